This is an optimization exercise on Yosys and OpenROAD, whose aim is small area and a short achievable clock period, not a production implementation.
Where RTL was checked, it was by simulation tests only, not by an equivalence proof against the original.
The runs stand in the order in which they began. Some may have run side by side, so a run need not build on the results above it, and the first need not be the original design.
The series may have gaps, and a smaller design here may also do less where the tests do not look.
The RTL of runs 2 and 3 was laid out without a check of its function.
Power figures rest on the tool's default switching activity, not on a simulated workload.

**flow/run.sh**
```bash
#!/bin/bash
# synth_recipe.tcl (not shown) runs the flow's synth.tcl, then flattens the netlist and writes it again
# the make line also repeats each setting of config.mk as NAME=value (left out here)
make -C /OpenROAD-flow-scripts/flow DESIGN_CONFIG=/design/flow/config.mk WORK_HOME=/design/flow/orfs CLKGATE_MAP_FILE= SYNTH_SCRIPT=/design/flow/synth_recipe.tcl finish
```
**flow/design.v**
```verilog
module data_mem_responder #(
  parameter int    DEPTH       = 256,
  parameter int    WAIT_CYCLES = 2
) (
  input  logic        ck,
  input  logic        rst_n,
  input  logic        is_load,
  input  logic        is_write,
  input  logic [8:0]  load_addr,
  input  logic [8:0]  write_addr,
  input  logic [15:0] data,
  output logic        mem_ready,
  output logic        ld_valid,
  output logic [15:0] ld_data,
  output logic        addr_err,
  output logic [1:0]  dbg_state
);
  localparam int AW = (DEPTH > 1) ? $clog2(DEPTH) : 1;
  typedef enum logic [1:0] {
    S_IDLE = 2'd0,
    S_WAIT = 2'd1,
    S_RESP = 2'd2
  } state_t;
  state_t      r_state;
  logic [3:0]  r_cnt;
  logic        r_ld;
  logic        r_wr;
  logic [8:0]  r_laddr;
  logic [8:0]  r_waddr;
  logic [15:0] r_data;
  logic        r_ready;
  logic        r_vld;
  logic [15:0] r_ld_data;
  logic        r_err;
  logic [15:0] r_mem [DEPTH];
  logic [AW-1:0] w_lidx;
  logic [AW-1:0] w_widx;
  logic          w_commit;
  logic          w_lerr;
  logic          w_werr;
  logic          w_do_wr;
  logic [15:0]   w_rd_val;
  logic          w_err_hit;
  logic          w_unused_hi;
  assign w_lidx      = r_laddr[AW-1:0];
  assign w_widx      = r_waddr[AW-1:0];
  assign w_unused_hi = ^{r_laddr, r_waddr};
  assign w_commit    = (r_state == S_WAIT) && (r_cnt == 4'd0);
  assign w_lerr = ({1'b0, r_laddr} >= 10'(DEPTH));
  assign w_werr = ({1'b0, r_waddr} >= 10'(DEPTH));
  assign w_do_wr   = r_wr && !w_werr;
  assign w_err_hit = (r_ld && w_lerr) || (r_wr && w_werr);
  always_comb begin
    w_rd_val = r_mem[w_lidx];
    if (w_lerr)
      w_rd_val = 16'hDEAD;
    else if (w_do_wr && (w_widx == w_lidx))
      w_rd_val = r_data;
  end
  always_ff @(posedge ck or negedge rst_n) begin
    if (!rst_n) begin
      r_state   <= S_IDLE;
      r_cnt     <= 4'd0;
      r_ld      <= 1'b0;
      r_wr      <= 1'b0;
      r_laddr   <= 9'd0;
      r_waddr   <= 9'd0;
      r_data    <= 16'h0;
      r_ready   <= 1'b1;
      r_vld     <= 1'b0;
      r_ld_data <= 16'h0;
      r_err     <= 1'b0;
    end else begin
      case (r_state)
        S_IDLE: begin
          if (is_load || is_write) begin
            r_ld    <= is_load;
            r_wr    <= is_write;
            r_laddr <= load_addr;
            r_waddr <= write_addr;
            r_data  <= data;
            r_cnt   <= 4'(WAIT_CYCLES);
            r_ready <= 1'b0;
            r_state <= S_WAIT;
          end
        end
        S_WAIT: begin
          if (r_cnt == 4'd0) begin
            r_vld   <= r_ld;
            r_err   <= w_err_hit;
            if (r_ld)
              r_ld_data <= w_rd_val;
            r_state <= S_RESP;
          end else begin
            r_cnt <= r_cnt - 4'd1;
          end
        end
        S_RESP: begin
          r_vld   <= 1'b0;
          r_err   <= 1'b0;
          r_ready <= 1'b1;
          r_state <= S_IDLE;
        end
        default: begin
          r_vld   <= 1'b0;
          r_err   <= 1'b0;
          r_ready <= 1'b1;
          r_state <= S_IDLE;
        end
      endcase
    end
  end
  always_ff @(posedge ck) begin
    if (w_commit && w_do_wr)
      r_mem[w_widx] <= r_data;
  end
  assign mem_ready = r_ready;
  assign ld_valid  = r_vld;
  assign ld_data   = r_ld_data;
  assign dbg_state = r_state;
  assign addr_err  = r_err;
endmodule
```
**flow/constraint.sdc**
```tcl
create_clock -name core_clock -period 4.0 [get_ports {ck}]
set_input_delay 0.8000 -clock core_clock [delete_from_list [all_inputs] [get_ports {ck}]]
set_output_delay 0.8000 -clock core_clock [all_outputs]
set_load 0.01 [all_outputs]
```
**flow/config.mk**
```make
export PLATFORM = sky130hd
export DESIGN_NAME = data_mem_responder
export DESIGN_NICKNAME = data_mem_responder
export VERILOG_FILES = /design/flow/design.v
export SDC_FILE = /design/flow/constraint.sdc
export NUM_CORES = 4
export LEC_CHECK = 0
export ABC_CLOCK_PERIOD_IN_PS = 1500
export CAP_MARGIN = 20
export CORE_MARGIN = 2
export CORE_UTILIZATION = 40
export SLEW_MARGIN = 20
export SYNTH_MEMORY_MAX_BITS = 8192
```
==> impl_metrics.ini, run 1 <==
[outcome]
status = timing/DRC/antenna clean

[floorplanning]
fp.dieW_um = 636
start_util_pct = 40.1
die_height_um = 636
core-area_um2 = 399000
dieArea_um2 = 405000
num_rows = 232
io-pin-count = 59

[yosys]
syn_area_um2 = 160000
synth_cell_types = 71
synth_seq_cells = 4157
seq_area_frac_synth_pct = 77.9
synth.largest_area_cell = edfxtp_1
syn-num-nets = 7235
synth_edf_count = 4096
postSynthCellCount = 7195
ys_warn_count = 1
synthesis.area_per_instance_um2 = 22.2
ys.flop_type = edfxtp_1
synth_top_cell_area_share_pct = 77.0
synth_area_leaders = edfxtp_1, mux4_2, mux2i_1, mux4_1, a22oi_1
async_reset_ff_share_pct = 1.47

[routing]
via_per_inst = 5.91
drt-initial-drc-count = 10700
drt_pass1_iterations = 6
wl_per_cell_um = 32.5
vias = 80500
wl_mm = 442
final_antenna_net_count = 0
route.detailed.drc = 0

[setup_path]
crit_chain = buf_12, buf_12, buf_12, mux4_2, a22oi_1, a21oi_1, nor4_2, buf_4, or3_1, a21oi_1
path_common_cell = buf_12
crit_path_end_kind = register
slowest_stage = dfrtp_4
crit_fanout = 29
rrSetupSlack_ns = 0.04
critPathRequiredTime_ns = 4.86
critPathMaxStageDelay_ns = 0.72
worstPathArrival_ns = 4.81
crit_type = register to register
worst_setup_path_start_kind = register

[placement]
routabilityCongestion = 0.856
hpwl_mm = 272
pre_cts_ws_ns = -0.152
port_buffers = 58
place_inst = 12800

[timing]
tightest_slew_ns = 1.14
setup_viol = 0
relSlewSlack_pct = 23.6
rsz0062_at_grt = no
fmax_ghz = 0.253
finClkSkew_ns = 0.0580
drv_slew = 0
fin_ws_ns = 0.0441
hold_viol_final = 0
finalCritPeriodShare_pct = 98.9
period_minus_slack_ns = 3.96
tns_ns = 0

[grt]
grt_max_degree = 169
grt_first_pass_wirelength_mm = 618
grt.overflow.total = 0
antenna_found_initial = 30
grt_util_all_layers_pct = 21.4
grt_pass1_vias = 79400

[power_and_ir_drop]
vdd_drop_max_mv = 0.774
p_per_area_nw_per_um2 = 747
power_leakage_nw = 58.4

[cells_and_area]
drive_above_1_share_pct = 28.1
final_cells = 13600
finalNetCount = 8031
areaGrowthSynthToFinish_pct = 15.6

[clock_tree]
cts_tree = done
cts_buffers = 412
cts_sinks = 4157
clk_pin_slew_ns = 0.07
htreeDepth = 5
cts_setup_buffers = 0
cts-root-buf = clkbuf_16
cts_buffer_depth = 4
clock_latency_ns = 0.98

[job]
max-cap-violations = 0

[hold_path]
hold_path.class = primary input to register
## synth_stat cells, types with 5 or more instances
library cell	n
o31ai_1	10
a22o_1	15
a221oi_1	8
or4_1	15
mux4_2	874
buf_8	14
o21ai_0	27
buf_2	108
a31oi_1	16
mux4_1	69
a21oi_1	173
a2bb2oi_1	10
a22oi_1	239
nand3_1	24
nor4_1	25
o32ai_1	12
o21ai_1	5
buf_6	35
buf_12	16
nand2_1	122
o22ai_1	115
buf_4	78
o221ai_1	54
or2_2	5
a32oi_1	10
a211oi_1	21
dfrtp_1	60
nor2b_1	29
nand2b_1	16
or3_1	8
clkbuf_8	14
a2111oi_0	14
buf_1	20
a211o_1	5
edfxtp_1	4096
a41oi_1	11
xor2_1	7
a21o_1	6
mux2_2	37
mux2i_1	240
nor2_1	301
clkbuf_1	131
nor3_1	53
## worst paths after layout
kind | start | end | depth (start not counted)
worst max-delay path | r_laddr[0]$_DFFE_PN0P_ | r_ld_data[12]$_DFFE_PN0P_ | 10
worst min-delay path | data[3] | r_data[3]$_DFFE_PN0P_ | 2
worst max register to register | r_laddr[0]$_DFFE_PN0P_ | r_ld_data[12]$_DFFE_PN0P_ | 10
worst min register to register | r_ready$_DFFE_PN1P_ | r_ready$_DFFE_PN1P_ | 2
max in group asynchronous | rst_n | r_ld_data[14]$_DFFE_PN0P_ | 3
min in group asynchronous | rst_n | r_data[9]$_DFFE_PN0P_ | 2
## worst max-delay path, delay by kind of cell, from the launching register on
kind | cells | cell delay (ns)
buffers and inverters | 4 | 0.95
muxes | 1 | 0.54
DFF | 1 | 0.72
AOI/OAI and AO/OA | 3 | 0.85
and+or+nand+nor | 2 | 0.71
## final cells by class
cell class,instances,area (µm²)
Clock buffer,507,10900
Sequential cell,4157,125000
Clock inverter,249,2440
Multi-Input combinational cell,2615,32700
Inverter,5,23.8
Antenna cell,10,25.0
Fill cell,32600,214000
Tap cell,5265,6590
Timing Repair Buffer,800,7440
## metrics by stage
step | utilization [%] | instance area [µm²] | power [mW] | hold slack, ns
3_3_place_gp | 43.0 | 171000 | 99.6 | 0.476
4_1_cts | 46.3 | 185000 | 138 | 0.377
3_5_place_dp | 43.0 | 171000 | 100 | 0.486
6_report | 46.3 | 185000 | 138 | 0.442
5_1_grt | 46.3 | 185000 | 142 | 0.420
2_1_floorplan | - | 160000 | 82.0 | 0.464
## timing repair
item,in CTS,in global routing
resized for setup,5,3
hold buffers,1,0
endpoints found under the setup margin,4,3
hold endpoints to repair,53,0
## power breakdown
group          switching (mW)  internal [mW]  leakage (nW)
logic                    26.6           15.8          14.3
clock network            16.5           22.0          6.53
registers                2.44           54.7          37.6
total                    45.5           92.5          58.4
## metal layers
metal | up-vias | part of all wire (%) | global-route usage [%]
met1 | 43500 | 40 | 29.8
li1 | 32300 | - | -
met2 | 4046 | 48 | 34.3
met5 | - | 0.015 | 0
met4 | 10 | 3.3 | 6.59
met3 | 666 | 8.9 | 3.88
## registers in the layout, summed over array words and instances (netlist names)
| signal | cells |
|---|---|
| r_laddr | 9 |
| r_wr | 1 |
| r_state | 2 |
| r_cnt | 4 |
| r_vld | 1 |
| r_ld_data | 16 |
| r_data | 16 |
| r_err | 1 |
| r_waddr | 9 |
| r_ld | 1 |
| r_ready | 1 |
| r_mem | 4096 |
## logic make-up after synthesis
logic type                 synth area share [%]
and+or+nand+nor                            1.75
buffers and inverters                      1.78
muxes                                      15.2
adders and majority gates                0.0157
AOI/OAI and AO/OA                          3.27
xor gates and xnor gates                 0.0438
DFF                                        77.9
## placed cells by master, fill, tap and decap left out, drive strengths merged, types with 24 or more instances in the layout
master,n
mux2,37
nor3,53
o22ai,115
clkinv,179
clkdlybuf4s50,57
nand3,24
nor2,302
clkbuf,507
mux4,943
a21oi,173
bufinv,41
nor2b,29
dfrtp,60
mux2i,240
nor4,25
buf,742
edfxtp,4096
o21ai,32
nand2,123
a22oi,239
o221ai,54
==> run 2, diff against run 1 <==
==> flow/design.v (replaced) <==
module data_mem_responder (
  input  logic        ck,
  input  logic        rst_n,
  input  logic        is_load,
  input  logic        is_write,
  input  logic [8:0]  load_addr,
  input  logic [8:0]  write_addr,
  input  logic [15:0] data,
  output logic        mem_ready,
  output logic        ld_valid,
  output logic [15:0] ld_data,
  output logic        addr_err,
  output logic [1:0]  dbg_state
);
  logic r_ready, r_t1, r_t2, r_t3, r_st0, r_st1, r_vld, r_err;
  logic w_req, w_acc;
  assign w_req = is_load | is_write;
  assign w_acc = r_ready & w_req;
  logic        r_ld, r_lerr, r_err_any, r_byp;
  logic [15:0] r_data;
  logic [15:0] r_rhi, r_rlo;      
  logic [15:0] r_whi, r_wlo;      
  logic        w_lerr, w_werr, w_byp, w_rd_mem, w_wr_mem;
  assign w_lerr   = load_addr[8];
  assign w_werr   = write_addr[8];
  assign w_wr_mem = is_write & !w_werr;
  assign w_byp    = w_wr_mem & !w_lerr & (load_addr[7:0] == write_addr[7:0]);
  assign w_rd_mem = is_load & !w_lerr & !w_byp;
  always_ff @(posedge ck) begin
    if (r_ready) begin
      r_ld      <= is_load;
      r_lerr    <= w_lerr;
      r_err_any <= (is_load & w_lerr) | (is_write & w_werr);
      r_byp     <= w_byp;
      r_data    <= data;
      for (int i = 0; i < 16; i++) begin
        r_rhi[i] <= w_rd_mem & (load_addr[7:4] == 4'(i));
        r_rlo[i] <= (load_addr[3:0] == 4'(i));
        r_whi[i] <= w_wr_mem & (write_addr[7:4] == 4'(i));
        r_wlo[i] <= (write_addr[3:0] == 4'(i));
      end
    end
  end
  always_ff @(posedge ck or negedge rst_n) begin
    if (!rst_n) begin
      r_ready <= 1'b1;
      r_t1    <= 1'b0;
      r_t2    <= 1'b0;
      r_t3    <= 1'b0;
      r_st0   <= 1'b0;
      r_st1   <= 1'b0;
      r_vld   <= 1'b0;
      r_err   <= 1'b0;
    end else begin
      r_ready <= (r_ready & !w_req) | r_st1;
      r_t1    <= w_acc;
      r_t2    <= r_t1;
      r_t3    <= r_t2;
      r_st0   <= w_acc | r_t1 | r_t2;
      r_st1   <= r_t3;
      r_vld   <= r_t3 & r_ld;
      r_err   <= r_t3 & r_err_any;
    end
  end
  logic [15:0] r_mem [256];
  always_ff @(posedge ck) begin
    for (int w = 0; w < 256; w++)
      if (r_t3 & r_whi[w / 16] & r_wlo[w % 16])
        r_mem[w] <= r_data;
  end
  logic [15:0] w_part [4];
  logic [15:0] r_part [4];
  always_comb begin
    for (int k = 0; k < 4; k++) begin
      w_part[k] = 16'h0;
      for (int j = 0; j < 64; j++)
        w_part[k] = w_part[k] |
          ({16{r_rhi[(64 * k + j) / 16] & r_rlo[(64 * k + j) % 16]}} & r_mem[64 * k + j]);
    end
  end
  always_ff @(posedge ck) begin
    for (int k = 0; k < 4; k++)
      r_part[k] <= w_part[k];
  end
  logic [15:0] w_rd;
  assign w_rd = r_part[0] | r_part[1] | r_part[2] | r_part[3] |
                ({16{r_byp}} & r_data) | ({16{r_lerr}} & 16'hDEAD);
  logic [15:0] r_ld_data;
  always_ff @(posedge ck or negedge rst_n) begin
    if (!rst_n)
      r_ld_data <= 16'h0;
    else if (r_t3 & r_ld)
      r_ld_data <= w_rd;
  end
  assign mem_ready = r_ready;
  assign ld_valid  = r_vld;
  assign ld_data   = r_ld_data;
  assign addr_err  = r_err;
  assign dbg_state = {r_st1, r_st0};
endmodule
==> flow/flow/run.sh (new file) <==
#!/bin/bash
# Standard layout with footprint-free resizing, so repair_timing can resize the port buffers.
set -euo pipefail
bash standard.sh MATCH_CELL_FOOTPRINT=0 finish > flow_make.log 2>&1
==> flow/standard.sh (new file) <==
#!/bin/bash
# synth_recipe.tcl (not shown) runs the flow's synth.tcl, then flattens the netlist and writes it again
# the make line also repeats each setting of config.mk as NAME=value (left out here)
make -C /OpenROAD-flow-scripts/flow DESIGN_CONFIG=/design/flow/config.mk WORK_HOME=/design/flow/orfs CLKGATE_MAP_FILE= SYNTH_SCRIPT=/design/flow/synth_recipe.tcl "${@:-finish}"
--- a/flow/config.mk
+++ b/flow/config.mk
@@ -8,6 +8,7 @@
 export ABC_CLOCK_PERIOD_IN_PS = 1500
 export CAP_MARGIN = 20
 export CORE_MARGIN = 2
-export CORE_UTILIZATION = 40
+export CORE_UTILIZATION = 45
+export SETUP_SLACK_MARGIN = 1.8
 export SLEW_MARGIN = 20
 export SYNTH_MEMORY_MAX_BITS = 8192
removed: flow/run.sh
==> impl_metrics.ini, run 2 <==
[outcome]
status = timing/DRC/antenna clean

[floorplanning]
num_rows = 216
io-pin-count = 59
dieArea_um2 = 351000
die_height_um = 592
fp.dieW_um = 592
start_util_pct = 45.1
core-area_um2 = 345000

[yosys]
synth_edf_count = 4180
synth_commonest_cells = edfxtp_1, a22oi_1, a22o_1
synth_xor_area_share_pct = 0.0450
syn-num-nets = 8533
synth.largest_area_cell = edfxtp_1
synth_comb_area_leader = compound AO/OA/AOI/OAI gates
synthesis.area_per_instance_um2 = 18.3
synth_mux_area_share_pct = 0
synth_seq_cells = 4268
synth-simple-area-share_pct = 3.88
synth_cell_types = 38
synth.most_common_cell = edfxtp_1
synth_top_cell_area_share_pct = 80.5
synth_compound_area_share_pct = 12.3
async_reset_ff_share_pct = 0.562
seq_area_frac_synth_pct = 81.8
ys.flop_type = edfxtp_1
synth_area_leaders = edfxtp_1, a22oi_1, a22o_1, a222oi_1, clkbuf_1
postSynthCellCount = 8495
syn_area_um2 = 156000
ys_warn_count = 4
synth_fa_ha_area_share_pct = 0

[routing]
drt-initial-drc-count = 19100
vias = 95500
drt_pass1_iterations = 10
via_per_inst = 6.77
final_antenna_net_count = 0
route.detailed.drc = 0
wl_mm = 531
wl_per_cell_um = 37.7

[cells_and_area]
regArea_um2 = 127000
stdcell_area_um2 = 185000
largest_register_ffs = 4096
top_register = r_mem
final_cell_mix = edfxtp_1, a22oi_1, a22o_1
drive_above_1_share_pct = 19.4
n_fill_cell = 26600
largest_registers = r_mem (4096), r_part (64)
final_common_cell = edfxtp_1
finalNetCount = 9131
areaGrowthSynthToFinish_pct = 18.6
multi_input_area_um2 = 27000

[timing]
setup_viol = 0
hold_viol_final = 0
tns_ns = 0
drv_slew = 0
relSlewSlack_pct = 22.4
finalCritPeriodShare_pct = 70.3
holdWs_ns = 0.377
finClkSkew_ns = 0.0647
rsz0062_at_grt = yes
tightest_slew_ns = 1.16
fmax_ghz = 0.356
period_minus_slack_ns = 2.81

[clock_tree]
clock_latency_ns = 1.01
cts_sinks = 4268
cts_buffers = 426
cts_buffer_depth = 4
htreeDepth = 5
clk_pin_slew_ns = 0.06
cts-root-buf = clkbuf_16
cts_tree = done

[setup_path]
worst_setup_path_start_kind = register
crit_type = register to register
worstPathArrival_ns = 3.61
crit_path_end_kind = register
crit_fanout = 24
critPathRequiredTime_ns = 4.79

[placement]
hpwl_mm = 270
routabilityCongestion = 0.862
post_dp_cell_area_um2 = 163000
port_buffers = 58

[job]
max-cap-violations = 0

[hold_path]
hold_path.class = register to register

[grt]
grt.overflow.total = 0
antenna_found_initial = 57
grt_max_degree = 142
grt_first_pass_wirelength_mm = 709
grt_pass1_vias = 87300
grt_util_all_layers_pct = 28.8
run 2: cell types whose count changed in the layout (fill, tap and decap cells not counted), sizes merged, moves of 240 or more:
cell    change
nor2      -241
a22oi     +944
mux4      -943
mux2i     -240
and3      +257
a222oi    +387
a22o      +544
run 2: what timing repair did:
item,in CTS,in global routing
pin swaps,218,216
cloned,87,29
hold endpoints to repair,23,0
endpoints found under the setup margin,3016,451
setup buffers,169,101
gates resized for setup,678,230
hold buffers,1,0
run 2: critical path, stage by stage, from the launching register on:
cell,delay (ns)
edfxtp_1,0.44
clkbuf_16,0.27
buf_8,0.23
a22oi_2,0.21
nand4_1,0.28
a222oi_1,1.00
nand3_1,0.17
run 2: path summary, 6_finish.rpt:
kind,startpoint,to,slack (ns),cells after the start
setup / recovery,r_rlo[7]$_DFFE_PP_,r_part[0][12]$_DFF_P_,1.19,6
hold / removal,r_t1$_DFF_PN0_,r_t2$_DFF_PN0_,0.38,0
setup reg to reg,r_rlo[7]$_DFFE_PP_,r_part[0][12]$_DFF_P_,1.19,6
hold reg to reg,r_t1$_DFF_PN0_,r_t2$_DFF_PN0_,0.38,0
max in group asynchronous,rst_n,r_ld_data[4]$_DFFE_PN0P_,2.85,2
min in group asynchronous,rst_n,r_err$_DFF_PN0_,0.47,2
run 2: cell families (layout without fill, tap and decap cells):
kind of cell	Yosys count	in the layout
XOR/XNOR	8	8
AO/OA/AOI/OAI	2340	2340
other	0	73
buffers and inverters	755	1712
AND/OR/NAND/NOR	1124	1126
flip-flops	4268	4268
run 2: cell type report:
type	count	area share, %
Clock inverter	251	1.34
Sequential cell	4268	68.9
Multi-Input combinational cell	3474	14.6
Inverter	93	0.191
Timing Repair inverter	1	0.00271
Tap cell	4578	3.10
Antenna cell	73	0.0988
Clock buffer	538	6.11
Timing Repair Buffer	829	5.67
run 2: stage by stage:
stage	utilization (%)	cells	setup slack [ns]
4_1_cts	52.8	13900	1.31
3_5_place_dp	47.3	12900	0.703
5_1_grt	53.5	14000	1.25
2_1_floorplan	-	8495	-0.0635
6_report	53.5	14100	1.19
3_3_place_gp	47.3	12800	0.545
run 2: metal layers:
layer | vias to the layer above | global-route usage (%) | part of all wire (%)
met4 | 30 | 11.1 | 4.3
met3 | 1046 | 7.35 | 14
met2 | 7628 | 44.1 | 45
met1 | 49300 | 39.7 | 37
li1 | 37500 | - | -
met5 | - | 0 | 0.040
Power of run 2 is not shown: the default activity estimate is doubtful for this run.
==> run 3, diff against run 2 <==
--- a/flow/design.v
+++ b/flow/design.v
@@ -12,9 +12,10 @@
   output logic        addr_err,
   output logic [1:0]  dbg_state
 );
-  logic r_ready, r_t1, r_t2, r_t3, r_st0, r_st1, r_vld, r_err;
+  logic r_busy, r_ready, r_t1, r_t2, r_t3, r_st0, r_st1, r_vld, r_err;
   logic w_req, w_acc;
   assign w_req = is_load | is_write;
+  assign r_ready = !r_busy;
   assign w_acc = r_ready & w_req;
   logic        r_ld, r_lerr, r_err_any, r_byp;
   logic [15:0] r_data;
@@ -43,7 +44,7 @@
   end
   always_ff @(posedge ck or negedge rst_n) begin
     if (!rst_n) begin
-      r_ready <= 1'b1;
+      r_busy  <= 1'b0;
       r_t1    <= 1'b0;
       r_t2    <= 1'b0;
       r_t3    <= 1'b0;
@@ -52,7 +53,7 @@
       r_vld   <= 1'b0;
       r_err   <= 1'b0;
     end else begin
-      r_ready <= (r_ready & !w_req) | r_st1;
+      r_busy  <= (r_busy | w_req) & !r_st1;
       r_t1    <= w_acc;
       r_t2    <= r_t1;
       r_t3    <= r_t2;
@@ -68,22 +69,38 @@
       if (r_t3 & r_whi[w / 16] & r_wlo[w % 16])
         r_mem[w] <= r_data;
   end
-  logic [15:0] w_part [4];
-  logic [15:0] r_part [4];
+  logic [255:0] w_sel;
   always_comb begin
-    for (int k = 0; k < 4; k++) begin
-      w_part[k] = 16'h0;
-      for (int j = 0; j < 64; j++)
-        w_part[k] = w_part[k] |
-          ({16{r_rhi[(64 * k + j) / 16] & r_rlo[(64 * k + j) % 16]}} & r_mem[64 * k + j]);
+    for (int w = 0; w < 256; w++)
+      w_sel[w] = r_rhi[w / 16] & r_rlo[w % 16];
+  end
+  logic [15:0] w_slice_n [86];
+  for (genvar i = 0; i < 85; i++) begin : g_slice
+    for (genvar b = 0; b < 16; b++) begin : g_bit
+      dmem_aoi222 u_aoi (
+        .a0(w_sel[3 * i]),     .b0(r_mem[3 * i][b]),
+        .a1(w_sel[3 * i + 1]), .b1(r_mem[3 * i + 1][b]),
+        .a2(w_sel[3 * i + 2]), .b2(r_mem[3 * i + 2][b]),
+        .y(w_slice_n[i][b])
+      );
     end
   end
+  assign w_slice_n[85] = ~({16{w_sel[255]}} & r_mem[255]);
+  logic [15:0] w_part [8];
+  always_comb begin
+    for (int k = 0; k < 8; k++)
+      w_part[k] = 16'h0;
+    for (int i = 0; i < 86; i++)
+      w_part[i * 8 / 86] = w_part[i * 8 / 86] | ~w_slice_n[i];
+  end
+  logic [15:0] r_part [8];
   always_ff @(posedge ck) begin
-    for (int k = 0; k < 4; k++)
+    for (int k = 0; k < 8; k++)
       r_part[k] <= w_part[k];
   end
   logic [15:0] w_rd;
   assign w_rd = r_part[0] | r_part[1] | r_part[2] | r_part[3] |
+                r_part[4] | r_part[5] | r_part[6] | r_part[7] |
                 ({16{r_byp}} & r_data) | ({16{r_lerr}} & 16'hDEAD);
   logic [15:0] r_ld_data;
   always_ff @(posedge ck or negedge rst_n) begin
@@ -98,3 +115,9 @@
   assign addr_err  = r_err;
   assign dbg_state = {r_st1, r_st0};
 endmodule
+module dmem_aoi222 (
+  input  logic a0, b0, a1, b1, a2, b2,
+  output logic y
+);
+  assign y = ~((a0 & b0) | (a1 & b1) | (a2 & b2));
+endmodule
--- a/flow/config.mk
+++ b/flow/config.mk
@@ -8,7 +8,10 @@
 export ABC_CLOCK_PERIOD_IN_PS = 1500
 export CAP_MARGIN = 20
 export CORE_MARGIN = 2
-export CORE_UTILIZATION = 45
+export CORE_UTILIZATION = 50
+export CTS_CLUSTER_DIAMETER = 100
+export CTS_CLUSTER_SIZE = 26
 export SETUP_SLACK_MARGIN = 1.8
 export SLEW_MARGIN = 20
+export SYNTH_HIERARCHICAL = 1
 export SYNTH_MEMORY_MAX_BITS = 8192
==> impl_metrics.ini, run 3 <==
[outcome]
status = timing/DRC/antenna clean

[cells_and_area]
final_util_pct = 55.7
largest_register_ffs = 4096
final_cell_mix = edfxtp_1, a222oi_1, nand4_1
top_register = r_mem
multi_input_area_um2 = 22100
final_common_cell = edfxtp_1
stdcell_area_um2 = 167000
drive_above_1_share_pct = 14.9
finalNetCount = 7650
largest_registers = r_mem (4096), r_part (128)
n_fill_cell = 22300
areaGrowthSynthToFinish_pct = 11.2
regArea_um2 = 129000

[grt]
grt_util_all_layers_pct = 29.1
grt_pass1_vias = 77600
grt_first_pass_wirelength_mm = 619
antenna_found_initial = 63
grt.overflow.total = 0
grt_max_degree = 168

[power_and_ir_drop]
p_per_area_nw_per_um2 = 488
intPower_mw = 62.3
swShare_pct = 23.5
power_leakage_nw = 50.8
clkPwrFrac_pct = 28.0
vdd_drop_max_mv = 0.333
power.switching_mw = 19.1
p_comb_share_pct = 8.5
p_seq_share_pct = 63.6

[routing]
wl_mm = 454
vias = 84200
wl_per_cell_um = 38.5
route.detailed.drc = 0
via_per_inst = 7.13
final_antenna_net_count = 0
drt_pass1_iterations = 10
drt-initial-drc-count = 19300

[timing]
drv_slew = 0
tightest_slew_ns = 1.25
fin_ws_ns = 1.02
fmax_ghz = 0.336
hold_viol_final = 0
relSlewSlack_pct = 16.5
finClkSkew_ns = 0.0635
finalCritPeriodShare_pct = 74.5
tns_ns = 0
rsz0062_at_grt = yes
setup_viol = 0
holdWs_ns = 0.225
period_minus_slack_ns = 2.98

[setup_path]
crit_type = register to register
crit_fanout = 6
crit_path_end_kind = register
rrSetupSlack_ns = 1.02
reg2reg_depth = 10
critPathRequiredTime_ns = 4.62
r2r_end = r_part[1][3]$_DFF_P_
worstPathArrival_ns = 3.60
r2r-start = r_rlo[0]$_DFFE_PN_
worst_setup_path_start_kind = register

[yosys]
synth_area_leaders = edfxtp_1, a222oi_1, dfxtp_1, nand4_1, and2_1
synth_cell_types = 34
async_reset_ff_share_pct = 0.554
synth_mux_area_share_pct = 0
synth_top_cell_area_share_pct = 83.7
synth_xor_area_share_pct = 0.0517
synth_comb_area_leader = compound AO/OA/AOI/OAI gates
syn-num-nets = 7053
postSynthCellCount = 7015
synth_edf_count = 4180
synth_fa_ha_area_share_pct = 0
synthesis.area_per_instance_um2 = 21.4
synth_commonest_cells = edfxtp_1, a222oi_1, nand4_1
synth_compound_area_share_pct = 9.30
ys_warn_count = 15
synth.most_common_cell = edfxtp_1
syn_area_um2 = 150000
seq_area_frac_synth_pct = 85.8
synth.largest_area_cell = edfxtp_1
synth_seq_cells = 4332
ys.flop_type = edfxtp_1
synth-simple-area-share_pct = 4.54

[floorplanning]
dieArea_um2 = 304000
fp.dieW_um = 552
num_rows = 201
core-area_um2 = 299000
die_height_um = 552
start_util_pct = 50.1
io-pin-count = 59

[clock_tree]
cts_hold_buf = 0
clock_latency_ns = 0.95
cts_buffer_depth = 4
cts_buffers = 189
cts_tree = done
cts-root-buf = clkbuf_16
cts_sinks = 4332
htreeDepth = 4
clk_pin_slew_ns = 0.11

[hold_path]
hold_path.class = primary input to async pin

[placement]
hpwl_mm = 271
routabilityCongestion = 0.884
pre_cts_ws_ns = 0.194
port_buffers = 58
post_dp_cell_area_um2 = 157000

[job]
max-cap-violations = 0
run 3: cell types whose count changed in the layout (fill, tap and decap cells not counted), sizes merged, moves of 74 or more:
cell | previous run | this run
a22oi | 1183 | 0
a222oi | 387 | 1360
a22o | 560 | 1
clkbuf | 630 | 339
buf | 700 | 447
and2 | 24 | 276
nand3 | 262 | 19
clkinv | 186 | 7
nand2 | 171 | 27
nand4 | 225 | 337
inv | 102 | 5
a32oi | 74 | 0
run 3: worst max path at each step:
stage / startpoint / end
floorplan: r_data[13]$_DFFE_PN_ / r_mem[0][13]$_DFFE_PP_
global placement: r_rlo[0]$_DFFE_PN_ / r_part[1][12]$_DFF_P_
detailed placement: r_rhi[2]$_DFFE_PN_ / r_part[1][9]$_DFF_P_
CTS: r_rlo[13]$_DFFE_PN_ / r_part[1][12]$_DFF_P_
global route: r_rlo[0]$_DFFE_PN_ / r_part[1][2]$_DFF_P_
finish: r_rlo[0]$_DFFE_PN_ / r_part[1][3]$_DFF_P_
run 3: critical path, stage by stage (launching register included):
cell and delay [ns]:
edfxtp_1 0.44, clkbuf_16 0.18, buf_12 0.13, buf_12 0.14, and2_4 0.21, buf_4 0.15, buf_6 0.12, a222oi_1 0.30
nand4_1 0.27, nor2_1 0.24, nand4_1 0.46
run 3: per-module statistics from Yosys (local to each module, per instance):
module / area [µm²] / copies in the design / flops+latches
data_mem_responder: 136000 / 1 / 4332
dmem_aoi222: 10.0 / 1360 / 0
run 3: metrics by stage:
stage,power [mW],instances
CTS,81.3,11600
floorplan,55.5,7015
global placement,58.7,11100
global route,83.2,11700
detailed placement,58.8,11100
finish,81.4,11800
run 3: area by class of cell:
class	count	area share, %
Inverter	2	0.00975
Clock inverter	11	0.104
Timing Repair Buffer	499	3.19
Clock buffer	324	3.19
Timing Repair inverter	1	0.00450
Tap cell	3958	2.97
Multi-Input combinational cell	2587	13.2
Antenna cell	88	0.132
Sequential cell	4332	77.2
run 3: power by group through the flow:
stage,combinational (mW),sequential (mW),clock [mW]
5_1_grt,7.06,51.8,24.4
3_3_place_gp,5.82,52.9,0
6_report,6.89,51.7,22.8
2_1_floorplan,2.46,53.1,0
4_1_cts,6.64,51.7,22.9
3_5_place_dp,5.92,52.9,0
run 3: what timing repair did:
action	4_1_cts	5_1_grt
gates cloned	16	6
pin swaps	428	249
resized for setup	730	134
endpoints found under the setup margin	4535	667
setup buffers	205	65
run 3: kinds of logic (layout without fill, tap and decap cells):
family,after synthesis,after routing
xor gates and xnor gates,8,8
buffers and inverters,115,837
other,0,88
AOI/OAI and AO/OA,1410,1410
DFF,4332,4332
and+or+nand+nor,1150,1169
run 3: per-layer routing:
layer	up-vias	global-route usage (%)	part of all wire (%)
met3	647	5.34	12
met5	-	0	0.026
met1	44100	41.8	37
met2	5954	45.1	47
met4	12	9.99	3.4
li1	33400	-	-
==> run 4, diff against run 3 <==
--- a/flow/design.v
+++ b/flow/design.v
@@ -69,23 +69,23 @@
       if (r_t3 & r_whi[w / 16] & r_wlo[w % 16])
         r_mem[w] <= r_data;
   end
-  logic [255:0] w_sel;
-  always_comb begin
+  logic [255:0] r_sel;
+  always_ff @(posedge ck) begin
     for (int w = 0; w < 256; w++)
-      w_sel[w] = r_rhi[w / 16] & r_rlo[w % 16];
+      r_sel[w] <= r_rhi[w / 16] & r_rlo[w % 16];
   end
   logic [15:0] w_slice_n [86];
   for (genvar i = 0; i < 85; i++) begin : g_slice
     for (genvar b = 0; b < 16; b++) begin : g_bit
       dmem_aoi222 u_aoi (
-        .a0(w_sel[3 * i]),     .b0(r_mem[3 * i][b]),
-        .a1(w_sel[3 * i + 1]), .b1(r_mem[3 * i + 1][b]),
-        .a2(w_sel[3 * i + 2]), .b2(r_mem[3 * i + 2][b]),
+        .a0(r_sel[3 * i]),     .b0(r_mem[3 * i][b]),
+        .a1(r_sel[3 * i + 1]), .b1(r_mem[3 * i + 1][b]),
+        .a2(r_sel[3 * i + 2]), .b2(r_mem[3 * i + 2][b]),
         .y(w_slice_n[i][b])
       );
     end
   end
-  assign w_slice_n[85] = ~({16{w_sel[255]}} & r_mem[255]);
+  assign w_slice_n[85] = ~({16{r_sel[255]}} & r_mem[255]);
   logic [15:0] w_part [8];
   always_comb begin
     for (int k = 0; k < 8; k++)
==> impl_metrics.ini, run 4 <==
[timing]
setup_viol = 0
rsz0062_at_grt = yes
fmax_ghz = 0.414
tightest_slew_ns = 1.24
fin_ws_ns = 1.58
finClkSkew_ns = 0.0625
hold_viol_final = 0
holdWs_ns = 0.0540
tns_ns = 0
finalCritPeriodShare_pct = 60.4
period_minus_slack_ns = 2.42
drv_slew = 0
relSlewSlack_pct = 17.4

[setup_path]
critPathRequiredTime_ns = 3.20
slowest_stage = dfrtp_2
worst_setup_path_start_kind = register
critPathMaxStageDelay_ns = 0.51
worstPathArrival_ns = 1.62
crit_chain = buf_6
crit_fanout = 2
crit_path_end_kind = output pin
crit_family = flip-flops
crit_type = register to output pin
cp_num_buf_inv = 1
rrSetupSlack_ns = 1.74

[routing]
final_antenna_net_count = 3
wl_per_cell_um = 36.5
drt-initial-drc-count = 17600
wl_mm = 437
via_per_inst = 6.94
vias = 82900
drt_pass1_iterations = 10
route.detailed.drc = 0

[power_and_ir_drop]
power_leakage_nw = 50.8
power_mw = 85.0
p_per_area_nw_per_um2 = 504
vdd_drop_max_mv = 0.357

[clock_tree]
clock_latency_ns = 0.94
cts_buffers = 198
clk_pin_slew_ns = 0.10
cts-root-buf = clkbuf_16
cts_sinks = 4588
cts_tree = done
cts_buffer_depth = 4
htreeDepth = 4

[cells_and_area]
final_util_pct = 54.6
finalNetCount = 7592
top_register = r_mem
largest_register_ffs = 4096
areaGrowthSynthToFinish_pct = 8.75
final_cells = 11900
drive_above_1_share_pct = 9.19
final_cell_mix = edfxtp_1, a222oi_1, nand4_1
largest_registers = r_mem (4096), r_sel (256), r_part (128)
final_common_cell = edfxtp_1
stdcell_area_um2 = 169000

[yosys]
synthesis.area_per_instance_um2 = 21.3
synth_cell_types = 35
synth_area_leaders = edfxtp_1, a222oi_1, dfxtp_1, nand4_1, and2_1
ys_warn_count = 15
synth.largest_area_cell = edfxtp_1
synth_commonest_cells = edfxtp_1, a222oi_1, dfxtp_1
synth_edf_count = 4180
syn-num-nets = 7312
syn_area_um2 = 155000
postSynthCellCount = 7274
synth_top_cell_area_share_pct = 80.9
ys.flop_type = edfxtp_1
seq_area_frac_synth_pct = 86.3
synth_seq_cells = 4588
synth.most_common_cell = edfxtp_1
async_reset_ff_share_pct = 0.523

[placement]
post_dp_cell_area_um2 = 162000
pre_cts_ws_ns = 0.627
hpwl_mm = 257
place_inst = 11500
port_buffers = 58
routabilityCongestion = 0.878

[grt]
grt_pass1_vias = 77100
grt_max_degree = 167
grt_first_pass_wirelength_mm = 600
grt.overflow.total = 0
grt_util_all_layers_pct = 27.0
antenna_found_initial = 61

[outcome]
status = failed layout checks
so_faults = antenna rules

[hold_path]
hold_path.class = primary input to async pin

[floorplanning]
start_util_pct = 50.2
dieArea_um2 = 315000
num_rows = 204
die_height_um = 561
core-area_um2 = 309000
fp.dieW_um = 561
io-pin-count = 59

[job]
max-cap-violations = 0
==> run 4: cell count changes in the layout (fill, tap and decap cells not counted), sizes merged, moves of 4 or more <==
cell and change:
a211oi +16, a21oi -16, and2 -19, and4 -16, buf -293, clkbuf +23
dfxtp +256, diode +19, nand2 +17, nand3 -17, nand4 +16, nor4 -4
==> run 4: worst paths after layout <==
path	startpoint	to	cells past startpoint
setup / recovery	r_ld_data[15]$_DFFE_PN0P_	ld_data[15]	1
hold / removal	rst_n	r_err$_DFF_PN0_	1
setup reg to reg	r_sel[242]$_DFF_P_	r_part[7][8]$_DFF_P_	5
hold reg to reg	r_t1$_DFF_PN0_	r_t2$_DFF_PN0_	0
max in group asynchronous	rst_n	r_t3$_DFF_PN0_	1
min in group core_clock	r_t1$_DFF_PN0_	r_t2$_DFF_PN0_	0
==> run 4: layout make-up <==
cell class | count | area, µm²
Timing Repair Buffer | 193 | 2130
Sequential cell | 4588 | 134000
Antenna cell | 107 | 268
Clock buffer | 359 | 5640
Timing Repair inverter | 1 | 7.51
Fill cell | 23400 | 140000
Inverter | 2 | 16.3
Tap cell | 4120 | 5150
Clock inverter | 9 | 114
Multi-Input combinational cell | 2570 | 21400
==> run 4: layer usage <==
layer	vias up	share of wire, %	global-route usage, %	routed length [µm]
li1	33600	-	-	-
met1	43400	39	39.6	169000
met2	5390	47	41.5	204000
met3	554	11	4.63	50200
met4	6	3.1	8.71	13400
met5	-	0.0069	0	30
==> run 4: Yosys stat by module, one instance, submodules excluded <==
module	flops+latches	cells inside
data_mem_responder	4588	5914
dmem_aoi222	0	1
==> run 4: logic make-up (layout without fill, tap and decap cells) <==
logic type,Yosys count,after routing,share of synthesized area [%]
other,0,107,0
XOR/XNOR,8,8,0.0452
flip-flops,4588,4588,86.3
AO/OA/AOI/OAI,1410,1410,9.02
AND/OR/NAND/NOR,1152,1152,4.36
buffers and inverters,116,564,0.298
==> run 4: timing repair <==
item | in CTS | in global routing
cloned | 1 | 0
endpoints found under the setup margin | 3914 | 422
setup buffers | 13 | 6
hold buffers | 0 | 0
resized for setup | 401 | 78
pin swaps | 34 | 59
==> run 4: where the power goes <==
group | total, mW | leakage, nW | switching, mW | internal, mW
clock | 23.8 | 2.72 | 14.1 | 9.70
sequential | 55.7 | 41.2 | 1.73 | 54.0
combinational | 5.51 | 6.84 | 4.02 | 1.50
total | 85.0 | 50.8 | 19.8 | 65.2
==> run 5, diff against run 4 <==
--- a/flow/design.v
+++ b/flow/design.v
@@ -12,15 +12,14 @@
   output logic        addr_err,
   output logic [1:0]  dbg_state
 );
-  logic r_busy, r_ready, r_t1, r_t2, r_t3, r_st0, r_st1, r_vld, r_err;
+  logic r_busy, r_busy_o, r_ready, r_t1, r_t2, r_t3, r_st0, r_st1, r_vld, r_err;
   logic w_req, w_acc;
   assign w_req = is_load | is_write;
   assign r_ready = !r_busy;
   assign w_acc = r_ready & w_req;
-  logic        r_ld, r_lerr, r_err_any, r_byp;
+  logic        r_ld, r_lerr, r_err_any, r_byp, r_rd_mem, r_wr_mem;
   logic [15:0] r_data;
-  logic [15:0] r_rhi, r_rlo;      
-  logic [15:0] r_whi, r_wlo;      
+  logic [7:0]  r_laddr, r_waddr;
   logic        w_lerr, w_werr, w_byp, w_rd_mem, w_wr_mem;
   assign w_lerr   = load_addr[8];
   assign w_werr   = write_addr[8];
@@ -34,17 +33,26 @@
       r_err_any <= (is_load & w_lerr) | (is_write & w_werr);
       r_byp     <= w_byp;
       r_data    <= data;
-      for (int i = 0; i < 16; i++) begin
-        r_rhi[i] <= w_rd_mem & (load_addr[7:4] == 4'(i));
-        r_rlo[i] <= (load_addr[3:0] == 4'(i));
-        r_whi[i] <= w_wr_mem & (write_addr[7:4] == 4'(i));
-        r_wlo[i] <= (write_addr[3:0] == 4'(i));
-      end
+      r_rd_mem  <= w_rd_mem;
+      r_wr_mem  <= w_wr_mem;
+      r_laddr   <= load_addr[7:0];
+      r_waddr   <= write_addr[7:0];
+    end
+  end
+  logic [255:0] r_sel;
+  logic [15:0]  r_whi, r_wlo;
+  always_ff @(posedge ck) begin
+    for (int w = 0; w < 256; w++)
+      r_sel[w] <= r_rd_mem & (r_laddr == 8'(w));
+    for (int i = 0; i < 16; i++) begin
+      r_whi[i] <= r_wr_mem & (r_waddr[7:4] == 4'(i));
+      r_wlo[i] <= (r_waddr[3:0] == 4'(i));
     end
   end
   always_ff @(posedge ck or negedge rst_n) begin
     if (!rst_n) begin
-      r_busy  <= 1'b0;
+      r_busy   <= 1'b0;
+      r_busy_o <= 1'b0;
       r_t1    <= 1'b0;
       r_t2    <= 1'b0;
       r_t3    <= 1'b0;
@@ -53,7 +61,8 @@
       r_vld   <= 1'b0;
       r_err   <= 1'b0;
     end else begin
-      r_busy  <= (r_busy | w_req) & !r_st1;
+      r_busy   <= (r_busy | w_req) & !r_st1;
+      r_busy_o <= w_acc | r_t1 | r_t2 | r_t3;
       r_t1    <= w_acc;
       r_t2    <= r_t1;
       r_t3    <= r_t2;
@@ -68,11 +77,6 @@
     for (int w = 0; w < 256; w++)
       if (r_t3 & r_whi[w / 16] & r_wlo[w % 16])
         r_mem[w] <= r_data;
-  end
-  logic [255:0] r_sel;
-  always_ff @(posedge ck) begin
-    for (int w = 0; w < 256; w++)
-      r_sel[w] <= r_rhi[w / 16] & r_rlo[w % 16];
   end
   logic [15:0] w_slice_n [86];
   for (genvar i = 0; i < 85; i++) begin : g_slice
@@ -109,7 +113,7 @@
     else if (r_t3 & r_ld)
       r_ld_data <= w_rd;
   end
-  assign mem_ready = r_ready;
+  assign mem_ready = !r_busy_o;
   assign ld_valid  = r_vld;
   assign ld_data   = r_ld_data;
   assign addr_err  = r_err;
--- a/flow/config.mk
+++ b/flow/config.mk
@@ -9,9 +9,10 @@
 export CAP_MARGIN = 20
 export CORE_MARGIN = 2
 export CORE_UTILIZATION = 50
+export CTS_BUF_LIST = sky130_fd_sc_hd__clkbuf_8 sky130_fd_sc_hd__clkbuf_16
 export CTS_CLUSTER_DIAMETER = 100
 export CTS_CLUSTER_SIZE = 26
-export SETUP_SLACK_MARGIN = 1.8
+export SETUP_SLACK_MARGIN = 1.85
 export SLEW_MARGIN = 20
 export SYNTH_HIERARCHICAL = 1
 export SYNTH_MEMORY_MAX_BITS = 8192
==> impl_metrics.ini, run 5 <==
[outcome]
status = timing/DRC/antenna clean

[grt]
grt_pass1_vias = 77500
grt_max_degree = 157
grt.overflow.total = 0
grt_util_all_layers_pct = 27.7
grt_first_pass_wirelength_mm = 605
antenna_found_initial = 39

[cells_and_area]
areaGrowthSynthToFinish_pct = 8.98
top_register = r_mem
largest_registers = r_mem (4096), r_sel (256), r_part (128)
n_fill_cell = 23200
largest_register_ffs = 4096
final_common_cell = edfxtp_1
final_cell_mix = edfxtp_1, a222oi_1, nor2_1
final_util_pct = 54.8
finalNetCount = 7600
drive_above_1_share_pct = 10.3

[power_and_ir_drop]
intPower_mw = 62.3
clkPwrFrac_pct = 29.7
p_comb_share_pct = 3.1
p_seq_share_pct = 67.1
vdd_drop_max_mv = 0.479
power_leakage_nw = 51.7
p_per_area_nw_per_um2 = 472
power.switching_mw = 16.7
swShare_pct = 21.1

[setup_path]
slowest_stage = dfrtp_2
worst_setup_path_start_kind = register
crit_chain = clkinv_4, buf_6
crit_path_end_kind = output pin
crit_type = register to output pin
crit_fanout = 1
critPathMaxStageDelay_ns = 0.52
critPathRequiredTime_ns = 3.20
rrSetupSlack_ns = 1.68
worstPathArrival_ns = 1.75

[yosys]
ys.flop_type = edfxtp_1
synth_edf_count = 4134
synth_cell_types = 33
async_reset_ff_share_pct = 0.546
synth_commonest_cells = edfxtp_1, a222oi_1, dfxtp_1
synth_top_cell_area_share_pct = 80.8
ys_warn_count = 15
syn-num-nets = 7293
synthesis.area_per_instance_um2 = 21.2
syn_area_um2 = 154000
synth.largest_area_cell = edfxtp_1
synth.most_common_cell = edfxtp_1
synth_area_leaders = edfxtp_1, a222oi_1, dfxtp_1, nand4_1, and3_1
synth_seq_cells = 4575
postSynthCellCount = 7255
seq_area_frac_synth_pct = 86.6

[floorplanning]
fp.dieW_um = 558
die_height_um = 558
num_rows = 203
io-pin-count = 59
dieArea_um2 = 312000
core-area_um2 = 306000
start_util_pct = 50.3

[timing]
finalCritPeriodShare_pct = 63.7
period_minus_slack_ns = 2.55
fmax_ghz = 0.392
setup_viol = 0
hold_viol_final = 0
finClkSkew_ns = 0.0715
drv_slew = 0
rsz0062_at_grt = yes
fin_ws_ns = 1.45
tightest_slew_ns = 1.27
relSlewSlack_pct = 15.6

[hold_path]
hold_path.class = register to register

[clock_tree]
cts-root-buf = clkbuf_16
htreeDepth = 4
cts_buffer_depth = 4
cts_buffers = 198
cts_sinks = 4575
clk_pin_slew_ns = 0.10
clock_latency_ns = 0.95
cts_tree = done

[routing]
final_antenna_net_count = 0
wl_met1_mm = 165
drt-initial-drc-count = 17600
top_layer = met5
wl_mm = 443
via_per_inst = 6.95
wl_per_cell_um = 37.2
drt_pass1_iterations = 9
met2_length_mm = 213
route.detailed.drc = 0
met3WireLength_mm = 45.8
vias = 82800

[placement]
pre_cts_ws_ns = 1.03
hpwl_mm = 266
routabilityCongestion = 0.899
port_buffers = 58

[job]
max-cap-violations = 0
[run 5: cell count changes after synthesis, moves of 12 or more]
cell	delta
dfxtp_1	+32
nand3_1	+12
buf_2	+28
nor3_1	-18
nor2_1	+248
and2_1	-256
edfxtp_1	-46
clkbuf_1	-37
nand2_1	+18
[run 5: worst max-delay path, delay by kind of cell (launching register included)]
kind     cells  cell delay, ns
buf+inv      2            0.30
flops        1            0.52
[run 5: metrics by stage]
| step | area [µm²] | instances | hold slack (ns) | setup TNS [ns] | total power, mW |
|---|---|---|---|---|---|
| finish | 168000 | 11900 | 0.385 | 0 | 79.0 |
| global route | 167000 | 11800 | 0.377 | 0 | 80.7 |
| CTS | 167000 | 11800 | 0.331 | 0 | 79.1 |
| detailed placement | 160000 | 11400 | 0.361 | 0 | 56.4 |
| global placement | 160000 | 11400 | 0.356 | 0 | 56.4 |
| floorplan | 154000 | 7255 | 0.348 | -250.66 | 54.7 |
[run 5: power by group through the flow]
stage | Clock [mW] | Combinational, mW | Sequential [mW]
after floorplan | 0 | 0.415 | 54.3
after global placement | 0 | 2.26 | 54.1
after detailed placement | 0 | 2.31 | 54.1
after CTS | 23.7 | 2.46 | 53.0
after global routing | 25.2 | 2.54 | 53.0
final | 23.5 | 2.49 | 53.0
[run 5: cells by family (layout without fill, tap and decap cells)]
logic type / count (synthesis) / in the layout / synth area share [%]
AO/OA/AOI/OAI: 1410 / 1410 / 9.10
XOR/XNOR: 8 / 8 / 0.0456
buffers and inverters: 105 / 580 / 0.284
flip-flops: 4575 / 4575 / 86.6
other: 0 / 83 / 0
AND/OR/NAND/NOR: 1157 / 1157 / 3.99
[run 5: layout make-up]
class	count	area, µm²	share of cell area, %
Antenna cell	83	208	0.124
Clock buffer	202	5050	3.02
Clock inverter	166	716	0.427
Inverter	3	20.0	0.0119
Multi-Input combinational cell	2575	20900	12.5
Sequential cell	4575	133000	79.6
Tap cell	4100	5130	3.06
Timing Repair Buffer	208	2210	1.32
Timing Repair inverter	1	7.51	0.00448
[run 5: path summary, 6_finish.rpt]
| path | from | end | cells after the start |
|---|---|---|---|
| setup / recovery | r_busy_o$_DFF_PN0_ | mem_ready | 2 |
| hold / removal | r_t1$_DFF_PN0_ | r_t2$_DFF_PN0_ | 0 |
| setup reg to reg | r_sel[111]$_DFF_P_ | r_part[3][2]$_DFF_P_ | 5 |
| hold reg to reg | r_t1$_DFF_PN0_ | r_t2$_DFF_PN0_ | 0 |
| max in group asynchronous | rst_n | r_t3$_DFF_PN0_ | 2 |
| min in group asynchronous | rst_n | r_vld$_DFF_PN0_ | 2 |
[run 5: layer usage]
layer,vias to the layer above,track usage (%)
met5,-,0
met4,2,11.6
met3,692,4.21
met2,5232,44.3
met1,43300,38.4
li1,33500,-
[run 5: what timing repair did]
| item | in CTS | in global routing |
|---|---|---|
| setup endpoints to repair | 4417 | 484 |
| endpoints found under the hold margin | 25 | 0 |
| cloned | 1 | 0 |
| gates resized for setup | 401 | 103 |
| hold buffers | 1 | 0 |
| setup buffers | 28 | 13 |
| pin swaps | 56 | 58 |
[run 5: Yosys stat by module, one instance, submodules excluded]
module	times used	flip-flops and latches	cells	area, µm²
dmem_aoi222	1360	0	1	10.0
data_mem_responder	1	4575	5895	140000
==> run 6, diff against run 5 <==
==> flow/flow/run.sh (replaced) <==
#!/bin/bash
# Standard layout with three changes: footprint-free resizing (so repair_timing can resize
# the port buffers), more antenna-repair iterations, and, between placement and CTS, the
# output-port flip-flops moved next to their port buffers at the pins.
set -euo pipefail
VARS="MATCH_CELL_FOOTPRINT=0 MAX_REPAIR_ANTENNAS_ITER_GRT=15 MAX_REPAIR_ANTENNAS_ITER_DRT=15"
bash standard.sh $VARS place > flow_make_place.log 2>&1
RESULTS=$PWD/orfs/results/$FLOW_PLATFORM/data_mem_responder/base openroad -no_init -exit flow/place_outputs.tcl > flow_place_outputs.log 2>&1
bash standard.sh $VARS finish > flow_make_finish.log 2>&1
==> flow/flow/move_out.tcl (new file) <==
# Place each output port's buffer, and the flip-flop (with any gates between them) that
# drives it, at the port's pin, just inside the core; detailed_placement legalizes them.
set block [ord::get_db_block]
set core [$block getCoreArea]
set cx0 [expr {[$core xMin] + 2000}]; set cx1 [expr {[$core xMax] - 8000}]
set cy0 [expr {[$core yMin] + 2000}]; set cy1 [expr {[$core yMax] - 4000}]
foreach bterm [$block getBTerms] {
  if {[$bterm getIoType] ne "OUTPUT"} { continue }
  set box [lindex [[lindex [$bterm getBPins] 0] getBoxes] 0]
  set x [expr {([$box xMin] + [$box xMax]) / 2}]
  set y [expr {([$box yMin] + [$box yMax]) / 2}]
  set x [expr {max($cx0, min($cx1, $x))}]
  set y [expr {max($cy0, min($cy1, $y))}]
  set net [$bterm getNet]
  set cur ""
  foreach it [$net getITerms] { if {[$it isOutputSignal]} { set cur [$it getInst] } }
  set buf $cur
  if {$buf eq ""} { continue }
  for {set depth 0} {$cur ne "" && $depth < 4} {incr depth} {
    set master [[$cur getMaster] getName]
    $cur setLocation $x $y
    $cur setPlacementStatus PLACED
    puts "port [$bterm getName]: moved [$cur getName] ($master)"
    if {[string match *df* $master]} {
      # also the other loads of the flip-flop's output (the hold mux of an enable register)
      foreach it [$cur getITerms] {
        if {![$it isOutputSignal]} { continue }
        set qn [$it getNet]
        if {$qn eq "NULL" || $qn eq ""} { continue }
        foreach l [$qn getITerms] {
          set li [$l getInst]
          if {$li ne $cur && [[$li getMaster] getName] ne [[$buf getMaster] getName]} {
            $li setLocation $x $y
            $li setPlacementStatus PLACED
            puts "port [$bterm getName]: moved load [$li getName] ([[$li getMaster] getName])"
          }
        }
      }
      break
    }
    set innet ""
    foreach it [$cur getITerms] {
      if {[$it isInputSignal] && [[$it getMTerm] getSigType] eq "SIGNAL"} { set innet [$it getNet] }
    }
    set cur ""
    if {$innet ne "" && $innet ne "NULL"} {
      foreach it [$innet getITerms] { if {[$it isOutputSignal]} { set cur [$it getInst] } }
    }
  }
}
==> flow/flow/place_outputs.tcl (new file) <==
# Runs between ORFS's place and cts steps: puts the output-port flip-flops next to their
# port buffers at the pins (move_out.tcl), legalizes, and writes 3_place.odb back.
set odb $::env(RESULTS)/3_place.odb
read_db $odb
source [file join [file dirname [info script]] move_out.tcl]
detailed_placement
check_placement -verbose
write_db $odb
==> impl_metrics.ini, run 6 <==
[floorplanning]
dieArea_um2 = 312000
core-area_um2 = 306000
start_util_pct = 50.3
die_height_um = 558
fp.dieW_um = 558
io-pin-count = 59
num_rows = 203

[routing]
drt-initial-drc-count = 18100
vias = 82800
wl_mm = 447
final_antenna_net_count = 0
drt_pass1_iterations = 13
via_per_inst = 6.95
route.detailed.drc = 0
wl_per_cell_um = 37.6

[power_and_ir_drop]
p_per_area_nw_per_um2 = 473
vdd_drop_max_mv = 0.493
clkPwrFrac_pct = 29.8
power.switching_mw = 16.9
power_mw = 79.3
power_leakage_nw = 51.7
p_comb_share_pct = 3.6
swShare_pct = 21.3
p_seq_share_pct = 66.6
intPower_mw = 62.5

[grt]
met1_usage_pct = 38.2
busiest_layer = met2
use_met2_pct = 45.0
grt.overflow.total = 0
grt_max_degree = 157
grtUsageMet3_pct = 4.34
grt_first_pass_wirelength_mm = 608
antenna_found_initial = 43
grt_util_all_layers_pct = 28.0
grt_pass1_vias = 77500

[setup_path]
crit_type = register to register
critPathMaxStageDelay_ns = 0.62
slowest_stage = nor3b_2
crit_path_end_kind = register
crit_family = simple AND/OR/NAND/NOR gates
cp_num_buf_inv = 0
critPathRequiredTime_ns = 4.79
worstPathArrival_ns = 3.20
crit_fanout = 11
crit_chain = nor3b_2, nand2_4, nor2_1
worst_setup_path_start_kind = register

[yosys]
synth_top_cell_area_share_pct = 80.8
synth.most_common_cell = edfxtp_1
synth_commonest_cells = edfxtp_1, a222oi_1, dfxtp_1
synth_edf_count = 4134
synth_cell_types = 33
synthesis.area_per_instance_um2 = 21.2
postSynthCellCount = 7255
synth_seq_cells = 4575
async_reset_ff_share_pct = 0.546
ys_warn_count = 15
syn-num-nets = 7293
ys.flop_type = edfxtp_1
synth.largest_area_cell = edfxtp_1
seq_area_frac_synth_pct = 86.6
synth_area_leaders = edfxtp_1, a222oi_1, dfxtp_1, nand4_1, and3_1
syn_area_um2 = 154000

[timing]
tns_ns = 0
tightest_slew_ns = 1.35
holdWs_ns = 0.375
finalCritPeriodShare_pct = 60.3
rsz0062_at_grt = yes
relSlewSlack_pct = 10.2
hold_viol_final = 0
setup_viol = 0
period_minus_slack_ns = 2.41
drv_slew = 0
finClkSkew_ns = 0.0687
fmax_ghz = 0.415

[clock_tree]
htreeDepth = 4
cts_buffer_depth = 4
cts_tree = done
cts_buffers = 199
clk_pin_slew_ns = 0.11
cts-root-buf = clkbuf_16
cts_sinks = 4575
clock_latency_ns = 0.96

[cells_and_area]
final_util_pct = 54.9
largest_register_ffs = 4096
areaGrowthSynthToFinish_pct = 9.14
top_register = r_mem
final_common_cell = edfxtp_1
finalNetCount = 7600
largest_registers = r_mem (4096), r_sel (256), r_part (128)
final_cell_mix = edfxtp_1, a222oi_1, nor2_1
drive_above_1_share_pct = 10.7

[placement]
port_buffers = 58
hpwl_mm = 266
routabilityCongestion = 0.899

[outcome]
status = timing/DRC/antenna clean

[hold_path]
hold_path.class = register to register

[job]
max-cap-violations = 0
## run 6: changes by cell type in the layout (fill, tap and decap cells not counted), moves of 9 or more
cell / before / now
nor4_4: 1 / 11
buf_6: 20 / 9
and3_1: 48 / 7
dfrtp_2: 19 / 0
diode_2: 83 / 69
and3_2: 209 / 241
dfrtp_1: 4 / 24
and3_4: 0 / 9
clkbuf_2: 2 / 12
## run 6: through the flow
stage	instances	cell area (µm²)	setup WS, ns
detailed placement	11400	160000	1.03
global placement	11400	160000	1.07
finish	11900	168000	1.59
global route	11800	168000	1.60
CTS	11800	167000	1.55
floorplan	7255	154000	-0.0635
## run 6: power groups by stage
stage,Sequential [mW],Combinational (mW),Clock (mW)
after floorplan,54.3,0.415,0
after global placement,54.1,2.26,0
after detailed placement,54.1,2.31,0
after CTS,52.9,2.71,23.8
after global routing,52.9,2.87,25.3
final,52.9,2.85,23.6
## run 6: worst paths after layout
kind | start | end | slack, ns | cells after the start
worst min register to register | r_t1$_DFF_PN0_ | r_t2$_DFF_PN0_ | 0.37 | 0
max in group asynchronous | rst_n | r_t3$_DFF_PN0_ | 2.60 | 2
worst min-delay path | r_t1$_DFF_PN0_ | r_t2$_DFF_PN0_ | 0.37 | 0
worst max-delay path | r_laddr[3]$_DFFE_PN_ | r_sel[114]$_DFF_P_ | 1.59 | 3
worst max register to register | r_laddr[3]$_DFFE_PN_ | r_sel[114]$_DFF_P_ | 1.59 | 3
min in group asynchronous | rst_n | r_ld_data[3]$_DFFE_PN0P_ | 0.66 | 2
## run 6: per-module statistics from Yosys, one instance, submodules excluded
| module | copies in the design | cells |
|---|---|---|
| data_mem_responder | 1 | 5895 |
| dmem_aoi222 | 1360 | 1 |
## run 6: layout make-up
type / instances / area, µm²
well taps: 4100 / 5130
inverters: 3 / 15.0
fillers: 23100 / 138000
repair buffers: 207 / 2150
clock buffers: 203 / 5080
repair inverters: 1 / 5.00
multi-input cells: 2575 / 21200
diodes: 69 / 173
clock inverters: 168 / 779
flip-flops and latches: 4575 / 133000
## run 6: logic make-up after synthesis
group                  count (synthesis)  share of synthesized area [%]
AND/OR/NAND/NOR                     1157                           3.99
XOR/XNOR                               8                         0.0456
AO/OA/AOI/OAI                       1410                           9.10
buffers and inverters                105                          0.284
flip-flops                          4575                           86.6
## run 6: timing repair
action                                  CTS  global route
endpoints found under the hold margin    25             0
gates resized for setup                 187           342
cloned                                    1             0
hold buffers                              1             0
setup endpoints to repair              4408          3218
pin swaps                                 1            98
setup buffers                            18            21
## run 6: layer usage
layer,vias to the layer above,part of all wire [%]
li1,33500,-
met4,10,4.5
met5,-,0.015
met3,739,10
met1,43100,37
met2,5450,48
==> run 7, diff against run 6 <==
--- a/flow/config.mk
+++ b/flow/config.mk
@@ -12,7 +12,7 @@
 export CTS_BUF_LIST = sky130_fd_sc_hd__clkbuf_8 sky130_fd_sc_hd__clkbuf_16
 export CTS_CLUSTER_DIAMETER = 100
 export CTS_CLUSTER_SIZE = 26
-export SETUP_SLACK_MARGIN = 1.85
+export SETUP_SLACK_MARGIN = 2.05
 export SLEW_MARGIN = 20
 export SYNTH_HIERARCHICAL = 1
 export SYNTH_MEMORY_MAX_BITS = 8192
==> impl_metrics.ini, run 7 <==
[outcome]
status = timing/DRC/antenna clean

[grt]
antenna_found_initial = 24
grt_util_all_layers_pct = 28.3
grtUsageMet3_pct = 4.58
met1_usage_pct = 38.6
busiest_layer = met2
grt_first_pass_wirelength_mm = 614
grt.overflow.total = 0
grt_max_degree = 157
grt_pass1_vias = 78100
use_met2_pct = 45.1

[clock_tree]
cts_sinks = 4575
cts-root-buf = clkbuf_16
clk_pin_slew_ns = 0.10
cts_tree = done
htreeDepth = 4
cts_buffer_depth = 4
clock_latency_ns = 0.96
cts_buffers = 199

[yosys]
syn-num-nets = 7293
ys.flop_type = edfxtp_1
synth_top_cell_area_share_pct = 80.8
syn_area_um2 = 154000
seq_area_frac_synth_pct = 86.6
synth.most_common_cell = edfxtp_1
async_reset_ff_share_pct = 0.546
synth_edf_count = 4134
synth_commonest_cells = edfxtp_1, a222oi_1, dfxtp_1
ys_warn_count = 15
synth_seq_cells = 4575
postSynthCellCount = 7255
synth_area_leaders = edfxtp_1, a222oi_1, dfxtp_1, nand4_1, and3_1
synth.largest_area_cell = edfxtp_1
synthesis.area_per_instance_um2 = 21.2
synth_cell_types = 33

[timing]
drv_slew = 0
fmax_ghz = 0.412
relSlewSlack_pct = 11.5
finClkSkew_ns = 0.0707
tightest_slew_ns = 1.33
rsz0062_at_grt = yes
setup_viol = 0
finalCritPeriodShare_pct = 60.7
holdWs_ns = 0.394
period_minus_slack_ns = 2.43
hold_viol_final = 0
tns_ns = 0

[setup_path]
critPathRequiredTime_ns = 4.80
crit_start = r_laddr[2]$_DFFE_PN_
worst_setup_path_start_kind = register
crit_path_end_kind = register
worstPathArrival_ns = 3.23
crit_type = register to register
crit_fanout = 12
r2r-start = r_laddr[2]$_DFFE_PN_

[power_and_ir_drop]
power_leakage_nw = 52.5
p_comb_share_pct = 4.0
p_per_area_nw_per_um2 = 466
power_mw = 79.6
intPower_mw = 62.5
clkPwrFrac_pct = 29.7
power.switching_mw = 17.1
p_seq_share_pct = 66.3
swShare_pct = 21.4
vdd_drop_max_mv = 0.490

[routing]
wl_per_cell_um = 37.9
via_per_inst = 6.97
drt_pass1_iterations = 10
route.detailed.drc = 0
final_antenna_net_count = 0
wl_mm = 457
drt-initial-drc-count = 18300
vias = 84000

[cells_and_area]
largest_register_ffs = 4096
finalNetCount = 7769
n_fill_cell = 22800
areaGrowthSynthToFinish_pct = 11.2
final_cells = 12100
top_register = r_mem
final_common_cell = edfxtp_1
largest_registers = r_mem (4096), r_sel (256), r_part (128)
final_cell_mix = edfxtp_1, a222oi_1, nand4_1
drive_above_1_share_pct = 14.6

[placement]
routabilityCongestion = 0.899
port_buffers = 58
place_inst = 11400
hpwl_mm = 266

[floorplanning]
start_util_pct = 50.3
num_rows = 203
dieArea_um2 = 312000
die_height_um = 558
fp.dieW_um = 558
core-area_um2 = 306000
io-pin-count = 59

[hold_path]
hold_path_startpoint = data[4]
hold_path.class = primary input to register

[job]
max-cap-violations = 0
==> run 7: cell counts after synthesis <==
Identical to the previous run, type by type.
==> run 7: layout make-up <==
cell class              instances  area (µm²)  area share, %
flip-flops and latches       4575      133000           78.1
multi-input cells            2606       22600           13.2
well taps                    4100        5130           3.00
clock buffers                 203        5080           2.97
repair buffers                345        3710           2.17
clock inverters               168         779          0.456
diodes                         50         125         0.0732
inverters                       3        15.0        0.00879
repair inverters                1        5.00        0.00293
==> run 7: logic make-up (layout without fill, tap and decap cells) <==
| group | after synthesis | after routing | share of synthesized area, % |
|---|---|---|---|
| buf+inv | 105 | 720 | 0.284 |
| other cells | 0 | 50 | 0 |
| simple gates | 1157 | 1188 | 3.99 |
| xor+xnor | 8 | 8 | 0.0456 |
| flops | 4575 | 4575 | 86.6 |
| compound gates | 1410 | 1410 | 9.10 |
==> run 7: what timing repair did <==
action	4_1_cts	5_1_grt
setup buffers	33	139
gates cloned	29	8
hold endpoints to repair	25	0
gates resized for setup	262	778
pin swaps	25	372
setup endpoints to repair	4800	3844
hold buffers	1	0
==> run 7: critical path: stages, from the launching register on <==
cell	delay, ns
edfxtp_1	0.56
nor3b_2	0.59
nand2_4	0.51
nor2_1	0.52
==> run 7: power by group through the flow <==
stage	Sequential, mW	Clock (mW)	Combinational [mW]
CTS	52.8	23.8	2.83
floorplan	54.3	0	0.415
global placement	54.1	0	2.26
global route	52.8	25.4	3.18
finish	52.8	23.6	3.17
detailed placement	54.1	0	2.31
==> run 7: Yosys stat by module (local to each module, per instance) <==
module	cell area, µm²	flops+latches
dmem_aoi222	10.0	0
data_mem_responder	140000	4575
==> run 7: worst paths after layout <==
check	slack, ns	cells past startpoint	end
max	1.57	3	r_sel[114]$_DFF_P_
min	0.39	1	r_data[4]$_DFFE_PN_
max reg2reg	1.57	3	r_sel[114]$_DFF_P_
min reg2reg	0.39	0	r_t2$_DFF_PN0_
max in group asynchronous	2.62	2	r_t3$_DFF_PN0_
min in group asynchronous	0.64	2	r_ld_data[7]$_DFFE_PN0P_
==> run 7: metrics by stage <==
stage | worst slack [ns] | util [%] | cell area (µm²)
final | 1.57 | 55.9 | 171000
after global placement | 1.07 | 52.4 | 160000
after CTS | 1.59 | 54.8 | 168000
after detailed placement | 1.03 | 52.4 | 160000
after global routing | 1.62 | 55.9 | 171000
after floorplan | -0.0635 | - | 154000
==> run 7: metal layers <==
layer,routed length [µm],vias to the layer above
met5,37,-
met4,22100,6
met3,48000,759
met2,219000,5388
met1,168000,43900
li1,-,33900
==> run 8, diff against run 7 <==
--- a/flow/config.mk
+++ b/flow/config.mk
@@ -8,7 +8,7 @@
 export ABC_CLOCK_PERIOD_IN_PS = 1500
 export CAP_MARGIN = 20
 export CORE_MARGIN = 2
-export CORE_UTILIZATION = 50
+export CORE_UTILIZATION = 62
 export CTS_BUF_LIST = sky130_fd_sc_hd__clkbuf_8 sky130_fd_sc_hd__clkbuf_16
 export CTS_CLUSTER_DIAMETER = 100
 export CTS_CLUSTER_SIZE = 26
==> impl_metrics.ini, run 8 <==
[routing]
wl_per_cell_um = 39.0
final_antenna_net_count = 0
drt_pass1_iterations = 8
vias = 83100
via_per_inst = 7.39
drt-initial-drc-count = 16900
wl_mm = 439
route.detailed.drc = 0

[placement]
port_buffers = 58
hpwl_mm = 256
routabilityCongestion = 0.880
post_dp_cell_area_um2 = 159000
place_inst = 10600
pre_cts_ws_ns = 0.941

[timing]
tns_ns = 0
relSlewSlack_pct = 16.7
finalCritPeriodShare_pct = 56.2
period_minus_slack_ns = 2.25
fin_ws_ns = 1.75
tightest_slew_ns = 1.25
rsz0062_at_grt = yes
finClkSkew_ns = 0.0332
hold_viol_final = 0
drv_slew = 0
fmax_ghz = 0.444
setup_viol = 0

[clock_tree]
htreeDepth = 4
cts_sinks = 4575
clk_pin_slew_ns = 0.10
clock_latency_ns = 0.88
cts_tree = done
cts-root-buf = clkbuf_16
cts_hold_buf = 0
cts_buffers = 193
cts_buffer_depth = 3

[cells_and_area]
final_common_cell = edfxtp_1
areaGrowthSynthToFinish_pct = 10.5
largest_registers = r_mem (4096), r_sel (256), r_part (128)
largest_register_ffs = 4096
final_cell_mix = edfxtp_1, a222oi_1, nand4_1
finalNetCount = 7781
top_register = r_mem
stdcell_area_um2 = 170000
final_cells = 11200
drive_above_1_share_pct = 14.9

[yosys]
postSynthCellCount = 7255
ys.flop_type = edfxtp_1
syn_area_um2 = 154000
synth_area_leaders = edfxtp_1, a222oi_1, dfxtp_1, nand4_1, and3_1
syn-num-nets = 7293
seq_area_frac_synth_pct = 86.6
synth_top_cell_area_share_pct = 80.8
async_reset_ff_share_pct = 0.546
synth_seq_cells = 4575
synth_cell_types = 33
synthesis.area_per_instance_um2 = 21.2
synth.largest_area_cell = edfxtp_1
synth_edf_count = 4134
synth_commonest_cells = edfxtp_1, a222oi_1, dfxtp_1
ys_warn_count = 15
synth.most_common_cell = edfxtp_1

[floorplanning]
dieArea_um2 = 252000
core-area_um2 = 246000
fp.dieW_um = 502
num_rows = 182
die_height_um = 502
start_util_pct = 62.4
io-pin-count = 59

[power_and_ir_drop]
power_mw = 78.7
vdd_drop_max_mv = 0.492
power_leakage_nw = 52.7
p_per_area_nw_per_um2 = 463

[grt]
grt_max_degree = 158
grt_pass1_vias = 78000
grt.overflow.total = 0
antenna_found_initial = 23
grt_first_pass_wirelength_mm = 600
grt_util_all_layers_pct = 34.2

[hold_path]
hold_path.class = primary input to async pin

[setup_path]
critPathMaxStageDelay_ns = 0.43
crit_type = register to output pin
crit_fanout = 2
crit_family = flip-flops
worst_setup_path_start_kind = register
slowest_stage = dfrtp_1
crit_path_end_kind = output pin
rrSetupSlack_ns = 1.78
worstPathArrival_ns = 1.45
crit_chain = clkbuf_2
critPathRequiredTime_ns = 3.20
cp_num_buf_inv = 1

[job]
max-cap-violations = 0

[outcome]
status = timing/DRC/antenna clean
==> run 8: cell counts after synthesis <==
Identical to the previous run, type by type.
==> run 8: through the flow <==
stage / hold slack, ns / utilization, %
2_1_floorplan: 0.348 / -
6_report: 0.377 / 69.0
5_1_grt: 0.348 / 69.0
3_3_place_gp: 0.366 / 64.7
4_1_cts: 0.333 / 68.6
3_5_place_dp: 0.388 / 64.7
==> run 8: final timing paths <==
| kind | startpoint | endpoint | cells past startpoint |
|---|---|---|---|
| min in group core_clock | r_t1$_DFF_PN0_ | r_t2$_DFF_PN0_ | 0 |
| hold / removal | rst_n | r_ld_data[5]$_DFFE_PN0P_ | 2 |
| hold reg to reg | r_t1$_DFF_PN0_ | r_t2$_DFF_PN0_ | 0 |
| setup / recovery | r_ld_data[6]$_DFFE_PN0P_ | ld_data[6] | 1 |
| max in group asynchronous | rst_n | r_t3$_DFF_PN0_ | 2 |
| setup reg to reg | r_sel[246]$_DFF_P_ | r_part[7][1]$_DFF_P_ | 4 |
==> run 8: area by class of cell <==
| cell class | instances | area (µm²) |
|---|---|---|
| fill | 15400 | 76300 |
| timing repair buffer | 389 | 3900 |
| inverter | 3 | 15.0 |
| multi-input combinational | 2580 | 22700 |
| sequential | 4575 | 133000 |
| clock buffer | 199 | 4980 |
| timing repair inverter | 1 | 5.00 |
| tap | 3312 | 4140 |
| clock inverter | 160 | 626 |
| antenna | 23 | 57.6 |
==> run 8: per-module statistics from Yosys (local to each module, per instance) <==
| module | cell area, µm² | flip-flops and latches | cells | times used |
|---|---|---|---|---|
| data_mem_responder | 140000 | 4575 | 5895 | 1 |
| dmem_aoi222 | 10.0 | 0 | 1 | 1360 |
==> run 8: routing by layer <==
layer | part of all wire (%) | GRT usage (%) | vias to the layer above
met5 | 0.0091 | 0 | -
met4 | 4.6 | 13.8 | 6
met3 | 9.7 | 5.48 | 651
met2 | 49 | 54.8 | 4867
met1 | 37 | 47.8 | 43800
li1 | - | - | 33800
==> run 8: logic make-up after synthesis <==
logic type / share of synthesized area [%]
AOI/OAI and AO/OA: 9.10
and+or+nand+nor: 3.99
buffers and inverters: 0.284
xor gates and xnor gates: 0.0456
DFF: 86.6
==> run 8: where the power goes <==
part	total, mW	internal [mW]	switching, mW	leakage (nW)
Clock	22.9	9.12	13.8	3.30
Combinational	2.97	0.718	2.25	8.48
Sequential	52.7	52.4	0.365	40.9
Total	78.7	62.2	16.4	52.7
==> run 8: what timing repair did <==
| action | 4_1_cts | 5_1_grt |
|---|---|---|
| setup buffers | 160 | 48 |
| resized for setup | 990 | 124 |
| cloned | 2 | 6 |
| pin swaps | 247 | 192 |
| setup endpoints to repair | 4523 | 1316 |
==> run 9, diff against run 8 <==
--- a/flow/config.mk
+++ b/flow/config.mk
@@ -12,7 +12,7 @@
 export CTS_BUF_LIST = sky130_fd_sc_hd__clkbuf_8 sky130_fd_sc_hd__clkbuf_16
 export CTS_CLUSTER_DIAMETER = 100
 export CTS_CLUSTER_SIZE = 26
-export SETUP_SLACK_MARGIN = 2.05
+export SETUP_SLACK_MARGIN = 1.85
 export SLEW_MARGIN = 20
 export SYNTH_HIERARCHICAL = 1
 export SYNTH_MEMORY_MAX_BITS = 8192
==> impl_metrics.ini, run 9 <==
[outcome]
status = timing/DRC/antenna clean

[routing]
vias = 82100
drt-initial-drc-count = 17000
route.detailed.drc = 0
via_per_inst = 7.41
wl_per_cell_um = 39.0
final_antenna_net_count = 0
wl_mm = 432
drt_pass1_iterations = 10

[grt]
grt_pass1_vias = 77200
grt.overflow.total = 0
antenna_found_initial = 26
grt_util_all_layers_pct = 33.8
grt_max_degree = 158
grt_first_pass_wirelength_mm = 594

[timing]
relSlewSlack_pct = 16.8
fmax_ghz = 0.423
finClkSkew_ns = 0.0286
rsz0062_at_grt = yes
period_minus_slack_ns = 2.37
tightest_slew_ns = 1.25
hold_viol_final = 0
finalCritPeriodShare_pct = 59.1
setup_viol = 0
drv_slew = 0

[floorplanning]
dieArea_um2 = 252000
core-area_um2 = 246000
num_rows = 182
fp.dieW_um = 502
io-pin-count = 59
die_height_um = 502
start_util_pct = 62.4

[setup_path]
crit_chain = clkdlybuf4s50_1, nor2b_1, nand4_1, buf_4, nor4_1, nor3b_1
slowest_stage = nor2b_1
critPathMaxStageDelay_ns = 0.66
crit_family = simple AND/OR/NAND/NOR gates
worst_setup_path_start_kind = primary input
crit_type = primary input to register
worstPathArrival_ns = 2.98
critPathRequiredTime_ns = 4.62
crit_path_end_kind = register
crit_fanout = 3
cp_num_buf_inv = 2

[cells_and_area]
finalNetCount = 7623
largest_register_ffs = 4096
drive_above_1_share_pct = 11.3
largest_registers = r_mem (4096), r_sel (256), r_part (128)
top_register = r_mem
final_cells = 11100
areaGrowthSynthToFinish_pct = 8.93
final_common_cell = edfxtp_1
n_fill_cell = 15700
final_cell_mix = edfxtp_1, a222oi_1, nand4_1

[yosys]
ys_warn_count = 15
synth_commonest_cells = edfxtp_1, a222oi_1, dfxtp_1
synth_area_leaders = edfxtp_1, a222oi_1, dfxtp_1, nand4_1, and3_1
synth_seq_cells = 4575
ys.flop_type = edfxtp_1
postSynthCellCount = 7255
synth.most_common_cell = edfxtp_1
seq_area_frac_synth_pct = 86.6
synth_edf_count = 4134
async_reset_ff_share_pct = 0.546
syn-num-nets = 7293
synth_top_cell_area_share_pct = 80.8
synthesis.area_per_instance_um2 = 21.2
synth_cell_types = 33
synth.largest_area_cell = edfxtp_1
syn_area_um2 = 154000

[clock_tree]
cts_buffer_depth = 3
clock_latency_ns = 0.88
cts-root-buf = clkbuf_16
cts_tree = done
cts_buffers = 193
clk_pin_slew_ns = 0.10
htreeDepth = 4
cts_sinks = 4575

[power_and_ir_drop]
p_per_area_nw_per_um2 = 469
power_mw = 78.5
vdd_drop_max_mv = 0.495
power_leakage_nw = 51.5

[placement]
routabilityCongestion = 0.880
port_buffers = 58
hpwl_mm = 256
place_inst = 10600

[job]
max-cap-violations = 0

[hold_path]
hold_path.class = primary input to async pin
[run 9: cell counts after synthesis]
No cell type changed its count.
[run 9: report_power, final]
group	switching, mW	internal (mW)
registers	0.407	52.4
clock network	13.8	9.11
logic	2.14	0.614
total	16.3	62.1
[run 9: worst register-to-register path, cell delays in order (launching register included)]
cell and delay [ns]:
dfxtp_2 0.45, a222oi_1 0.84, nand4_1 0.36, or3_4 0.47
[run 9: final timing paths]
check | start | endpoint | slack (ns) | depth (start not counted)
max in group asynchronous | rst_n | r_t3$_DFF_PN0_ | 3.19 | 2
worst min-delay path | rst_n | r_ld_data[14]$_DFFE_PN0P_ | 0.38 | 2
worst min register to register | r_t1$_DFF_PN0_ | r_t2$_DFF_PN0_ | 0.40 | 0
worst max register to register | r_sel[121]$_DFF_P_ | r_part[3][7]$_DFF_P_ | 1.78 | 3
worst max-delay path | is_write | r_rd_mem$_DFFE_PN_ | 1.63 | 6
min in group core_clock | r_t1$_DFF_PN0_ | r_t2$_DFF_PN0_ | 0.40 | 0
[run 9: cell type report]
cell class	instances	area (µm²)	area share, %
diodes	26	65.1	0.0389
clock buffers	199	4980	2.97
clock inverters	160	626	0.374
inverters	3	15.0	0.00897
multi-input cells	2575	22000	13.1
flip-flops and latches	4575	133000	79.6
well taps	3312	4140	2.47
repair buffers	236	2320	1.39
repair inverters	1	5.00	0.00299
[run 9: cells by family (layout without fill, tap and decap cells)]
logic type,Yosys count,count (layout),share of synthesized area (%)
xor+xnor,8,8,0.0456
simple gates,1157,1157,3.99
other cells,0,26,0
compound gates,1410,1410,9.10
buf+inv,105,599,0.284
flops,4575,4575,86.6
[run 9: per-module statistics from Yosys (local to each module, per instance)]
module,flops+latches,cells inside,copies in the design,cell area [µm²]
data_mem_responder,4575,5895,1,140000
dmem_aoi222,0,1,1360,10.0
[run 9: through the flow]
stage / setup slack (ns) / cell area (µm²) / TNS (ns) / utilization, % / hold WS, ns
global placement: 0.812 / 159000 / 0 / 64.7 / 0.366
global route: 1.67 / 167000 / 0 / 68.0 / 0.358
CTS: 1.55 / 167000 / 0 / 67.7 / 0.333
detailed placement: 0.941 / 159000 / 0 / 64.7 / 0.388
floorplan: -0.0635 / 154000 / -250.66 / - / 0.348
finish: 1.63 / 167000 / 0 / 68.0 / 0.379
[run 9: layer usage]
layer | track usage (%) | vias up | wire, µm | part of all wire (%)
met5 | 0 | - | 27 | 0.0062
met4 | 13.1 | 4 | 18900 | 4.4
met3 | 5.65 | 615 | 43000 | 9.9
met2 | 54.4 | 4837 | 210000 | 49
met1 | 47.2 | 43200 | 160000 | 37
li1 | - | 33500 | - | -
[run 9: timing repair]
| item | CTS | global route |
|---|---|---|
| setup buffers | 40 | 17 |
| endpoints found under the setup margin | 4101 | 2164 |
| hold buffers | 0 | 0 |
| cloned | 1 | 0 |
| resized for setup | 611 | 148 |
| pin swaps | 72 | 59 |
==> run 10, diff against run 9 <==
--- a/flow/config.mk
+++ b/flow/config.mk
@@ -8,7 +8,7 @@
 export ABC_CLOCK_PERIOD_IN_PS = 1500
 export CAP_MARGIN = 20
 export CORE_MARGIN = 2
-export CORE_UTILIZATION = 62
+export CORE_UTILIZATION = 70
 export CTS_BUF_LIST = sky130_fd_sc_hd__clkbuf_8 sky130_fd_sc_hd__clkbuf_16
 export CTS_CLUSTER_DIAMETER = 100
 export CTS_CLUSTER_SIZE = 26
==> impl_metrics.ini, run 10 <==
[cells_and_area]
finalNetCount = 7608
largest_registers = r_mem (4096), r_sel (256), r_part (128)
final_cell_mix = edfxtp_1, a222oi_1, nand4_1
final_common_cell = edfxtp_1
multi_input_area_um2 = 21300
stdcell_area_um2 = 166000
top_register = r_mem
final_cells = 10700
largest_register_ffs = 4096
n_fill_cell = 12100
areaGrowthSynthToFinish_pct = 8.07
drive_above_1_share_pct = 10.9
regArea_um2 = 133000

[routing]
wl_per_cell_um = 39.6
final_antenna_net_count = 0
via_per_inst = 7.79
vias = 83200
drt_pass1_iterations = 13
route.detailed.drc = 0
wl_mm = 423
drt-initial-drc-count = 19400

[placement]
routabilityCongestion = 0.926
place_inst = 10200
port_buffers = 58
hpwl_mm = 248
post_dp_cell_area_um2 = 159000

[clock_tree]
cts-root-buf = clkbuf_16
htreeDepth = 4
cts_tree = done
clk_pin_slew_ns = 0.10
clock_latency_ns = 0.90
cts_sinks = 4575
cts_buffer_depth = 3
cts_buffers = 193

[setup_path]
r2r-start = r_laddr[2]$_DFFE_PN_
critPathRequiredTime_ns = 4.82
reg2reg_depth = 5
crit_fanout = 11
crit_path_end_kind = register
worstPathArrival_ns = 3.23
crit_chain = nand2_1, nor2_1, nand2_4, buf_4, nor2_1
path_common_cell = nor2_1
crit_type = register to register
r2r_end = r_sel[230]$_DFF_P_
worst_setup_path_start_kind = register
critPathMaxStageDelay_ns = 0.58
slowest_stage = edfxtp_1
rrSetupSlack_ns = 1.59

[floorplanning]
dieArea_um2 = 223000
io-pin-count = 59
die_height_um = 473
start_util_pct = 70.2
fp.dieW_um = 473
num_rows = 172
core-area_um2 = 219000

[grt]
grt_first_pass_wirelength_mm = 580
grt_pass1_vias = 77000
antenna_found_initial = 49
grt.overflow.total = 0
grt_util_all_layers_pct = 37.4
grt_max_degree = 205

[power_and_ir_drop]
swShare_pct = 20.6
p_seq_share_pct = 67.5
power_mw = 78.2
power.switching_mw = 16.1
power_leakage_nw = 51.7
intPower_mw = 62.1
vdd_drop_max_mv = 0.547
p_per_area_nw_per_um2 = 471
clkPwrFrac_pct = 28.9
p_comb_share_pct = 3.6

[yosys]
seq_area_frac_synth_pct = 86.6
async_reset_ff_share_pct = 0.546
synth.largest_area_cell = edfxtp_1
synth_commonest_cells = edfxtp_1, a222oi_1, dfxtp_1
synth_seq_cells = 4575
syn-num-nets = 7293
postSynthCellCount = 7255
syn_area_um2 = 154000
synth_edf_count = 4134
synth_area_leaders = edfxtp_1, a222oi_1, dfxtp_1, nand4_1, and3_1
synth.most_common_cell = edfxtp_1
ys_warn_count = 15
synthesis.area_per_instance_um2 = 21.2
synth_cell_types = 33
synth_top_cell_area_share_pct = 80.8
ys.flop_type = edfxtp_1

[outcome]
status = timing/DRC/antenna clean

[timing]
fmax_ghz = 0.414
drv_slew = 0
hold_viol_final = 0
relSlewSlack_pct = 18.3
tightest_slew_ns = 1.23
finalCritPeriodShare_pct = 60.3
rsz0062_at_grt = yes
finClkSkew_ns = 0.0331
setup_viol = 0
period_minus_slack_ns = 2.41

[job]
max-cap-violations = 0

[hold_path]
min_to = r_t2$_DFF_PN0_
holdPathStages = 0
hold_path.class = register to register
hold_path_startpoint = r_t1$_DFF_PN0_
==> run 10: cell types whose count changed in the layout (fill, tap and decap cells not counted), sizes merged <==
cell | previous run | this run
diode | 26 | 77
buf | 183 | 169
clkdlybuf4s50 | 37 | 35
inv | 162 | 160
clkbuf | 215 | 214
dlygate4sd3 | 0 | 1
dlymetal6s2s | 0 | 1
==> run 10: logic make-up after synthesis <==
| logic type | count (synthesis) | share of synthesized area [%] |
|---|---|---|
| buffers and inverters | 105 | 0.284 |
| and+or+nand+nor | 1157 | 3.99 |
| DFF | 4575 | 86.6 |
| AOI/OAI and AO/OA | 1410 | 9.10 |
| xor gates and xnor gates | 8 | 0.0456 |
==> run 10: layout make-up <==
type,instances,area share (%)
Inverter,3,0.00904
Sequential cell,4575,80.2
Multi-Input combinational cell,2575,12.8
Tap cell,2871,2.16
Timing Repair inverter,1,0.00452
Clock buffer,199,3.00
Timing Repair Buffer,221,1.32
Clock inverter,158,0.372
Antenna cell,77,0.116
==> run 10: power by group through the flow <==
stage	sequential (mW)	combinational, mW	clock, mW
CTS	52.8	2.55	22.6
floorplan	54.3	0.415	0
global route	52.8	2.79	24.2
detailed placement	53.9	2.28	0
global placement	53.9	2.21	0
finish	52.8	2.80	22.6
==> run 10: critical path, delay by kind of cell (launching register included) <==
| family | cells | cell delay [ns] |
|---|---|---|
| buffers and inverters | 1 | 0.38 |
| DFF | 1 | 0.58 |
| and+or+nand+nor | 4 | 1.36 |
==> run 10: repair_timing <==
item                       in CTS  in global routing
resized for setup             181                376
hold buffers                    1                  0
pin swaps                       1                 88
hold endpoints to repair        1                  0
setup buffers                  16                 47
gates cloned                    1                  0
setup endpoints to repair    4304               3302
==> run 10: how the worst max path moves through the flow <==
stage / end / slack, ns / from
floorplan: r_mem[0][13]$_DFFE_PP_ / -0.06 / r_data[13]$_DFFE_PN_
global placement: r_busy_o$_DFF_PN0_ / 1.20 / is_write
detailed placement: r_busy_o$_DFF_PN0_ / 1.22 / is_write
CTS: r_sel[216]$_DFF_P_ / 1.49 / r_laddr[1]$_DFFE_PN_
global route: r_sel[230]$_DFF_P_ / 1.58 / r_laddr[2]$_DFFE_PN_
finish: r_sel[230]$_DFF_P_ / 1.59 / r_laddr[2]$_DFFE_PN_
==> run 10: stage by stage <==
step                      setup slack [ns]  TNS [ns]  util [%]  hold WS [ns]
after floorplan                    -0.0635   -250.66         -         0.348
after global placement                1.20         0      72.4         0.374
after detailed placement              1.22         0      72.4         0.374
after CTS                             1.49         0      75.2         0.399
after global routing                  1.58         0      75.8         0.408
final                                 1.59         0      75.8         0.393
==> run 10: modules after synthesis, one instance, submodules excluded <==
module / copies in the design / cells / area (µm²)
dmem_aoi222: 1360 / 1 / 10.0
data_mem_responder: 1 / 5895 / 140000
==> run 10: routing by layer <==
layer	track usage (%)	up-vias	wire length, µm	part of all wire, %
li1	-	33500	-	-
met1	53.1	42300	147000	35
met2	56.5	6486	198000	47
met3	7.42	915	53900	13
met4	19.5	22	24100	5.7
met5	0	-	146	0.035
==> run 11, diff against run 10 <==
--- a/flow/design.v
+++ b/flow/design.v
@@ -17,21 +17,19 @@
   assign w_req = is_load | is_write;
   assign r_ready = !r_busy;
   assign w_acc = r_ready & w_req;
-  logic        r_ld, r_lerr, r_err_any, r_byp, r_rd_mem, r_wr_mem;
+  logic        r_ld, r_lerr, r_err_any, r_rd_mem, r_wr_mem;
   logic [15:0] r_data;
   logic [7:0]  r_laddr, r_waddr;
-  logic        w_lerr, w_werr, w_byp, w_rd_mem, w_wr_mem;
+  logic        w_lerr, w_werr, w_rd_mem, w_wr_mem;
   assign w_lerr   = load_addr[8];
   assign w_werr   = write_addr[8];
   assign w_wr_mem = is_write & !w_werr;
-  assign w_byp    = w_wr_mem & !w_lerr & (load_addr[7:0] == write_addr[7:0]);
-  assign w_rd_mem = is_load & !w_lerr & !w_byp;
+  assign w_rd_mem = is_load & !w_lerr;
   always_ff @(posedge ck) begin
     if (r_ready) begin
       r_ld      <= is_load;
       r_lerr    <= w_lerr;
       r_err_any <= (is_load & w_lerr) | (is_write & w_werr);
-      r_byp     <= w_byp;
       r_data    <= data;
       r_rd_mem  <= w_rd_mem;
       r_wr_mem  <= w_wr_mem;
@@ -41,7 +39,9 @@
   end
   logic [255:0] r_sel;
   logic [15:0]  r_whi, r_wlo;
+  logic         r_byp;
   always_ff @(posedge ck) begin
+    r_byp <= r_wr_mem & r_rd_mem & (r_laddr == r_waddr);
     for (int w = 0; w < 256; w++)
       r_sel[w] <= r_rd_mem & (r_laddr == 8'(w));
     for (int i = 0; i < 16; i++) begin
@@ -103,9 +103,10 @@
       r_part[k] <= w_part[k];
   end
   logic [15:0] w_rd;
-  assign w_rd = r_part[0] | r_part[1] | r_part[2] | r_part[3] |
-                r_part[4] | r_part[5] | r_part[6] | r_part[7] |
-                ({16{r_byp}} & r_data) | ({16{r_lerr}} & 16'hDEAD);
+  assign w_rd = r_byp ? r_data :
+                (r_part[0] | r_part[1] | r_part[2] | r_part[3] |
+                 r_part[4] | r_part[5] | r_part[6] | r_part[7] |
+                 ({16{r_lerr}} & 16'hDEAD));
   logic [15:0] r_ld_data;
   always_ff @(posedge ck or negedge rst_n) begin
     if (!rst_n)
--- a/flow/config.mk
+++ b/flow/config.mk
@@ -8,11 +8,11 @@
 export ABC_CLOCK_PERIOD_IN_PS = 1500
 export CAP_MARGIN = 20
 export CORE_MARGIN = 2
-export CORE_UTILIZATION = 70
+export CORE_UTILIZATION = 62
 export CTS_BUF_LIST = sky130_fd_sc_hd__clkbuf_8 sky130_fd_sc_hd__clkbuf_16
 export CTS_CLUSTER_DIAMETER = 100
 export CTS_CLUSTER_SIZE = 26
-export SETUP_SLACK_MARGIN = 1.85
+export SETUP_SLACK_MARGIN = 2.05
 export SLEW_MARGIN = 20
 export SYNTH_HIERARCHICAL = 1
 export SYNTH_MEMORY_MAX_BITS = 8192
==> impl_metrics.ini, run 11 <==
[outcome]
status = timing/DRC/antenna clean

[grt]
grt_util_all_layers_pct = 34.7
grt.overflow.total = 0
grt_first_pass_wirelength_mm = 608
grt_max_degree = 159
antenna_found_initial = 39
grt_pass1_vias = 77500

[yosys]
seq_area_frac_synth_pct = 86.4
postSynthCellCount = 7308
synth_seq_cells = 4575
synth_cell_types = 40
synth_area_leaders = edfxtp_1, a222oi_1, dfxtp_1, nand4_1, and3_1
synth_commonest_cells = edfxtp_1, a222oi_1, dfxtp_1
async_reset_ff_share_pct = 0.546
ys_warn_count = 15
synth.largest_area_cell = edfxtp_1
ys.flop_type = edfxtp_1
synth_edf_count = 4133
synthesis.area_per_instance_um2 = 21.1
syn-num-nets = 7346
synth_top_cell_area_share_pct = 80.5
syn_area_um2 = 154000
synth.most_common_cell = edfxtp_1

[floorplanning]
num_rows = 183
dieArea_um2 = 253000
fp.dieW_um = 503
core-area_um2 = 248000
start_util_pct = 62.1
die_height_um = 503
io-pin-count = 59

[timing]
rsz0062_at_grt = yes
period_minus_slack_ns = 2.25
drv_slew = 0
fmax_ghz = 0.445
finClkSkew_ns = 0.0382
hold_viol_final = 0
finalCritPeriodShare_pct = 56.1
relSlewSlack_pct = 10.7
setup_viol = 0
tightest_slew_ns = 1.34

[setup_path]
worst_setup_path_start_kind = register
critPathRequiredTime_ns = 3.20
worstPathArrival_ns = 1.45
crit_family = flip-flops
rrSetupSlack_ns = 1.80
r2r_end = r_part[7][14]$_DFF_P_
crit_fanout = 2
reg2reg_depth = 4
r2r-start = r_sel[240]$_DFF_P_
crit_type = register to output pin
crit_path_end_kind = output pin
crit_chain = clkbuf_2
critPathMaxStageDelay_ns = 0.41
slowest_stage = dfrtp_1
cp_num_buf_inv = 1

[cells_and_area]
final_cell_mix = edfxtp_1, a222oi_1, nand4_1
finalNetCount = 7712
largest_registers = r_mem (4096), r_sel (256), r_part (128)
n_fill_cell = 16000
largest_register_ffs = 4096
drive_above_1_share_pct = 13.4
final_cells = 11200
top_register = r_mem
areaGrowthSynthToFinish_pct = 9.13
final_common_cell = edfxtp_1

[placement]
hpwl_mm = 262
port_buffers = 58
place_inst = 10700
routabilityCongestion = 0.948

[routing]
wl_mm = 445
drt-initial-drc-count = 19400
route.detailed.drc = 0
vias = 84300
via_per_inst = 7.52
final_antenna_net_count = 0
wl_per_cell_um = 39.6
drt_pass1_iterations = 9

[power_and_ir_drop]
p_comb_share_pct = 3.6
clkPwrFrac_pct = 29.2
intPower_mw = 62.2
swShare_pct = 20.8
p_seq_share_pct = 67.2
power_leakage_nw = 52.4
power_mw = 78.5
vdd_drop_max_mv = 0.482
p_per_area_nw_per_um2 = 467
power.switching_mw = 16.3

[clock_tree]
htreeDepth = 4
cts-root-buf = clkbuf_16
clk_pin_slew_ns = 0.10
cts_hold_buf = 0
clock_latency_ns = 0.89
cts_tree = done
cts_sinks = 4575
cts_buffer_depth = 3
cts_buffers = 193

[job]
max-cap-violations = 0

[hold_path]
hold_path.class = primary input to async pin
[run 11: changes by cell type in the layout (fill, tap and decap cells not counted), sizes merged, moves of 10 or more]
cell,delta
a32o,+11
inv,+19
diode,-29
a2bb2oi,-11
a2111oi,-11
buf,+57
clkbuf,+15
or4,-15
nor4,+10
o21ai,+11
[run 11: area by class of cell]
type,count,area (µm²),share of cell area (%)
multi-input cells,2594,21700,12.9
clock inverters,160,621,0.369
diodes,48,120,0.0714
well taps,3330,4170,2.48
inverters,19,71.3,0.0424
clock buffers,201,5030,2.99
flip-flops and latches,4575,133000,79.4
repair buffers,291,3030,1.80
[run 11: power by group through the flow]
stage,combinational (mW),sequential (mW),clock (mW)
4_1_cts,2.70,52.7,23.1
2_1_floorplan,0.473,54.2,0
6_report,2.79,52.8,22.9
5_1_grt,2.84,52.8,24.6
3_5_place_dp,2.46,54.0,0
3_3_place_gp,2.41,54.0,0
[run 11: layer usage]
layer,share of wire [%],up-vias,GRT usage [%]
li1,-,33700,-
met1,38,43900,51.6
met3,12,639,5.45
met5,0.0074,-,0
met2,47,6048,53.2
met4,4.0,4,12.3
[run 11: through the flow]
step | setup TNS (ns) | hold slack [ns] | instance area (µm²) | setup WS, ns | util [%]
after CTS | 0 | 0.353 | 167000 | 1.70 | 67.5
after detailed placement | 0 | 0.380 | 160000 | 1.28 | 64.4
final | 0 | 0.387 | 168000 | 1.75 | 67.8
after floorplan | -259.07 | 0.353 | 154000 | -0.0632 | -
after global placement | 0 | 0.377 | 160000 | 1.32 | 64.4
after global routing | 0 | 0.404 | 168000 | 1.70 | 67.8
[run 11: per-module statistics from Yosys (local to each module, per instance)]
module,copies in the design,cells
dmem_aoi222,1360,1
data_mem_responder,1,5948
[run 11: repair_timing]
| action | 4_1_cts | 5_1_grt |
|---|---|---|
| pin swaps | 210 | 193 |
| endpoints found under the setup margin | 4510 | 395 |
| setup buffers | 86 | 42 |
| gates cloned | 2 | 1 |
| resized for setup | 633 | 127 |
[run 11: worst max-delay path by stage]
stage                                    from                     to  cells after the start  slack [ns]
detailed placement       r_laddr[0]$_DFFE_PN_     r_sel[207]$_DFF_P_                      3        1.28
CTS                           r_st1$_DFF_PN0_           dbg_state[1]                      1        1.70
global placement         r_laddr[0]$_DFFE_PN_     r_sel[254]$_DFF_P_                      4        1.32
global route               r_busy_o$_DFF_PN0_              mem_ready                      2        1.70
floorplan                 r_data[0]$_DFFE_PN_  r_mem[0][0]$_DFFE_PP_                      0       -0.06
finish              r_ld_data[14]$_DFFE_PN0P_            ld_data[14]                      1        1.75
[run 11: cells by family (layout without fill, tap and decap cells)]
| kind of cell | after synthesis | count (layout) | synth area share [%] |
|---|---|---|---|
| buffers and inverters | 139 | 671 | 0.407 |
| and+or+nand+nor | 1176 | 1176 | 4.11 |
| other | 0 | 48 | 0 |
| DFF | 4575 | 4575 | 86.4 |
| AOI/OAI and AO/OA | 1410 | 1410 | 9.07 |
| xor gates and xnor gates | 8 | 8 | 0.0455 |
==> run 12, diff against run 11 <==
--- a/flow/design.v
+++ b/flow/design.v
@@ -17,9 +17,10 @@
   assign w_req = is_load | is_write;
   assign r_ready = !r_busy;
   assign w_acc = r_ready & w_req;
-  logic        r_ld, r_lerr, r_err_any, r_rd_mem, r_wr_mem;
+  logic        r_ld, r_lerr, r_err_any, r_wr_mem;
   logic [15:0] r_data;
-  logic [7:0]  r_laddr, r_waddr;
+  logic [15:0] r_rhi, r_rlo;      
+  logic [7:0]  r_waddr;
   logic        w_lerr, w_werr, w_rd_mem, w_wr_mem;
   assign w_lerr   = load_addr[8];
   assign w_werr   = write_addr[8];
@@ -31,19 +32,21 @@
       r_lerr    <= w_lerr;
       r_err_any <= (is_load & w_lerr) | (is_write & w_werr);
       r_data    <= data;
-      r_rd_mem  <= w_rd_mem;
       r_wr_mem  <= w_wr_mem;
-      r_laddr   <= load_addr[7:0];
       r_waddr   <= write_addr[7:0];
+      for (int i = 0; i < 16; i++) begin
+        r_rhi[i] <= w_rd_mem & (load_addr[7:4] == 4'(i));
+        r_rlo[i] <= (load_addr[3:0] == 4'(i));
+      end
     end
   end
   logic [255:0] r_sel;
   logic [15:0]  r_whi, r_wlo;
   logic         r_byp;
   always_ff @(posedge ck) begin
-    r_byp <= r_wr_mem & r_rd_mem & (r_laddr == r_waddr);
+    r_byp <= r_wr_mem & r_rhi[r_waddr[7:4]] & r_rlo[r_waddr[3:0]];
     for (int w = 0; w < 256; w++)
-      r_sel[w] <= r_rd_mem & (r_laddr == 8'(w));
+      r_sel[w] <= r_rhi[w / 16] & r_rlo[w % 16];
     for (int i = 0; i < 16; i++) begin
       r_whi[i] <= r_wr_mem & (r_waddr[7:4] == 4'(i));
       r_wlo[i] <= (r_waddr[3:0] == 4'(i));
==> impl_metrics.ini, run 12 <==
[clock_tree]
cts-root-buf = clkbuf_16
cts_tree = done
cts_sinks = 4598
cts_buffers = 194
htreeDepth = 4
clk_pin_slew_ns = 0.10
cts_buffer_depth = 3
clock_latency_ns = 0.90

[yosys]
synth.most_common_cell = edfxtp_1
seq_area_frac_synth_pct = 86.2
ys_warn_count = 15
synth_xor_area_share_pct = 0
syn_area_um2 = 155000
postSynthCellCount = 7316
synth_seq_cells = 4598
synth_mux_area_share_pct = 0.137
synth_area_leaders = edfxtp_1, a222oi_1, dfxtp_1, nand4_1, and2_1
ys.flop_type = edfxtp_1
synth_edf_count = 4156
async_reset_ff_share_pct = 0.544
synthesis.area_per_instance_um2 = 21.2
synth_comb_area_leader = compound AO/OA/AOI/OAI gates
syn-num-nets = 7354
synth_compound_area_share_pct = 9.00
synth.largest_area_cell = edfxtp_1
synth_cell_types = 37
synth_top_cell_area_share_pct = 80.4
synth_commonest_cells = edfxtp_1, a222oi_1, dfxtp_1
synth_fa_ha_area_share_pct = 0
synth-simple-area-share_pct = 4.38

[hold_path]
hold_path.class = primary input to async pin

[cells_and_area]
final_common_cell = edfxtp_1
largest_register_ffs = 4096
finalNetCount = 7808
final_util_pct = 68.4
top_register = r_mem
regArea_um2 = 134000
n_fill_cell = 15800
stdcell_area_um2 = 170000
multi_input_area_um2 = 21900
final_cell_mix = edfxtp_1, a222oi_1, nand4_1
final_cells = 11400
drive_above_1_share_pct = 13.8
largest_registers = r_mem (4096), r_sel (256), r_part (128)
areaGrowthSynthToFinish_pct = 9.70

[placement]
hpwl_mm = 266
post_dp_cell_area_um2 = 161000
place_inst = 10700
port_buffers = 58
routabilityCongestion = 0.879
pre_cts_ws_ns = 0.851

[floorplanning]
die_height_um = 504
start_util_pct = 62.4
io-pin-count = 59
dieArea_um2 = 254000
num_rows = 183
core-area_um2 = 249000
fp.dieW_um = 504

[routing]
final_antenna_net_count = 0
drt-initial-drc-count = 20400
wl_per_cell_um = 40.1
via_per_inst = 7.48
drt_pass1_iterations = 13
wl_mm = 457
route.detailed.drc = 0
vias = 85400

[setup_path]
worst_setup_path_start_kind = register
crit_fanout = 2
critPathRequiredTime_ns = 3.20
crit_path_end_kind = output pin
crit_family = flip-flops
cp_num_buf_inv = 1
reg2reg_depth = 6
rrSetupSlack_ns = 1.82
critPathMaxStageDelay_ns = 0.43
worstPathArrival_ns = 1.48
crit_chain = clkbuf_2
crit_type = register to output pin
slowest_stage = dfrtp_1
r2r_end = r_part[4][12]$_DFF_P_
r2r-start = r_sel[144]$_DFF_P_

[grt]
grt.overflow.total = 0
grt_util_all_layers_pct = 35.1
grt_pass1_vias = 78500
grt_first_pass_wirelength_mm = 621
antenna_found_initial = 65
grt_max_degree = 150

[timing]
finClkSkew_ns = 0.0393
tightest_slew_ns = 1.19
drv_slew = 0
period_minus_slack_ns = 2.28
tns_ns = 0
relSlewSlack_pct = 20.8
finalCritPeriodShare_pct = 57.0
fmax_ghz = 0.439
hold_viol_final = 0
setup_viol = 0
holdWs_ns = 0.0536
fin_ws_ns = 1.72
rsz0062_at_grt = yes

[power_and_ir_drop]
power_leakage_nw = 52.6
vdd_drop_max_mv = 0.484
p_per_area_nw_per_um2 = 489
power_mw = 83.2

[job]
max-cap-violations = 0

[outcome]
status = timing/DRC/antenna clean
-- run 12: changes by cell type after synthesis, sizes merged, moves of 14 or more --
cell / before / now
clkbuf: 73 / 102
nand2: 71 / 56
inv: 19 / 5
nor2: 383 / 142
buf: 47 / 7
and2: 2 / 257
edfxtp: 4133 / 4156
o21ai: 11 / 27
-- run 12: logic make-up after synthesis --
family                 Yosys count
AOI/OAI and AO/OA             1421
DFF                           4598
and+or+nand+nor               1170
muxes                           13
buffers and inverters          114
-- run 12: per-layer routing --
| layer | vias up | track usage (%) | share of wire, % |
|---|---|---|---|
| met5 | - | 0 | 0.029 |
| met4 | 18 | 14.6 | 3.8 |
| met3 | 744 | 6.03 | 12 |
| met2 | 6235 | 54.4 | 48 |
| met1 | 44300 | 50.5 | 36 |
| li1 | 34100 | - | - |
-- run 12: what timing repair did --
action                     4_1_cts  5_1_grt
gates resized for setup        663      139
setup buffers                  120       69
setup endpoints to repair     4399      494
gates cloned                     1        1
hold buffers                     0        0
pin swaps                      245      199
-- run 12: final cells by class --
cell class	instances	area share, %
clock buffers	201	2.95
clock inverters	160	0.369
diodes	154	0.226
multi-input cells	2604	12.9
well taps	3330	2.45
flip-flops and latches	4598	78.8
repair buffers	367	2.30
inverters	5	0.0125
-- run 12: Yosys stat by module (local to each module, per instance) --
| module | cell area (µm²) | copies in the design |
|---|---|---|
| data_mem_responder | 142000 | 1 |
| dmem_aoi222 | 10.0 | 1360 |
-- run 12: worst max path at each step --
stage,to,cells past startpoint,startpoint
finish,ld_data[15],1,r_ld_data[15]$_DFFE_PN0P_
global route,mem_ready,2,r_busy_o$_DFF_PN0_
CTS,ld_data[0],1,r_ld_data[0]$_DFFE_PN0P_
detailed placement,r_busy_o$_DFF_PN0_,6,is_load
global placement,r_busy_o$_DFF_PN0_,6,is_load
floorplan,r_mem[0][13]$_DFFE_PP_,0,r_data[13]$_DFFE_PN_
-- run 12: report_power, final --
| group | switching (mW) | internal [mW] |
|---|---|---|
| clock network | 13.9 | 9.20 |
| registers | 1.40 | 52.9 |
| logic | 4.09 | 1.75 |
| total | 19.3 | 63.9 |
==> run 13, diff against run 12 <==
--- a/flow/config.mk
+++ b/flow/config.mk
@@ -8,7 +8,7 @@
 export ABC_CLOCK_PERIOD_IN_PS = 1500
 export CAP_MARGIN = 20
 export CORE_MARGIN = 2
-export CORE_UTILIZATION = 62
+export CORE_UTILIZATION = 70
 export CTS_BUF_LIST = sky130_fd_sc_hd__clkbuf_8 sky130_fd_sc_hd__clkbuf_16
 export CTS_CLUSTER_DIAMETER = 100
 export CTS_CLUSTER_SIZE = 26
==> impl_metrics.ini, run 13 <==
[cells_and_area]
largest_register_ffs = 4096
n_fill_cell = 11900
final_cell_mix = edfxtp_1, a222oi_1, nand4_1
top_register = r_mem
finalNetCount = 7746
largest_registers = r_mem (4096), r_sel (256), r_part (128)
final_common_cell = edfxtp_1
regArea_um2 = 134000
areaGrowthSynthToFinish_pct = 9.03
multi_input_area_um2 = 22100
drive_above_1_share_pct = 12.8

[yosys]
synth.largest_area_cell = edfxtp_1
synth_top_cell_area_share_pct = 80.4
seq_area_frac_synth_pct = 86.2
synth_cell_types = 37
synth_edf_count = 4156
syn-num-nets = 7354
synth_area_leaders = edfxtp_1, a222oi_1, dfxtp_1, nand4_1, and2_1
async_reset_ff_share_pct = 0.544
synthesis.area_per_instance_um2 = 21.2
synth_seq_cells = 4598
postSynthCellCount = 7316
ys.flop_type = edfxtp_1
ys_warn_count = 15
syn_area_um2 = 155000
synth.most_common_cell = edfxtp_1
synth_commonest_cells = edfxtp_1, a222oi_1, dfxtp_1

[routing]
top_layer = met5
wl_per_cell_um = 40.2
vias = 86800
drt-initial-drc-count = 22500
route.detailed.drc = 0
drt_pass1_iterations = 13
met3WireLength_mm = 63.4
via_per_inst = 7.90
wl_met1_mm = 150
met2_length_mm = 205
final_antenna_net_count = 0
wl_mm = 442

[power_and_ir_drop]
vdd_drop_max_mv = 0.556
power_leakage_nw = 52.1
power_mw = 82.9
p_per_area_nw_per_um2 = 490

[clock_tree]
cts_hold_buf = 0
cts_buffers = 194
cts-root-buf = clkbuf_16
clk_pin_slew_ns = 0.10
clock_latency_ns = 0.91
cts_sinks = 4598
cts_tree = done
cts_buffer_depth = 3
htreeDepth = 4

[timing]
fin_ws_ns = 1.73
hold_viol_final = 0
tns_ns = 0
relSlewSlack_pct = 24.7
finalCritPeriodShare_pct = 56.6
fmax_ghz = 0.441
setup_viol = 0
finClkSkew_ns = 0.0392
period_minus_slack_ns = 2.27
drv_slew = 0
tightest_slew_ns = 1.13
rsz0062_at_grt = yes

[floorplanning]
core-area_um2 = 220000
die_height_um = 475
io-pin-count = 59
num_rows = 172
fp.dieW_um = 475
start_util_pct = 70.6
dieArea_um2 = 226000

[placement]
pre_cts_ws_ns = 1.44
hpwl_mm = 254
port_buffers = 58
routabilityCongestion = 0.948

[job]
max-cap-violations = 0

[grt]
antenna_found_initial = 61
grt.overflow.total = 0
grt_max_degree = 161
grt_util_all_layers_pct = 38.6
grt_pass1_vias = 77500
grt_first_pass_wirelength_mm = 600

[setup_path]
critPathRequiredTime_ns = 3.20
crit_chain = clkbuf_2
worst_setup_path_start_kind = register
cp_num_buf_inv = 1
crit_family = flip-flops
critPathMaxStageDelay_ns = 0.43
crit_path_end_kind = output pin
slowest_stage = dfrtp_1
crit_type = register to output pin
worstPathArrival_ns = 1.47
crit_fanout = 2

[hold_path]
hold_path.class = register to register

[outcome]
status = timing/DRC/antenna clean
[run 13: logic make-up (layout without fill, tap and decap cells)]
family | after synthesis | in the layout | share of synthesized area (%)
flip-flops | 4598 | 4598 | 86.2
AO/OA/AOI/OAI | 1421 | 1421 | 9.00
AND/OR/NAND/NOR | 1170 | 1171 | 4.38
buffers and inverters | 114 | 674 | 0.290
multiplexers | 13 | 13 | 0.137
other | 0 | 155 | 0
[run 13: where the power goes]
part | internal, mW | switching (mW)
sequential | 52.9 | 1.39
combinational | 1.64 | 4.03
clock | 9.31 | 13.6
total | 63.9 | 19.1
[run 13: per-layer routing]
metal | GRT usage, % | vias up
met2 | 57.9 | 7913
met3 | 7.25 | 1023
met1 | 55.8 | 43800
met4 | 19.3 | 14
li1 | - | 34000
met5 | 0 | -
[run 13: worst paths after layout]
check                                    startpoint                         to  slack (ns)  cells after the start
max in group asynchronous                     rst_n  r_ld_data[13]$_DFFE_PN0P_        2.57                      2
hold / removal                       r_t1$_DFF_PN0_             r_t2$_DFF_PN0_        0.39                      0
hold reg to reg                      r_t1$_DFF_PN0_             r_t2$_DFF_PN0_        0.39                      0
min in group asynchronous                     rst_n  r_ld_data[12]$_DFFE_PN0P_        0.47                      1
setup / recovery           r_ld_data[7]$_DFFE_PN0P_                 ld_data[7]        1.73                      1
setup reg to reg                 r_sel[179]$_DFF_P_      r_part[5][10]$_DFF_P_        1.78                      5
[run 13: area by class of cell]
cell class                 instances  area share [%]
sequential                      4598            79.3
multi-input combinational       2605            13.0
clock buffer                     204            3.02
tap                             2958            2.19
timing repair buffer             304            1.87
clock inverter                   161           0.366
antenna                          155           0.229
inverter                           5          0.0126
[run 13: what timing repair did]
| action | CTS | global route |
|---|---|---|
| cloned | 6 | 1 |
| pin swaps | 3 | 269 |
| setup buffers | 29 | 91 |
| gates resized for setup | 324 | 477 |
| setup endpoints to repair | 4468 | 3023 |
[run 13: per-module statistics from Yosys, one instance, submodules excluded]
| module | cell area (µm²) | flip-flops and latches |
|---|---|---|
| data_mem_responder | 142000 | 4598 |
| dmem_aoi222 | 10.0 | 0 |
[run 13: stage by stage]
stage          instances  area (µm²)  hold slack [ns]  util [%]
5_1_grt            10900      169000            0.401      76.8
6_report           11000      169000            0.389      76.9
4_1_cts            10700      167000            0.385      75.9
2_1_floorplan       7316      155000            0.348         -
3_5_place_dp       10300      160000            0.363      73.0
3_3_place_gp       10300      160000            0.356      72.9
==> run 14, diff against run 13 <==
--- a/flow/config.mk
+++ b/flow/config.mk
@@ -8,7 +8,7 @@
 export ABC_CLOCK_PERIOD_IN_PS = 1500
 export CAP_MARGIN = 20
 export CORE_MARGIN = 2
-export CORE_UTILIZATION = 70
+export CORE_UTILIZATION = 62
 export CTS_BUF_LIST = sky130_fd_sc_hd__clkbuf_8 sky130_fd_sc_hd__clkbuf_16
 export CTS_CLUSTER_DIAMETER = 100
 export CTS_CLUSTER_SIZE = 26
@@ -16,3 +16,4 @@
 export SLEW_MARGIN = 20
 export SYNTH_HIERARCHICAL = 1
 export SYNTH_MEMORY_MAX_BITS = 8192
+export TNS_END_PERCENT = 20
==> impl_metrics.ini, run 14 <==
[yosys]
syn_area_um2 = 155000
async_reset_ff_share_pct = 0.544
synth_top_cell_area_share_pct = 80.4
synth_commonest_cells = edfxtp_1, a222oi_1, dfxtp_1
ys.flop_type = edfxtp_1
synth_area_leaders = edfxtp_1, a222oi_1, dfxtp_1, nand4_1, and2_1
ys_warn_count = 15
seq_area_frac_synth_pct = 86.2
synth_edf_count = 4156
postSynthCellCount = 7316
synth_seq_cells = 4598
synth_cell_types = 37
syn-num-nets = 7354
synthesis.area_per_instance_um2 = 21.2
synth.most_common_cell = edfxtp_1
synth.largest_area_cell = edfxtp_1

[cells_and_area]
areaGrowthSynthToFinish_pct = 8.94
stdcell_area_um2 = 169000
drive_above_1_share_pct = 10.1
top_register = r_mem
finalNetCount = 7745
n_fill_cell = 16000
largest_register_ffs = 4096
final_cell_mix = edfxtp_1, a222oi_1, nand4_1
largest_registers = r_mem (4096), r_sel (256), r_part (128)
final_common_cell = edfxtp_1
final_cells = 11400

[setup_path]
crit_type = register to output pin
slowest_stage = dfrtp_1
crit_path_end_kind = output pin
worst_setup_path_start_kind = register
critPathMaxStageDelay_ns = 0.44
cp_num_buf_inv = 1
crit_chain = clkbuf_2
crit_family = flip-flops
critPathRequiredTime_ns = 3.20
crit_fanout = 2
worstPathArrival_ns = 1.48

[timing]
period_minus_slack_ns = 2.28
setup_viol = 0
fmax_ghz = 0.438
relSlewSlack_pct = 21.9
drv_slew = 0
tightest_slew_ns = 1.17
finalCritPeriodShare_pct = 57.1
hold_viol_final = 0
holdWs_ns = 0.0543
finClkSkew_ns = 0.0347
rsz0062_at_grt = yes
tns_ns = 0

[routing]
vias = 85200
drt-initial-drc-count = 19700
route.detailed.drc = 0
drt_pass1_iterations = 10
wl_mm = 455
via_per_inst = 7.49
final_antenna_net_count = 0
wl_per_cell_um = 40.0

[grt]
grt_first_pass_wirelength_mm = 617
grt_util_all_layers_pct = 34.9
grt_max_degree = 150
grt_pass1_vias = 78000
antenna_found_initial = 55
grt.overflow.total = 0

[clock_tree]
cts_buffer_depth = 3
cts_buffers = 194
clk_pin_slew_ns = 0.10
cts-root-buf = clkbuf_16
cts_tree = done
cts_sinks = 4598
htreeDepth = 4
clock_latency_ns = 0.89

[power_and_ir_drop]
power_leakage_nw = 52.2
p_per_area_nw_per_um2 = 491
power_mw = 83.0
vdd_drop_max_mv = 0.486

[placement]
hpwl_mm = 266
port_buffers = 58
post_dp_cell_area_um2 = 161000
routabilityCongestion = 0.879
place_inst = 10700

[floorplanning]
dieArea_um2 = 254000
io-pin-count = 59
num_rows = 183
start_util_pct = 62.4
die_height_um = 504
core-area_um2 = 249000
fp.dieW_um = 504

[outcome]
status = timing/DRC/antenna clean

[job]
max-cap-violations = 0

[hold_path]
hold_path.class = primary input to async pin
-- run 14: cell types whose count changed in the layout (fill, tap and decap cells not counted), moves of 8 or more --
cell | before | now
buf_6 | 32 | 17
clkbuf_4 | 0 | 13
dfxtp_1 | 249 | 282
nor2_1 | 73 | 111
buf_12 | 39 | 52
nor2_4 | 22 | 12
and3_2 | 175 | 96
and3_4 | 81 | 19
diode_2 | 155 | 173
clkbuf_16 | 210 | 202
dfxtp_2 | 109 | 78
and3_1 | 0 | 141
nor2_2 | 47 | 19
-- run 14: final cells by class --
type / count / area (µm²) / area share [%]
Antenna cell: 173 / 433 / 0.256
Inverter: 5 / 21.3 / 0.0126
Timing Repair Buffer: 304 / 3190 / 1.89
Tap cell: 3330 / 4170 / 2.46
Sequential cell: 4598 / 134000 / 79.3
Multi-Input combinational cell: 2604 / 21500 / 12.7
Clock inverter: 160 / 628 / 0.371
Clock buffer: 201 / 5030 / 2.97
-- run 14: stage by stage --
step	setup slack (ns)	utilization [%]
finish	1.72	67.9
global route	1.68	67.8
CTS	1.66	67.2
detailed placement	0.851	64.7
global placement	0.800	64.7
floorplan	-0.0635	-
-- run 14: logic make-up (layout without fill, tap and decap cells) --
family	after synthesis	in the layout	synth area share, %
compound gates	1421	1421	9.00
flops	4598	4598	86.2
other cells	0	173	0
simple gates	1170	1170	4.38
mux	13	13	0.137
buf+inv	114	670	0.290
-- run 14: per-module statistics from Yosys, one instance, submodules excluded --
module | cell area (µm²) | cells | flops+latches
data_mem_responder | 142000 | 5956 | 4598
dmem_aoi222 | 10.0 | 1 | 0
-- run 14: metal layers --
metal	vias up	share of wire, %	global-route usage (%)
li1	34000	-	-
met1	44100	37	50.2
met2	6291	48	53.9
met3	763	12	5.96
met4	16	4.0	14.6
met5	-	0.027	0
-- run 14: repair_timing --
item,4_1_cts,5_1_grt
gates resized for setup,159,311
setup buffers,31,94
hold buffers,0,0
setup endpoints to repair,4399,3677
cloned,1,0
pin swaps,4,174
-- run 14: power by group --
part / internal, mW / total, mW / switching, mW / leakage [nW]
logic: 1.64 / 5.63 / 3.99 / 7.76
clock network: 9.19 / 23.0 / 13.8 / 3.33
registers: 52.9 / 54.4 / 1.44 / 41.2
total: 63.7 / 83.0 / 19.3 / 52.2
-- run 14: path summary, 6_finish.rpt --
| check | startpoint | to | slack, ns | depth (start not counted) |
|---|---|---|---|---|
| worst max-delay path | r_ld_data[15]$_DFFE_PN0P_ | ld_data[15] | 1.72 | 1 |
| worst min-delay path | rst_n | r_ld_data[4]$_DFFE_PN0P_ | 0.05 | 1 |
| worst max register to register | r_wlo[4]$_DFF_P_ | r_mem[36][7]$_DFFE_PP_ | 1.74 | 1 |
| max in group asynchronous | rst_n | r_t3$_DFF_PN0_ | 3.18 | 1 |
| min in group core_clock | r_t1$_DFF_PN0_ | r_t2$_DFF_PN0_ | 0.39 | 0 |
| worst min register to register | r_t1$_DFF_PN0_ | r_t2$_DFF_PN0_ | 0.39 | 0 |
==> run 15, diff against run 14 <==
--- a/flow/design.v
+++ b/flow/design.v
@@ -17,10 +17,9 @@
   assign w_req = is_load | is_write;
   assign r_ready = !r_busy;
   assign w_acc = r_ready & w_req;
-  logic        r_ld, r_lerr, r_err_any, r_wr_mem;
+  logic        r_ld, r_lerr, r_err_any, r_rd_mem, r_wr_mem;
   logic [15:0] r_data;
-  logic [15:0] r_rhi, r_rlo;      
-  logic [7:0]  r_waddr;
+  logic [7:0]  r_laddr, r_waddr;
   logic        w_lerr, w_werr, w_rd_mem, w_wr_mem;
   assign w_lerr   = load_addr[8];
   assign w_werr   = write_addr[8];
@@ -32,21 +31,19 @@
       r_lerr    <= w_lerr;
       r_err_any <= (is_load & w_lerr) | (is_write & w_werr);
       r_data    <= data;
+      r_rd_mem  <= w_rd_mem;
       r_wr_mem  <= w_wr_mem;
+      r_laddr   <= load_addr[7:0];
       r_waddr   <= write_addr[7:0];
-      for (int i = 0; i < 16; i++) begin
-        r_rhi[i] <= w_rd_mem & (load_addr[7:4] == 4'(i));
-        r_rlo[i] <= (load_addr[3:0] == 4'(i));
-      end
     end
   end
   logic [255:0] r_sel;
   logic [15:0]  r_whi, r_wlo;
   logic         r_byp;
   always_ff @(posedge ck) begin
-    r_byp <= r_wr_mem & r_rhi[r_waddr[7:4]] & r_rlo[r_waddr[3:0]];
+    r_byp <= r_wr_mem & r_rd_mem & (r_laddr == r_waddr);
     for (int w = 0; w < 256; w++)
-      r_sel[w] <= r_rhi[w / 16] & r_rlo[w % 16];
+      r_sel[w] <= r_rd_mem & (r_laddr == 8'(w));
     for (int i = 0; i < 16; i++) begin
       r_whi[i] <= r_wr_mem & (r_waddr[7:4] == 4'(i));
       r_wlo[i] <= (r_waddr[3:0] == 4'(i));
==> impl_metrics.ini, run 15 <==
[floorplanning]
core-area_um2 = 248000
die_height_um = 503
io-pin-count = 59
fp.dieW_um = 503
num_rows = 183
dieArea_um2 = 253000
start_util_pct = 62.1

[grt]
grt.overflow.total = 0
grt_util_all_layers_pct = 34.5
grt_pass1_vias = 77000
grt_first_pass_wirelength_mm = 604
grt_max_degree = 159
antenna_found_initial = 42

[setup_path]
r2r_end = r_part[7][14]$_DFF_P_
crit_path_end_kind = register
crit_type = register to register
rrSetupSlack_ns = 1.64
crit_fanout = 6
crit_start = r_sel[242]$_DFF_P_
reg2reg_depth = 5
worstPathArrival_ns = 3.05
critPathRequiredTime_ns = 4.69
worst_setup_path_start_kind = register
crit_end = r_part[7][14]$_DFF_P_
r2r-start = r_sel[242]$_DFF_P_

[yosys]
synth_top_cell_area_share_pct = 80.5
synth_mux_area_share_pct = 0
postSynthCellCount = 7308
synth_xor_area_share_pct = 0.0455
syn-num-nets = 7346
synth-simple-area-share_pct = 4.11
synth_area_leaders = edfxtp_1, a222oi_1, dfxtp_1, nand4_1, and3_1
synth.most_common_cell = edfxtp_1
synth_compound_area_share_pct = 9.07
synthesis.area_per_instance_um2 = 21.1
seq_area_frac_synth_pct = 86.4
synth_edf_count = 4133
synth_comb_area_leader = compound AO/OA/AOI/OAI gates
synth.largest_area_cell = edfxtp_1
ys.flop_type = edfxtp_1
synth_seq_cells = 4575
synth_cell_types = 40
synth_fa_ha_area_share_pct = 0
ys_warn_count = 15
synth_commonest_cells = edfxtp_1, a222oi_1, dfxtp_1
async_reset_ff_share_pct = 0.546
syn_area_um2 = 154000

[placement]
hpwl_mm = 262
routabilityCongestion = 0.948
port_buffers = 58
place_inst = 10700

[timing]
period_minus_slack_ns = 2.36
hold_viol_final = 0
finalCritPeriodShare_pct = 59.1
relSlewSlack_pct = 10.4
finClkSkew_ns = 0.0450
holdWs_ns = 0.380
fmax_ghz = 0.423
rsz0062_at_grt = yes
tightest_slew_ns = 1.33
drv_slew = 0
tns_ns = 0
setup_viol = 0

[power_and_ir_drop]
swShare_pct = 20.8
p_comb_share_pct = 3.5
power.switching_mw = 16.3
p_per_area_nw_per_um2 = 469
power_leakage_nw = 52.3
clkPwrFrac_pct = 29.2
vdd_drop_max_mv = 0.481
intPower_mw = 62.2
p_seq_share_pct = 67.3

[routing]
vias = 83700
drt_pass1_iterations = 13
route.detailed.drc = 0
wl_mm = 444
drt-initial-drc-count = 19600
wl_per_cell_um = 39.7
final_antenna_net_count = 0
via_per_inst = 7.49

[hold_path]
hold_path.class = primary input to async pin

[cells_and_area]
largest_registers = r_mem (4096), r_sel (256), r_part (128)
final_common_cell = edfxtp_1
finalNetCount = 7672
final_cell_mix = edfxtp_1, a222oi_1, nand4_1
final_cells = 11200
largest_register_ffs = 4096
areaGrowthSynthToFinish_pct = 8.55
top_register = r_mem
drive_above_1_share_pct = 10.6

[outcome]
status = timing/DRC/antenna clean

[clock_tree]
cts_hold_buf = 0
clock_latency_ns = 0.91
cts_sinks = 4575
cts_buffers = 193
htreeDepth = 4
cts_buffer_depth = 3
clk_pin_slew_ns = 0.10
cts_tree = done
cts-root-buf = clkbuf_16

[job]
max-cap-violations = 0
==> run 15: changes by cell type after synthesis, sizes merged, moves of 8 or more <==
cell    delta
inv       +14
nand2     +15
edfxtp    -23
xnor2      +8
a32o      +11
buf       +40
nor2     +241
o21ai     -16
clkbuf    -29
and2     -255
==> run 15: cells by family (layout without fill, tap and decap cells) <==
group,count (synthesis),in the layout
other,0,45
xor gates and xnor gates,8,8
AOI/OAI and AO/OA,1410,1410
and+or+nand+nor,1176,1176
DFF,4575,4575
buffers and inverters,139,631
==> run 15: modules after synthesis (local to each module, per instance) <==
module | times used | flip-flops and latches | cells inside
dmem_aoi222 | 1360 | 0 | 1
data_mem_responder | 1 | 4575 | 5948
==> run 15: metal layers <==
layer / wire length (µm) / part of all wire, % / global-route usage (%) / vias to the layer above
li1: - / - / - / 33600
met1: 166000 / 37 / 51.3 / 43500
met2: 206000 / 46 / 52.5 / 5998
met3: 53200 / 12 / 5.62 / 591
met4: 18200 / 4.1 / 12.8 / 14
met5: 92 / 0.021 / 0 / -
==> run 15: power groups by stage <==
stage,clock (mW),combinational [mW],sequential (mW)
2_1_floorplan,0,0.473,54.2
3_3_place_gp,0,2.41,54.0
3_5_place_dp,0,2.46,54.0
4_1_cts,23.1,2.65,52.8
5_1_grt,24.6,2.79,52.8
6_report,22.9,2.75,52.8
==> run 15: timing repair <==
action	CTS	global route
setup buffers	22	67
pin swaps	7	189
gates cloned	2	0
setup endpoints to repair	4510	3548
resized for setup	180	318
==> run 15: critical path, stage by stage (launching register included) <==
cell and delay, ns:
dfxtp_2 0.33, buf_6 0.13, a222oi_1 0.62, nand4_1 0.39, a211oi_2 0.41, nand4_1 0.26
==> run 15: how the worst min path moves through the flow <==
stage,end,cells after the start
finish,r_st1$_DFF_PN0_,1
global route,r_err$_DFF_PN0_,1
CTS,r_ld_data[9]$_DFFE_PN0P_,1
detailed placement,r_t3$_DFF_PN0_,0
global placement,r_t2$_DFF_PN0_,0
floorplan,r_st1$_DFF_PN0_,0
==> run 15: area by class of cell <==
class	instances	area (µm²)
well taps	3330	4170
fillers	16100	80700
clock buffers	201	5030
clock inverters	160	621
flip-flops and latches	4575	133000
diodes	45	113
multi-input cells	2594	21300
inverters	19	71.3
repair buffers	251	2610
==> run 15: metrics by stage <==
stage	utilization [%]	setup WS, ns	instance area [µm²]	power, mW
global route	67.4	1.58	167000	80.1
CTS	66.9	1.70	166000	78.5
global placement	64.4	1.32	160000	56.4
detailed placement	64.4	1.28	160000	56.4
finish	67.5	1.64	167000	78.4
floorplan	-	-0.0632	154000	54.7

## static timing again, ports no longer ideal
In the flow no input, the clock included, has a driving cell. The finished layouts below were timed again as built, in two steps. Step 1: set_driving_cell puts a clkbuf_16 on ck and a buf_2 on each other input, an assumption about the parent block. Step 2 moves the port delays by t, midway between the first and last clock arrival at a register: inputs arrive t later, outputs are due t later. That takes back most of the time a late clock gives input paths. Three values: ideal, step 1, step 2; two values: the first two.
run | t (ns) | setup WS [ns] | hold slack, ns | worst register clock-pin slew, ns | pins driven straight from the clock port
run 1 | 1.058 | 0.044 / 0.044 / 0.044 | 0.442 / 0.366 / 0.502 | 0.07 / 0.07 | 1
run 2 | 1.075 | 1.189 / 1.189 / 0.966 | 0.377 / 0.313 / 0.377 | 0.07 / 0.07 | 1
run 3 | 1.034 | 1.020 / 1.020 / 0.788 | 0.225 / 0.147 / 0.379 | 0.11 / 0.11 | 1
run 4 | 1.019 | 1.584 / 1.479 / 0.967 | 0.054 / -0.026 / 0.389 | 0.11 / 0.11 | 1
run 5 | 1.024 | 1.452 / 1.344 / 1.680 | 0.385 / 0.316 / 0.385 | 0.11 / 0.11 | 1
run 6 | 1.023 | 1.588 / 1.518 / 0.965 | 0.375 / 0.349 / 0.375 | 0.11 / 0.11 | 1
run 7 | 1.034 | 1.572 / 1.530 / 1.152 | 0.394 / 0.332 / 0.395 | 0.11 / 0.11 | 1
run 8 | 0.964 | 1.750 / 1.655 / 1.191 | 0.377 / 0.358 / 0.414 | 0.11 / 0.11 | 1
run 9 | 0.958 | 1.635 / 1.650 / 0.721 | 0.379 / 0.363 / 0.405 | 0.11 / 0.11 | 1
run 10 | 0.987 | 1.587 / 1.587 / 1.000 | 0.393 / 0.393 / 0.393 | 0.11 / 0.11 | 1
run 11 | 0.985 | 1.754 / 1.643 / 1.624 | 0.387 / 0.329 / 0.406 | 0.11 / 0.11 | 1
run 12 | 0.964 | 1.720 / 1.637 / 1.119 | 0.054 / 0.011 / 0.397 | 0.11 / 0.11 | 1
run 13 | 0.973 | 1.734 / 1.652 / 1.122 | 0.389 / 0.389 / 0.389 | 0.11 / 0.11 | 1
run 14 | 0.960 | 1.717 / 1.625 / 1.083 | 0.054 / 0.002 / 0.392 | 0.11 / 0.11 | 1
run 15 | 0.976 | 1.637 / 1.637 / 1.629 | 0.380 / 0.342 / 0.409 | 0.11 / 0.11 | 1
For run 9, which loses most, drivers alone change the setup slack by +0.015 ns; drivers and shift together by -0.914 ns.
